This design comes from an exercise in tuning for small area and a short achievable clock period on the open sky130 flow, not from production work. At most, simulation tests tie the RTL to the original design; equivalence was not proved. Runs are listed by start time; runs that overlapped did not see each other's results, and the first one shown may already differ from the original design. Not every run is shown, and edits may drop behaviour that the tests do not exercise. For runs 4 and 5, only the layout was checked, not whether the RTL still works. No activity file was given, so power comes from the tool's default toggle rates.

## flow/constraint.sdc

```tcl
create_clock -name core_clock -period 5.5 [get_ports {clock}]
set_input_delay 1.1000 -clock core_clock [delete_from_list [all_inputs] [get_ports {clock}]]
set_output_delay 1.1000 -clock core_clock [all_outputs]
set_load 0.01 [all_outputs]
```

## flow/run.sh

```bash
#!/bin/bash
# synth_recipe.tcl (not shown) runs the flow's synth.tcl, then flattens the netlist and writes it again
# the make line also repeats each setting of config.mk as NAME=value (left out here)
make -C /OpenROAD-flow-scripts/flow DESIGN_CONFIG=/design/flow/config.mk WORK_HOME=/design/flow/orfs CLKGATE_MAP_FILE= SYNTH_SCRIPT=/design/flow/synth_recipe.tcl finish
```

## flow/config.mk

```make
export PLATFORM = sky130hd
export DESIGN_NAME = burst_coalescer
export DESIGN_NICKNAME = burst_coalescer
export VERILOG_FILES = /design/flow/design.v
export SDC_FILE = /design/flow/constraint.sdc
export NUM_CORES = 4
export LEC_CHECK = 0
export CAP_MARGIN = 20
export CORE_MARGIN = 2
export CORE_UTILIZATION = 40
export SLEW_MARGIN = 20
```

## flow/design.v

```verilog
package bc_addr_pkg;
    typedef logic [16-1:0] word_addr_t;
    typedef logic [5-1:0] burstcount_t;
endpackage
package bc_ctrl_pkg;
    typedef enum logic {
        CAPT_EMPTY,
        CAPT_HELD
    } capt_state_e;
    typedef enum logic {
        REP_IDLE,
        REP_IN_BURST
    } rep_state_e;
endpackage
`timescale 1ns/1ps
module word_addr_adder (
    input  logic                                    clock,
    input  logic                                    aclrn,
    input  logic                                    i_valid,
    input  bc_addr_pkg::word_addr_t                              i_base_addr,
    input  logic [1:0]                              i_add_to_base_addr,
    output logic                                    o_valid,       
    output logic [(((16 / 2) < 5) ? 
                                 5 : (16 / 2))-1:0]               o_addr_lo,
    output logic [16-1:(((16 / 2) < 5) ? 
                                 5 : (16 / 2))] o_addr_hi      
);
    localparam int HI_W = 16 - (((16 / 2) < 5) ? 
                                 5 : (16 / 2));
    logic [(((16 / 2) < 5) ? 
                                 5 : (16 / 2)):0] sum_lo;      
    logic [HI_W-1:0]         base_hi;     
    always_ff @(posedge clock or negedge aclrn) begin
        if (!aclrn) begin
            o_valid <= 1'b0;
        end else begin
            o_valid <= i_valid;
        end
    end
    always_ff @(posedge clock) begin
        sum_lo  <= i_base_addr[(((16 / 2) < 5) ? 
                                 5 : (16 / 2))-1:0] + ((((16 / 2) < 5) ? 
                                 5 : (16 / 2)) + 1)'(i_add_to_base_addr);
        base_hi <= i_base_addr[16-1:(((16 / 2) < 5) ? 
                                 5 : (16 / 2))];
        o_addr_hi <= base_hi + HI_W'(sum_lo[(((16 / 2) < 5) ? 
                                 5 : (16 / 2))]);
    end
    assign o_addr_lo = sum_lo[(((16 / 2) < 5) ? 
                                 5 : (16 / 2))-1:0];     
endmodule
`timescale 1ns/1ps
module burst_builder (
    input  logic                                    clock,
    input  logic                                    aclrn,
    input  logic                                    i_valid,
    input  logic [(((16 / 2) < 5) ? 
                                 5 : (16 / 2))-1:0]               i_addr_lo,     
    input  logic [16-1:(((16 / 2) < 5) ? 
                                 5 : (16 / 2))] i_addr_hi,     
    input  logic                                    i_disable_timeout,
    output logic                                    o_burst_valid,
    output bc_addr_pkg::word_addr_t                              o_burst_addr,
    output bc_addr_pkg::burstcount_t                             o_burst_count
);
    localparam int BB   = $clog2((1 << (5 - 1)));         
    localparam int TO_W = $clog2(8);
    localparam int HI_W = 16 - (((16 / 2) < 5) ? 
                                 5 : (16 / 2));
    bc_ctrl_pkg::capt_state_e               capt_state;
    logic [(((16 / 2) < 5) ? 
                                 5 : (16 / 2))-1:0] capt_lo;
    logic [BB-1:0]             capt_next_in_burst;    
    logic                      capt_not_at_bound;     
    logic [HI_W-1:0]           capt_hi;
    logic [(((16 / 2) < 5) ? 
                                 5 : (16 / 2))-1:0] capt_next_lo;
    logic                      late_valid;
    logic                      held;
    logic                      cont_valid;            
    logic                      late_cont_valid;
    logic                      match_lo;              
    logic                      late_match;            
    logic                      coal_continue;
    logic                      late_done;
    logic [(((16 / 2) < 5) ? 
                                 5 : (16 / 2))-1:0] late_capt_lo;
    logic                      coal_done;             
    bc_addr_pkg::word_addr_t                coal_addr;
    logic [TO_W-1:0]           idle_cnt;
    logic                      timeout;
    logic                      add_one;
    logic                      load_next;             
    assign held = (capt_state == bc_ctrl_pkg::CAPT_HELD);
    always_ff @(posedge clock or negedge aclrn) begin
        if (!aclrn) begin
            capt_state <= bc_ctrl_pkg::CAPT_EMPTY;
        end else if (i_valid) begin
            capt_state <= bc_ctrl_pkg::CAPT_HELD;
        end else if (timeout) begin
            capt_state <= bc_ctrl_pkg::CAPT_EMPTY;     
        end
    end
    always_ff @(posedge clock) begin
        if (i_valid) begin
            capt_lo            <= i_addr_lo;
            capt_next_in_burst <= i_addr_lo[BB-1:0] + 1'b1;
            capt_not_at_bound  <= ~&i_addr_lo[BB-1:0];     
        end
        if (late_valid) begin
            capt_hi <= i_addr_hi;     
        end
        match_lo     <= (i_addr_lo == capt_next_lo);
        late_match   <= match_lo & (i_addr_hi == capt_hi);     
        late_capt_lo <= capt_lo;
        coal_addr    <= {capt_hi, late_capt_lo};
    end
    assign capt_next_lo  = {capt_lo[(((16 / 2) < 5) ? 
                                 5 : (16 / 2))-1:BB], capt_next_in_burst};
    assign coal_continue = late_match & late_cont_valid;
    assign timeout = held & ~i_valid & ~i_disable_timeout &
                     (idle_cnt == TO_W'(8 - 1));
    always_ff @(posedge clock or negedge aclrn) begin
        if (!aclrn) begin
            idle_cnt <= '0;
        end else if (i_valid || !held) begin
            idle_cnt <= '0;
        end else if (!i_disable_timeout) begin
            idle_cnt <= idle_cnt + 1'b1;
        end
    end
    always_ff @(posedge clock or negedge aclrn) begin
        if (!aclrn) begin
            late_valid      <= 1'b0;
            cont_valid      <= 1'b0;
            late_cont_valid <= 1'b0;
            late_done       <= 1'b0;
            coal_done       <= 1'b0;
            o_burst_valid   <= 1'b0;
            add_one         <= 1'b0;
            load_next       <= 1'b1;     
            o_burst_count   <= bc_addr_pkg::burstcount_t'(1);
        end else begin
            late_valid      <= i_valid;
            cont_valid      <= i_valid & held & capt_not_at_bound;
            late_cont_valid <= cont_valid;
            late_done       <= timeout | (i_valid & held);     
            coal_done       <= late_done;
            o_burst_valid   <= coal_done & ~coal_continue;
            add_one         <= coal_done & coal_continue;
            if (coal_done) begin
                load_next <= ~coal_continue;
            end
            if (o_burst_valid) begin
                o_burst_count <= bc_addr_pkg::burstcount_t'(1);
            end
            if (add_one) begin
                o_burst_count <= o_burst_count + 1'b1;
            end
        end
    end
    always_ff @(posedge clock) begin
        if (coal_done && load_next) begin
            o_burst_addr <= coal_addr;     
        end
    end
endmodule
`timescale 1ns/1ps
module show_ahead_fifo #(
    parameter int WIDTH     = 8,
    parameter int DEPTH     = 16,     
    parameter int AF_CUTOFF = 1       
) (
    input  logic             clock,
    input  logic             aclrn,
    input  logic             i_wr_req,
    input  logic [WIDTH-1:0] i_wr_data,
    input  logic             i_rd_ack,      
    output logic [WIDTH-1:0] o_rd_data,     
    output logic             o_empty,
    output logic             o_almost_full
);
    localparam int PTR_W = $clog2(DEPTH);
    localparam int CNT_W = $clog2(DEPTH + 1);
    logic [WIDTH-1:0] mem [DEPTH];
    logic [PTR_W-1:0] wr_ptr;
    logic [PTR_W-1:0] rd_ptr;
    logic [CNT_W-1:0] count;     
    always_ff @(posedge clock or negedge aclrn) begin
        if (!aclrn) begin
            wr_ptr <= '0;
            rd_ptr <= '0;
            count  <= '0;
        end else begin
            if (i_wr_req) wr_ptr <= wr_ptr + 1'b1;
            if (i_rd_ack) rd_ptr <= rd_ptr + 1'b1;
            if (i_wr_req && !i_rd_ack) begin
                count <= count + 1'b1;
            end else if (!i_wr_req && i_rd_ack) begin
                count <= count - 1'b1;
            end
        end
    end
    always_ff @(posedge clock) begin
        if (i_wr_req) begin
            mem[wr_ptr] <= i_wr_data;
        end
    end
    assign o_rd_data     = mem[rd_ptr];     
    assign o_empty       = (count == '0);   
    assign o_almost_full = (count >= CNT_W'(DEPTH - AF_CUTOFF));
endmodule
`timescale 1ns/1ps
module burst_repeater (
    input  logic        clock,
    input  logic        aclrn,
    input  logic        i_rep_empty,
    input  bc_addr_pkg::word_addr_t  i_rep_addr,
    input  bc_addr_pkg::burstcount_t i_rep_count,
    output logic        o_rep_rd_ack,        
    input  logic        i_ctrl_almost_full,
    output logic        o_ctrl_wr_req,
    output bc_addr_pkg::word_addr_t  o_ctrl_addr,
    output bc_addr_pkg::burstcount_t o_ctrl_count
);
    bc_ctrl_pkg::rep_state_e  state;
    bc_addr_pkg::burstcount_t remaining;        
    logic        remaining_eq_two;
    logic        go;               
    logic        is_last;
    assign go      = ~i_rep_empty & ~i_ctrl_almost_full;
    assign is_last = (state == bc_ctrl_pkg::REP_IN_BURST) ? remaining_eq_two
                                             : (i_rep_count == bc_addr_pkg::burstcount_t'(1));
    assign o_rep_rd_ack  = go & is_last;
    assign o_ctrl_wr_req = go;            
    assign o_ctrl_addr   = i_rep_addr;    
    assign o_ctrl_count  = i_rep_count;
    always_ff @(posedge clock or negedge aclrn) begin
        if (!aclrn) begin
            state            <= bc_ctrl_pkg::REP_IDLE;
            remaining        <= '0;
            remaining_eq_two <= 1'b0;
        end else if (go) begin
            if (state == bc_ctrl_pkg::REP_IDLE) begin
                remaining        <= i_rep_count;
                remaining_eq_two <= (i_rep_count == bc_addr_pkg::burstcount_t'(2));
                if (i_rep_count != bc_addr_pkg::burstcount_t'(1)) state <= bc_ctrl_pkg::REP_IN_BURST;
            end else begin
                remaining        <= remaining - 1'b1;
                remaining_eq_two <= (remaining == bc_addr_pkg::burstcount_t'(3));     
                if (remaining_eq_two) state <= bc_ctrl_pkg::REP_IDLE;
            end
        end
    end
endmodule
`timescale 1ns/1ps
module ctrl_queue (
    input  logic        clock,
    input  logic        aclrn,
    input  logic        i_wr_req,
    input  bc_addr_pkg::word_addr_t  i_wr_addr,
    input  bc_addr_pkg::burstcount_t i_wr_count,
    input  logic        i_rd_ack,
    output logic        o_empty,
    output bc_addr_pkg::word_addr_t  o_rd_addr,
    output bc_addr_pkg::burstcount_t o_rd_count,
    output logic        o_almost_full,
    output logic        o_disable_timeout     
);
    localparam int OCC_W = $clog2(64 + 1);
    logic [1:0]       occ_update;     
    logic [OCC_W-1:0] occ;            
    show_ahead_fifo #(
        .WIDTH     (5 + 16),
        .DEPTH     (64),
        .AF_CUTOFF (1)
    ) u_fifo (
        .clock         (clock),
        .aclrn         (aclrn),
        .i_wr_req      (i_wr_req),
        .i_wr_data     ({i_wr_count, i_wr_addr}),
        .i_rd_ack      (i_rd_ack),
        .o_rd_data     ({o_rd_count, o_rd_addr}),
        .o_empty       (o_empty),
        .o_almost_full (o_almost_full)
    );
    assign occ_update = (i_wr_req && !i_rd_ack) ? 2'b01 :
                        (!i_wr_req && i_rd_ack) ? 2'b11 : 2'b00;
    always_ff @(posedge clock or negedge aclrn) begin
        if (!aclrn) begin
            occ               <= '0;
            o_disable_timeout <= 1'b0;
        end else begin
            occ <= occ + {{(OCC_W - 1){occ_update[1]}}, occ_update[0]};
            o_disable_timeout <= (occ >= OCC_W'(64 / 2));
        end
    end
endmodule
`timescale 1ns/1ps
module burst_coalescer (
    input  logic        clock,
    input  logic        aclrn,
    input  logic        i_valid,
    input  bc_addr_pkg::word_addr_t  i_base_addr,
    input  logic [1:0]  i_add_to_base_addr,
    output logic        o_almost_full,         
    output logic        o_ctrl_empty,
    input  logic        i_ctrl_rd_ack,
    output bc_addr_pkg::word_addr_t  o_word_address,
    output bc_addr_pkg::burstcount_t o_burstcount,
    output logic        o_disable_timeout
);
    logic                                    addr_valid;
    logic [(((16 / 2) < 5) ? 
                                 5 : (16 / 2))-1:0]               addr_lo;
    logic [16-1:(((16 / 2) < 5) ? 
                                 5 : (16 / 2))] addr_hi;
    logic        burst_valid;
    bc_addr_pkg::word_addr_t  burst_addr;
    bc_addr_pkg::burstcount_t burst_count;
    logic        rep_empty;
    logic        rep_rd_ack;
    bc_addr_pkg::word_addr_t  rep_addr;
    bc_addr_pkg::burstcount_t rep_count;
    logic        ctrl_wr_req;
    bc_addr_pkg::word_addr_t  ctrl_addr;
    bc_addr_pkg::burstcount_t ctrl_count;
    logic        ctrl_almost_full;
    word_addr_adder u_adder (
        .clock (clock), .aclrn (aclrn),
        .i_valid (i_valid), .i_base_addr (i_base_addr), .i_add_to_base_addr (i_add_to_base_addr),
        .o_valid (addr_valid), .o_addr_lo (addr_lo), .o_addr_hi (addr_hi)
    );
    burst_builder u_builder (
        .clock (clock), .aclrn (aclrn),
        .i_valid (addr_valid), .i_addr_lo (addr_lo), .i_addr_hi (addr_hi),
        .i_disable_timeout (o_disable_timeout),
        .o_burst_valid (burst_valid), .o_burst_addr (burst_addr), .o_burst_count (burst_count)
    );
    show_ahead_fifo #(
        .WIDTH     (5 + 16),
        .DEPTH     (32),
        .AF_CUTOFF ((0 + 5))
    ) u_repeat_fifo (
        .clock (clock), .aclrn (aclrn),
        .i_wr_req (burst_valid), .i_wr_data ({burst_count, burst_addr}),
        .i_rd_ack (rep_rd_ack), .o_rd_data ({rep_count, rep_addr}),
        .o_empty (rep_empty), .o_almost_full (o_almost_full)
    );
    burst_repeater u_repeater (
        .clock (clock), .aclrn (aclrn),
        .i_rep_empty (rep_empty), .i_rep_addr (rep_addr), .i_rep_count (rep_count),
        .o_rep_rd_ack (rep_rd_ack), .i_ctrl_almost_full (ctrl_almost_full),
        .o_ctrl_wr_req (ctrl_wr_req), .o_ctrl_addr (ctrl_addr), .o_ctrl_count (ctrl_count)
    );
    ctrl_queue u_ctrl_queue (
        .clock (clock), .aclrn (aclrn),
        .i_wr_req (ctrl_wr_req), .i_wr_addr (ctrl_addr), .i_wr_count (ctrl_count),
        .i_rd_ack (i_ctrl_rd_ack), .o_empty (o_ctrl_empty),
        .o_rd_addr (o_word_address), .o_rd_count (o_burstcount),
        .o_almost_full (ctrl_almost_full), .o_disable_timeout (o_disable_timeout)
    );
endmodule
```

==> results of run 1 <==
## routing by layer
metal  track usage, %  share of wire, %  vias to the layer above
li1                 -                 -                    15400
met1             24.4                41                    20100
met2             30.8                51                     1109
met3             2.84               5.6                      232
met4             4.12               1.9                        0
met5                0                 0                        -
## registers in the layout, summed over array words and instances, names as in the netlist, 6 cells and up
name	flops
u_adder.base_hi	8
u_ctrl_queue.u_fifo.rd_ptr	6
u_repeat_fifo.count	6
u_ctrl_queue.u_fifo.wr_ptr	6
u_ctrl_queue.u_fifo.count	7
u_builder.capt_hi	8
u_ctrl_queue.occ	7
u_builder.capt_lo	8
u_builder.o_burst_addr	16
u_ctrl_queue.u_fifo.mem	1344
u_builder.coal_addr	16
u_builder.late_capt_lo	8
u_adder.sum_lo	9
u_repeat_fifo.mem	672
u_adder.o_addr_hi	8
## cells by family after synthesis
logic type,Yosys count,share of synthesized area [%]
compound gates,85,0.742
xor+xnor,67,0.707
fa+ha+maj,39,0.624
buf+inv,202,1.18
flops,2172,77.6
mux,663,17.5
simple gates,307,1.66
## area by class of cell
class	count	area share, %
repair buffers	207	2.00
inverters	26	0.106
well taps	2704	3.58
multi-input cells	1161	19.0
clock buffers	286	6.05
diodes	4	0.0106
flip-flops and latches	2172	68.1
clock inverters	101	1.09
## through the flow
step,util [%],setup slack [ps],cells,power (uW),area [um^2]
after detailed placement,42.4,901,6268,35700,87700
after global placement,42.4,809,6268,35500,87700
after CTS,45.7,64.0,6655,49700,94500
after global routing,45.7,0.225,6658,51100,94500
final,45.7,145,6661,49200,94500
after floorplan,-,819,3535,30300,83000
## placed cells by master (no fill, tap or decap), types with 23 or more instances in the layout
master | netlist | final
mux4_2 | 631 | 631
edfxtp_1 | 2053 | 2053
nand2_1 | 99 | 83
dfrtp_1 | 66 | 54
dfxtp_1 | 51 | 51
buf_4 | 3 | 144
mux2i_1 | 25 | 25
clkbuf_1 | 76 | 56
inv_1 | 25 | 23
ha_1 | 35 | 35
clkbuf_16 | 0 | 208
nor2_1 | 114 | 29
nor2_2 | 0 | 82
xnor2_1 | 48 | 48
clkinv_1 | 0 | 31
clkdlybuf4s50_1 | 0 | 44
clkinv_2 | 0 | 38
## power breakdown
group / switching, uW / internal, uW / leakage (uW)
Sequential: 758 / 20600 / 0.0197
Combinational: 7800 / 5950 / 0.00639
Clock: 6120 / 7960 / 0.00331
## worst paths after layout
check,to,cells past startpoint
max,o_word_address[15],5
min,u_builder.late_valid$_DFF_PN0_,1
max reg2reg,u_ctrl_queue.u_fifo.mem[21][8]$_DFFE_PP_,7
min reg2reg,u_builder.coal_addr[6]$_DFF_P_,0
max in group asynchronous,u_ctrl_queue.u_fifo.rd_ptr[1]$_DFFE_PN0P_,2
min in group core_clock,u_builder.coal_addr[6]$_DFF_P_,0
==> summary.txt, run 1 <==
Status
  • Outcome: finished clean

Setup path
  • Crit path kind: flip-flop to primary output
  • Critical path peak fanout: 29
  • Setup crit end kind: primary output
  • Slowest cell on the critical path: dfrtp_4
  • CP Data Arrival Time: 4260 ps
  • Reg2reg start: u_repeat_fifo.rd_ptr[0]$_DFFE_PN0P_
  • Crit-path cells: buf_4 > mux4_2 > mux4_2 > mux4_2 > clkdlybuf4s50_1
  • Worst path top cell family by delay: multiplexers
  • Largest stage delay, worst path: 780 ps
  • CP startpoint kind: flip-flop
  • CP required: 4400 ps
  • R2r setup slk: 950 ps
  • Critical path origin: u_ctrl_queue.u_fifo.rd_ptr[1]$_DFFE_PN0P_
  • Critical Path Most Common Cell: mux4_2
  • CP bufs+invs: 2

Synth
  • Mapped Nets: 3596
  • Number of synthesized flops with an enable pin: 2053
  • Synth Instances: 3535
  • Warnings from Yosys: 6
  • Post-Syn Area: 83000 um^2
  • Sequential fraction of the synthesis area: 77.6%
  • Synth cell count leaders: edfxtp_1, mux4_2, nor2_1, nand2_1, clkbuf_1
  • Synth Register Bits: 2172
  • Avg Cell Area, Syn: 23.5 um^2
  • Post-synth top area share: 74.3%
  • Most common cell in the synthesized netlist: edfxtp_1
  • Distinct cells, synth: 61
  • Main synth FF type: edfxtp_1
  • Yosys top cell by area: edfxtp_1
  • Synth async-reset ratio: 3.13%
  • Area contributors post-synth: edfxtp_1, mux4_2, dfrtp_1

STA
  • RSZ-0062 raised after global routing: false
  • Fin. max-slew vios: 0
  • Slew margin rel.: 26.9%
  • Final Cycle Share: 97.4%
  • Accumulated negative setup slack: 0 ps
  • Final clock skew: 56.9 ps
  • Final Hold Fails: 0
  • Hold slack: 153 ps
  • Fmax: 0.187 GHz
  • Final worst path period need: 5360 ps
  • Worst slew pin tran: 1100 ps
  • Final setup violation count: 0

Run
  • Maxcap violations: 0

Global route
  • First-pass GRT wire length: 274 mm
  • GRT Total Usage: 18.0%
  • GRT Residual Overflow: 0
  • Pin count of the biggest net entering global routing: 76
  • Antenna violations before repair: 8
  • Vias in the first global route: 38300

Placed design
  • RD Place Congestion: 0.763
  • Post-DP HPWL: 102 mm
  • Port bufs: 45

Drt
  • DR pass1 iterations: 6
  • # DRC: 0
  • Wirelength per Cell: 28.5 um
  • Drt first-iter violations: 4304
  • Via/cell ratio: 5.53
  • Via count: 36900
  • Total wire length: 190 mm
  • Antenna viol nets, final: 0

Die
  • Die area: 211000 um^2
  • Die Span Y: 460 um
  • Site row count: 167
  • Die width: 460 um
  • I/O Pins: 46
  • Initial Util: 40.2%
  • Core area: 207000 um^2

Layout
  • Share of cells above drive strength 1: 31.5%
  • Multi-input gate area: 18000 um^2
  • Final nets: 3837
  • Fill cell count: 16900
  • FF+latch area: 64400 um^2
  • Layout area overhead: 13.9%

Clock network
  • CTS tree: done
  • CTS buffer count: 208
  • CTS HTree Levels: 4
  • Skew-Pair Late Insertion Delay: 840 ps
  • Clk root buf: clkbuf_16
  • Sink Count: 2172
  • Clk slew on worst S/H paths: 60 ps
  • Hold_buf cts: 0
  • Cts repair resizes: 0
  • # Post-CTS Setup Buffers: 0
  • Max Buffers Root-to-Sink: 3

Power and ir drop
  • Maximum vdd ir drop: 0.487 mV
  • Pleak: 0.0294 uW
  • PD cells: 520 nW/um^2

Min path
  • Worst Hold Class: input port to async pin
==> run 2, diff against run 1 <==
--- a/flow/design.v
+++ b/flow/design.v
@@ -61,7 +61,7 @@
     input  logic                                    i_disable_timeout,
     output logic                                    o_burst_valid,
     output bc_addr_pkg::word_addr_t                              o_burst_addr,
-    output bc_addr_pkg::burstcount_t                             o_burst_count
+    output logic [3:0]                              o_burst_count    
 );
     localparam int BB   = $clog2((1 << (5 - 1)));         
     localparam int TO_W = $clog2(8);
@@ -139,7 +139,7 @@
             o_burst_valid   <= 1'b0;
             add_one         <= 1'b0;
             load_next       <= 1'b1;     
-            o_burst_count   <= bc_addr_pkg::burstcount_t'(1);
+            o_burst_count   <= 4'd1;
         end else begin
             late_valid      <= i_valid;
             cont_valid      <= i_valid & held & capt_not_at_bound;
@@ -152,7 +152,7 @@
                 load_next <= ~coal_continue;
             end
             if (o_burst_valid) begin
-                o_burst_count <= bc_addr_pkg::burstcount_t'(1);
+                o_burst_count <= 4'd1;
             end
             if (add_one) begin
                 o_burst_count <= o_burst_count + 1'b1;
@@ -167,9 +167,9 @@
 endmodule
 `timescale 1ns/1ps
 module show_ahead_fifo #(
-    parameter int WIDTH     = 8,
-    parameter int DEPTH     = 16,     
-    parameter int AF_CUTOFF = 1       
+    parameter int WIDTH    = 8,
+    parameter int DEPTH    = 16,     
+    parameter int AF_LEVEL = 15      
 ) (
     input  logic             clock,
     input  logic             aclrn,
@@ -184,21 +184,28 @@
     localparam int CNT_W = $clog2(DEPTH + 1);
     logic [WIDTH-1:0] mem [DEPTH];
     logic [PTR_W-1:0] wr_ptr;
-    logic [PTR_W-1:0] rd_ptr;
-    logic [CNT_W-1:0] count;     
+    logic [PTR_W-1:0] rd_next;     
+    logic [CNT_W-1:0] count;
+    logic [CNT_W-1:0] count_nx;
+    logic             head_from_wr;
+    always_comb begin
+        count_nx = count;
+        if (i_wr_req && !i_rd_ack) count_nx = count + 1'b1;
+        else if (!i_wr_req && i_rd_ack) count_nx = count - 1'b1;
+    end
     always_ff @(posedge clock or negedge aclrn) begin
         if (!aclrn) begin
-            wr_ptr <= '0;
-            rd_ptr <= '0;
-            count  <= '0;
+            wr_ptr        <= '0;
+            rd_next       <= PTR_W'(1);
+            count         <= '0;
+            o_empty       <= 1'b1;
+            o_almost_full <= 1'b0;
         end else begin
             if (i_wr_req) wr_ptr <= wr_ptr + 1'b1;
-            if (i_rd_ack) rd_ptr <= rd_ptr + 1'b1;
-            if (i_wr_req && !i_rd_ack) begin
-                count <= count + 1'b1;
-            end else if (!i_wr_req && i_rd_ack) begin
-                count <= count - 1'b1;
-            end
+            if (i_rd_ack) rd_next <= rd_next + 1'b1;
+            count         <= count_nx;
+            o_empty       <= (count_nx == '0);
+            o_almost_full <= (count_nx >= CNT_W'(AF_LEVEL));
         end
     end
     always_ff @(posedge clock) begin
@@ -206,35 +213,35 @@
             mem[wr_ptr] <= i_wr_data;
         end
     end
-    assign o_rd_data     = mem[rd_ptr];     
-    assign o_empty       = (count == '0);   
-    assign o_almost_full = (count >= CNT_W'(DEPTH - AF_CUTOFF));
+    assign head_from_wr = (count == '0) || ((count == CNT_W'(1)) && i_rd_ack);
+    always_ff @(posedge clock) begin
+        if (head_from_wr) begin
+            o_rd_data <= i_wr_data;
+        end else if (i_rd_ack) begin
+            o_rd_data <= mem[rd_next];
+        end
+    end
 endmodule
 `timescale 1ns/1ps
 module burst_repeater (
     input  logic        clock,
     input  logic        aclrn,
     input  logic        i_rep_empty,
-    input  bc_addr_pkg::word_addr_t  i_rep_addr,
-    input  bc_addr_pkg::burstcount_t i_rep_count,
+    input  logic [3:0]  i_rep_count,         
     output logic        o_rep_rd_ack,        
     input  logic        i_ctrl_almost_full,
-    output logic        o_ctrl_wr_req,
-    output bc_addr_pkg::word_addr_t  o_ctrl_addr,
-    output bc_addr_pkg::burstcount_t o_ctrl_count
+    output logic        o_ctrl_wr_req
 );
     bc_ctrl_pkg::rep_state_e  state;
-    bc_addr_pkg::burstcount_t remaining;        
+    logic [3:0]  remaining;        
     logic        remaining_eq_two;
     logic        go;               
     logic        is_last;
     assign go      = ~i_rep_empty & ~i_ctrl_almost_full;
     assign is_last = (state == bc_ctrl_pkg::REP_IN_BURST) ? remaining_eq_two
-                                             : (i_rep_count == bc_addr_pkg::burstcount_t'(1));
+                                             : (i_rep_count == 4'd1);
     assign o_rep_rd_ack  = go & is_last;
     assign o_ctrl_wr_req = go;            
-    assign o_ctrl_addr   = i_rep_addr;    
-    assign o_ctrl_count  = i_rep_count;
     always_ff @(posedge clock or negedge aclrn) begin
         if (!aclrn) begin
             state            <= bc_ctrl_pkg::REP_IDLE;
@@ -243,11 +250,11 @@
         end else if (go) begin
             if (state == bc_ctrl_pkg::REP_IDLE) begin
                 remaining        <= i_rep_count;
-                remaining_eq_two <= (i_rep_count == bc_addr_pkg::burstcount_t'(2));
-                if (i_rep_count != bc_addr_pkg::burstcount_t'(1)) state <= bc_ctrl_pkg::REP_IN_BURST;
+                remaining_eq_two <= (i_rep_count == 4'd2);
+                if (i_rep_count != 4'd1) state <= bc_ctrl_pkg::REP_IN_BURST;
             end else begin
                 remaining        <= remaining - 1'b1;
-                remaining_eq_two <= (remaining == bc_addr_pkg::burstcount_t'(3));     
+                remaining_eq_two <= (remaining == 4'd3);     
                 if (remaining_eq_two) state <= bc_ctrl_pkg::REP_IDLE;
             end
         end
@@ -259,7 +266,7 @@
     input  logic        aclrn,
     input  logic        i_wr_req,
     input  bc_addr_pkg::word_addr_t  i_wr_addr,
-    input  bc_addr_pkg::burstcount_t i_wr_count,
+    input  logic [3:0]  i_wr_count,           
     input  logic        i_rd_ack,
     output logic        o_empty,
     output bc_addr_pkg::word_addr_t  o_rd_addr,
@@ -267,32 +274,50 @@
     output logic        o_almost_full,
     output logic        o_disable_timeout     
 );
-    localparam int OCC_W = $clog2(64 + 1);
-    logic [1:0]       occ_update;     
-    logic [OCC_W-1:0] occ;            
-    show_ahead_fifo #(
-        .WIDTH     (5 + 16),
-        .DEPTH     (64),
-        .AF_CUTOFF (1)
-    ) u_fifo (
-        .clock         (clock),
-        .aclrn         (aclrn),
-        .i_wr_req      (i_wr_req),
-        .i_wr_data     ({i_wr_count, i_wr_addr}),
-        .i_rd_ack      (i_rd_ack),
-        .o_rd_data     ({o_rd_count, o_rd_addr}),
-        .o_empty       (o_empty),
-        .o_almost_full (o_almost_full)
-    );
-    assign occ_update = (i_wr_req && !i_rd_ack) ? 2'b01 :
-                        (!i_wr_req && i_rd_ack) ? 2'b11 : 2'b00;
+    localparam int DEPTH = 64;
+    localparam int PTR_W = $clog2(DEPTH);
+    localparam int CNT_W = $clog2(DEPTH + 1);
+    localparam int WIDTH = 16 + 4;
+    logic [WIDTH-1:0] mem [DEPTH];
+    logic [PTR_W-1:0] wr_ptr;
+    logic [PTR_W-1:0] rd_next;     
+    logic [CNT_W-1:0] count;
+    logic [CNT_W-1:0] count_nx;
+    logic             head_from_wr;
+    logic [WIDTH-1:0] head_nx;
+    always_comb begin
+        count_nx = count;
+        if (i_wr_req && !i_rd_ack) count_nx = count + 1'b1;
+        else if (!i_wr_req && i_rd_ack) count_nx = count - 1'b1;
+    end
     always_ff @(posedge clock or negedge aclrn) begin
         if (!aclrn) begin
-            occ               <= '0;
+            wr_ptr            <= '0;
+            rd_next           <= PTR_W'(1);
+            count             <= '0;
+            o_empty           <= 1'b1;
+            o_almost_full     <= 1'b0;
             o_disable_timeout <= 1'b0;
         end else begin
-            occ <= occ + {{(OCC_W - 1){occ_update[1]}}, occ_update[0]};
-            o_disable_timeout <= (occ >= OCC_W'(64 / 2));
+            if (i_wr_req) wr_ptr <= wr_ptr + 1'b1;
+            if (i_rd_ack) rd_next <= rd_next + 1'b1;
+            count             <= count_nx;
+            o_empty           <= (count_nx == '0);
+            o_almost_full     <= (count_nx >= CNT_W'(DEPTH - 1));
+            o_disable_timeout <= (count >= CNT_W'(DEPTH / 2));
+        end
+    end
+    always_ff @(posedge clock) begin
+        if (i_wr_req) begin
+            mem[wr_ptr] <= {i_wr_count, i_wr_addr};
+        end
+    end
+    assign head_from_wr = (count == '0) || ((count == CNT_W'(1)) && i_rd_ack);
+    assign head_nx      = head_from_wr ? {i_wr_count, i_wr_addr} : mem[rd_next];
+    always_ff @(posedge clock) begin
+        if (head_from_wr || i_rd_ack) begin
+            o_rd_addr  <= head_nx[16-1:0];
+            o_rd_count <= {(head_nx[WIDTH-1:16] == 4'd0), head_nx[WIDTH-1:16]};
         end
     end
 endmodule
@@ -317,14 +342,12 @@
                                  5 : (16 / 2))] addr_hi;
     logic        burst_valid;
     bc_addr_pkg::word_addr_t  burst_addr;
-    bc_addr_pkg::burstcount_t burst_count;
+    logic [3:0]  burst_count;     
     logic        rep_empty;
     logic        rep_rd_ack;
     bc_addr_pkg::word_addr_t  rep_addr;
-    bc_addr_pkg::burstcount_t rep_count;
+    logic [3:0]  rep_count;
     logic        ctrl_wr_req;
-    bc_addr_pkg::word_addr_t  ctrl_addr;
-    bc_addr_pkg::burstcount_t ctrl_count;
     logic        ctrl_almost_full;
     word_addr_adder u_adder (
         .clock (clock), .aclrn (aclrn),
@@ -338,9 +361,9 @@
         .o_burst_valid (burst_valid), .o_burst_addr (burst_addr), .o_burst_count (burst_count)
     );
     show_ahead_fifo #(
-        .WIDTH     (5 + 16),
+        .WIDTH     (4 + 16),
         .DEPTH     (32),
-        .AF_CUTOFF ((0 + 5))
+        .AF_LEVEL  (32 - (0 + 5))
     ) u_repeat_fifo (
         .clock (clock), .aclrn (aclrn),
         .i_wr_req (burst_valid), .i_wr_data ({burst_count, burst_addr}),
@@ -349,13 +372,13 @@
     );
     burst_repeater u_repeater (
         .clock (clock), .aclrn (aclrn),
-        .i_rep_empty (rep_empty), .i_rep_addr (rep_addr), .i_rep_count (rep_count),
+        .i_rep_empty (rep_empty), .i_rep_count (rep_count),
         .o_rep_rd_ack (rep_rd_ack), .i_ctrl_almost_full (ctrl_almost_full),
-        .o_ctrl_wr_req (ctrl_wr_req), .o_ctrl_addr (ctrl_addr), .o_ctrl_count (ctrl_count)
+        .o_ctrl_wr_req (ctrl_wr_req)
     );
     ctrl_queue u_ctrl_queue (
         .clock (clock), .aclrn (aclrn),
-        .i_wr_req (ctrl_wr_req), .i_wr_addr (ctrl_addr), .i_wr_count (ctrl_count),
+        .i_wr_req (ctrl_wr_req), .i_wr_addr (rep_addr), .i_wr_count (rep_count),
         .i_rd_ack (i_ctrl_rd_ack), .o_empty (o_ctrl_empty),
         .o_rd_addr (o_word_address), .o_rd_count (o_burstcount),
         .o_almost_full (ctrl_almost_full), .o_disable_timeout (o_disable_timeout)
==> run 2 against run 1 <==
Combinational power decreased by 9%. Cell count shrank 0.83%. Power decreased by 5.4%. Register-to-register slack better by 430 ps. Via count fell by 0.15%. Highest routed layer unchanged. Flip-flop and latch count shrank 60. Global-route usage grew 0.24 points. Area after synthesis decreased by 2.9%. Largest cell class unchanged. Core utilization about the same. Worst hold slack gained 17 ps. Final area decreased by 3.1%. First-iteration DRC count decreased by 2.3%.
==> summary.txt, run 2 <==
Placed design
  • RD Place Congestion: 0.856
  • Post-Place Worst Slack: 1130 ps
  • Port bufs: 45
  • Post-DP HPWL: 103 mm

Global route
  • Gr busiest metal: met2
  • GRT Total Usage: 18.3%
  • GR Layer Usage met2: 29.3%
  • Met1 Track Usage GR: 25.6%
  • Pin count of the biggest net entering global routing: 96
  • Antenna violations before repair: 3
  • GR Util met3: 2.94%
  • Vias in the first global route: 37600
  • GRT Residual Overflow: 0
  • First-pass GRT wire length: 270 mm

STA
  • Final clock skew: 33.4 ps
  • RSZ-0062 raised after global routing: false
  • Setup ws final: 1380 ps
  • Worst slew pin tran: 1040 ps
  • Fmax: 0.243 GHz
  • Final worst path period need: 4120 ps
  • Final Hold Fails: 0
  • Final setup violation count: 0
  • Slew margin rel.: 30.9%
  • Fin. max-slew vios: 0
  • Accumulated negative setup slack: 0 ps
  • Final Cycle Share: 74.9%

Setup path
  • FF-to-FF path depth: 6
  • Setup crit end kind: flip-flop
  • Crit path kind: flip-flop to flip-flop
  • CP startpoint kind: flip-flop
  • CP Data Arrival Time: 4760 ps
  • CP required: 6140 ps
  • Critical path peak fanout: 55
  • Reg-to-reg endpoint: u_ctrl_queue.o_rd_count[4]$_DFFE_PP_
  • Reg2reg start: u_ctrl_queue.rd_next[1]$_DFFE_PN0P_
  • R2r setup slk: 1380 ps

Clock network
  • Hold_buf cts: 0
  • Sink Count: 2112
  • Skew-Pair Late Insertion Delay: 830 ps
  • Clk root buf: clkbuf_16
  • CTS tree: done
  • Cts repair resizes: 0
  • # Post-CTS Setup Buffers: 0
  • Max Buffers Root-to-Sink: 3
  • CTS HTree Levels: 4
  • Clk slew on worst S/H paths: 70 ps
  • CTS buffer count: 198

Drt
  • # DRC: 0
  • Antenna viol nets, final: 0
  • Via/cell ratio: 5.57
  • Wirelength per Cell: 28.4 um
  • Drt first-iter violations: 4207
  • Total wire length: 187 mm
  • Via count: 36800
  • DR pass1 iterations: 5

Synth
  • Simple logic cell fraction of the synthesized area: 1.90%
  • Synth Register Bits: 2112
  • Area contributors post-synth: edfxtp_1, mux4_2, dfrtp_1
  • Main synth FF type: edfxtp_1
  • Yosys top cell by area: edfxtp_1
  • Post-synth top area share: 74.5%
  • Mux contribution to synthesized area: 16.9%
  • Distinct cells, synth: 64
  • Synth cell count leaders: edfxtp_1, mux4_2, nor2_1, clkbuf_1, mux2i_1
  • Sequential fraction of the synthesis area: 77.7%
  • Mapped Nets: 3591
  • Synth Instances: 3545
  • Adder-Cell Fraction of Synth Area: 0.382%
  • Combinational family with the most area after synthesis: multiplexers
  • Synth async-reset ratio: 2.98%
  • XOR/XNOR Fraction of Synth Area: 0.663%
  • Most common cell in the synthesized netlist: edfxtp_1
  • Post-Syn Area: 80600 um^2
  • Compound-cell area share of the yosys netlist: 1.26%
  • Warnings from Yosys: 5
  • Number of synthesized flops with an enable pin: 1998
  • Avg Cell Area, Syn: 22.7 um^2

Layout
  • Largest registers: u_ctrl_queue.mem: 1280 flops, u_repeat_fifo.mem: 640 flops, u_repeat_fifo.o_rd_data: 20 flops
  • Most frequent cells in the layout: edfxtp_1, mux4_2, clkbuf_16
  • Max reg flops: 1280
  • Most common cell after layout, fill and taps aside: edfxtp_1
  • Biggest register: u_ctrl_queue.mem
  • Final nets: 3827
  • Share of cells above drive strength 1: 29.3%
  • Layout area overhead: 13.6%

Min path
  • Worst Hold Class: input port to async pin

Power and ir drop
  • Maximum vdd ir drop: 0.358 mV
  • Pleak: 0.0285 uW
  • PD cells: 508 nW/um^2

Die
  • I/O Pins: 46
  • Die Span Y: 453 um
  • Initial Util: 40.3%
  • Site row count: 164
  • Core area: 200000 um^2
  • Die width: 453 um
  • Die area: 205000 um^2

Run
  • Maxcap violations: 0

Status
  • Outcome: finished clean
## run 2: changes by cell type in the layout (fill, tap and decap cells not counted), moves of 15 or more
cell      before   now
mux4_2       631   560
mux2i_1       25    82
edfxtp_1    2053  1998
o22ai_1        0    26
o21ai_0       19    43
a31oi_1        0    17
clkinv_1      31    47
nand2_2       16     1
## run 2: worst max path at each step
stage | startpoint | endpoint | slack (ps) | cells past startpoint
global route | u_ctrl_queue.rd_next[1]$_DFFE_PN0P_ | u_ctrl_queue.o_rd_count[4]$_DFFE_PP_ | 1410 | 6
finish | u_ctrl_queue.rd_next[1]$_DFFE_PN0P_ | u_ctrl_queue.o_rd_count[4]$_DFFE_PP_ | 1380 | 6
CTS | u_ctrl_queue.rd_next[1]$_DFFE_PN0P_ | u_ctrl_queue.o_rd_count[4]$_DFFE_PP_ | 1620 | 6
detailed placement | i_ctrl_rd_ack | u_ctrl_queue.o_rd_count[4]$_DFFE_PP_ | 1130 | 8
floorplan | u_repeat_fifo.o_rd_data[16]$_DFFE_PP_ | u_repeat_fifo.o_rd_data[0]$_DFFE_PP_ | 2330 | 7
global placement | i_ctrl_rd_ack | u_ctrl_queue.o_rd_count[4]$_DFFE_PP_ | 1170 | 8
## run 2: cell type report
cell class                      instances  area, um^2
Antenna cell                            2        5.00
Fill cell                           16500      108000
Timing Repair Buffer                  220        1980
Tap cell                             2656        3320
Inverter                               20        75.1
Multi-Input combinational cell       1229       17300
Clock buffer                          261        5360
Sequential cell                      2112       62600
Clock inverter                        106         876
## run 2: through the flow
stage	hold WS, ps	utilization (%)	std cells	power [uW]	area (um^2)
2_1_floorplan	310	-	3545	29000	80600
3_3_place_gp	311	42.6	6225	33600	85200
3_5_place_dp	312	42.6	6225	33700	85200
4_1_cts	119	45.7	6592	46900	91400
5_1_grt	150	45.8	6606	48300	91600
6_report	170	45.8	6606	46500	91600
## run 2: critical path, stage by stage (launching register included)
cell	delay, ps
dfrtp_4	1040
buf_4	820
mux4_2	410
a2111oi_1	920
a211oi_1	110
a221o_1	340
nor4_2	250
## run 2: logic make-up after synthesis
group,after synthesis
flip-flops,2112
multiplexers,662
buffers and inverters,204
AO/OA/AOI/OAI,158
adder cells (fa/ha/maj),24
AND/OR/NAND/NOR,324
XOR/XNOR,61
## run 2: per-layer routing
metal  share of wire [%]  vias up
li1                    -    15400
met1                  42    20000
met2                  49     1189
met3                 5.5      262
met4                 3.1        0
met5                   0        -
## run 2: power by group
part / switching, uW / internal [uW]
clock: 5800 / 7440
combinational: 6860 / 5620
sequential: 1250 / 19500
total: 13900 / 32600
==> run 3, diff against run 2 <==
--- a/flow/config.mk
+++ b/flow/config.mk
@@ -7,5 +7,7 @@
 export LEC_CHECK = 0
 export CAP_MARGIN = 20
 export CORE_MARGIN = 2
-export CORE_UTILIZATION = 40
+export CORE_UTILIZATION = 65
+export PLACE_DENSITY = 0.75
+export SETUP_SLACK_MARGIN = 3.0
 export SLEW_MARGIN = 20
==> run 3 against run 2 <==
Still clean. Synthesized cell count stayed put. Cell count is 12% lower. Non-clock buffer count is 166 higher. Largest cell class unchanged. Largest power group unchanged. Highest routed layer is now met5.
==> summary.txt, run 3 <==
Synth
  • Post-Syn Area: 80600 um^2
  • Warnings from Yosys: 5
  • Sequential fraction of the synthesis area: 77.7%
  • Synth async-reset ratio: 2.98%
  • Most common cell in the synthesized netlist: edfxtp_1
  • Main synth FF type: edfxtp_1
  • Mapped Nets: 3591
  • Yosys top cell by area: edfxtp_1
  • Distinct cells, synth: 64
  • Avg Cell Area, Syn: 22.7 um^2
  • Synth Instances: 3545
  • Synth Register Bits: 2112
  • Synth cell count leaders: edfxtp_1, mux4_2, nor2_1, clkbuf_1, mux2i_1
  • Area contributors post-synth: edfxtp_1, mux4_2, dfrtp_1
  • Number of synthesized flops with an enable pin: 1998
  • Post-synth top area share: 74.5%

Setup path
  • CP Data Arrival Time: 4090 ps
  • CP startpoint kind: flip-flop
  • Crit-path cells: buf_12 > buf_12 > buf_16 > buf_6 > mux2i_1 > o22ai_1 > nor2_1 > o21ai_0 > a221o_1 > nor4_2
  • Crit path kind: flip-flop to flip-flop
  • Critical path peak fanout: 15
  • Slowest cell on the critical path: dfstp_4
  • Setup crit end kind: flip-flop
  • CP required: 6170 ps
  • Critical Path Most Common Cell: buf_12
  • Largest stage delay, worst path: 670 ps

Layout
  • Biggest register: u_ctrl_queue.mem
  • Most frequent cells in the layout: edfxtp_1, mux4_2, clkbuf_16
  • Layout area overhead: 18.4%
  • Max reg flops: 1280
  • Most common cell after layout, fill and taps aside: edfxtp_1
  • Diodes inserted: 0
  • Share of cells above drive strength 1: 35.7%
  • Final nets: 4044
  • Largest registers: u_ctrl_queue.mem: 1280 flops, u_repeat_fifo.mem: 640 flops, u_repeat_fifo.o_rd_data: 20 flops

Clock network
  • CTS tree: done
  • Clk slew on worst S/H paths: 70 ps
  • Clk root buf: clkbuf_16
  • CTS buffer count: 198
  • Skew-Pair Late Insertion Delay: 870 ps
  • Max Buffers Root-to-Sink: 3
  • CTS HTree Levels: 4
  • Sink Count: 2112

STA
  • Worst slew pin tran: 1160 ps
  • Accumulated negative setup slack: 0 ps
  • Final Hold Fails: 0
  • Setup ws final: 2080 ps
  • Fin. max-slew vios: 0
  • Final setup violation count: 0
  • Final worst path period need: 3420 ps
  • Final clock skew: 48.8 ps
  • RSZ-0062 raised after global routing: true
  • Fmax: 0.293 GHz
  • Hold slack: 322 ps
  • Final Cycle Share: 62.1%
  • Slew margin rel.: 22.6%

Global route
  • First-pass GRT wire length: 325 mm
  • Antenna violations before repair: 7
  • Pin count of the biggest net entering global routing: 94
  • Vias in the first global route: 43400
  • GRT Residual Overflow: 0
  • GRT Total Usage: 37.3%

Drt
  • Via count: 44200
  • Via/cell ratio: 7.62
  • Total wire length: 250 mm
  • # DRC: 0
  • Drt first-iter violations: 8667
  • DR pass1 iterations: 8
  • Antenna viol nets, final: 0
  • Wirelength per Cell: 43.1 um

Die
  • Die area: 127000 um^2
  • Initial Util: 65.3%
  • Die width: 356 um
  • I/O Pins: 46
  • Site row count: 129
  • Die Span Y: 356 um
  • Core area: 123000 um^2

Power and ir drop
  • Final Power: 52700 uW
  • Pleak: 0.0305 uW
  • PD cells: 552 nW/um^2
  • Maximum vdd ir drop: 0.387 mV

Run
  • Maxcap violations: 0

Placed design
  • Post-DP HPWL: 101 mm
  • Port bufs: 45
  • Post-Place Worst Slack: 1340 ps
  • RD Place Congestion: 0.860

Status
  • Outcome: finished clean

Min path
  • Worst Hold Class: flip-flop to flip-flop
-- run 3: final timing paths --
check                      slack [ps]                                    to                           startpoint  cells past startpoint
setup / recovery                 2080  u_ctrl_queue.o_rd_count[4]$_DFFE_PP_  u_ctrl_queue.rd_next[0]$_DFFE_PN1P_                     10
hold / removal                    320        u_builder.coal_addr[2]$_DFF_P_    u_builder.late_capt_lo[2]$_DFF_P_                      0
setup reg to reg                 2080  u_ctrl_queue.o_rd_count[4]$_DFFE_PP_  u_ctrl_queue.rd_next[0]$_DFFE_PN1P_                     10
hold reg to reg                   320        u_builder.coal_addr[2]$_DFF_P_    u_builder.late_capt_lo[2]$_DFF_P_                      0
max in group asynchronous        4270   u_ctrl_queue.rd_next[2]$_DFFE_PN0P_                                aclrn                      1
min in group asynchronous         420     u_builder.idle_cnt[2]$_DFFE_PN0P_                                aclrn                      1
-- run 3: layout make-up --
cell class,instances,area (um^2)
well taps,1637,2050
repair buffers,386,5400
inverters,20,75.1
clock inverters,104,1050
flip-flops and latches,2112,62600
multi-input cells,1280,18700
clock buffers,265,5500
fillers,5673,27900
-- run 3: cell families after synthesis --
| group | after synthesis | synth area share [%] |
|---|---|---|
| adders and majority gates | 24 | 0.382 |
| muxes | 662 | 16.9 |
| AOI/OAI and AO/OA | 158 | 1.26 |
| DFF | 2112 | 77.7 |
| xor gates and xnor gates | 61 | 0.663 |
| and+or+nand+nor | 324 | 1.90 |
| buffers and inverters | 204 | 1.16 |
-- run 3: critical path, delay by kind of cell (launching register included) --
kind,cells,cell delay (ps)
and+or+nand+nor,2,480
DFF,1,670
AOI/OAI and AO/OA,3,890
buffers and inverters,4,690
muxes,1,520
-- run 3: routing by layer --
| metal | vias up | track usage, % | share of wire, % | wire (um) |
|---|---|---|---|---|
| li1 | 15900 | - | - | - |
| met1 | 22500 | 47.8 | 30 | 75800 |
| met2 | 4748 | 60.8 | 49 | 123000 |
| met3 | 1130 | 8.46 | 13 | 32300 |
| met4 | 10 | 19.3 | 7.5 | 18700 |
| met5 | - | 0 | 0.040 | 101 |
-- run 3: timing repair --
item / 4_1_cts / 5_1_grt
endpoints found under the setup margin: 1132 / 326
pin swaps: 90 / 27
gates cloned: 82 / 12
hold buffers: 0 / 0
hold endpoints to repair: 0 / 0
gates resized for setup: 324 / 66
setup buffers: 160 / 25
-- run 3: through the flow --
step	cell area, um^2	std cells	util (%)
floorplan	81000	3545	-
global placement	83700	5137	67.9
detailed placement	83700	5137	67.9
CTS	94400	5748	76.5
global route	95400	5804	77.4
finish	95400	5804	77.4
-- run 3: power breakdown --
part / switching, uW / internal, uW / total, uW
registers: 1260 / 19600 / 20800
logic: 9870 / 7920 / 17800
clock network: 6310 / 7800 / 14100
total: 17400 / 35300 / 52700
==> run 4, diff against run 3 <==
--- a/flow/design.v
+++ b/flow/design.v
@@ -180,45 +180,57 @@
     output logic             o_empty,
     output logic             o_almost_full
 );
-    localparam int PTR_W = $clog2(DEPTH);
+    localparam int SLOTS = DEPTH - 1;
+    localparam int PTR_W = $clog2(SLOTS);
     localparam int CNT_W = $clog2(DEPTH + 1);
-    logic [WIDTH-1:0] mem [DEPTH];
+    logic [WIDTH-1:0] mem [SLOTS];
     logic [PTR_W-1:0] wr_ptr;
-    logic [PTR_W-1:0] rd_next;     
-    logic [CNT_W-1:0] count;
+    logic [SLOTS-1:0] rd_oh;        
+    logic [CNT_W-1:0] count;        
     logic [CNT_W-1:0] count_nx;
     logic             head_from_wr;
+    logic             rd_adv;
+    logic [WIDTH-1:0] mem_q;
     always_comb begin
         count_nx = count;
         if (i_wr_req && !i_rd_ack) count_nx = count + 1'b1;
         else if (!i_wr_req && i_rd_ack) count_nx = count - 1'b1;
     end
+    assign head_from_wr = (count == '0) || ((count == CNT_W'(1)) && i_rd_ack);
+    assign rd_adv       = (i_rd_ack && (count != CNT_W'(1))) || (i_wr_req && head_from_wr);
     always_ff @(posedge clock or negedge aclrn) begin
         if (!aclrn) begin
             wr_ptr        <= '0;
-            rd_next       <= PTR_W'(1);
+            rd_oh         <= SLOTS'(1);
             count         <= '0;
             o_empty       <= 1'b1;
             o_almost_full <= 1'b0;
         end else begin
-            if (i_wr_req) wr_ptr <= wr_ptr + 1'b1;
-            if (i_rd_ack) rd_next <= rd_next + 1'b1;
+            if (i_wr_req) wr_ptr <= (wr_ptr == PTR_W'(SLOTS - 1)) ? '0 : wr_ptr + 1'b1;
+            if (rd_adv) rd_oh <= {rd_oh[SLOTS-2:0], rd_oh[SLOTS-1]};
             count         <= count_nx;
             o_empty       <= (count_nx == '0);
             o_almost_full <= (count_nx >= CNT_W'(AF_LEVEL));
         end
     end
-    always_ff @(posedge clock) begin
-        if (i_wr_req) begin
-            mem[wr_ptr] <= i_wr_data;
+    for (genvar i = 0; i < SLOTS; i++) begin : g_slot
+        always_ff @(posedge clock) begin
+            if (i_wr_req && wr_ptr == PTR_W'(i)) begin
+                mem[i] <= i_wr_data;
+            end
+        end
+    end
+    always_comb begin
+        mem_q = '0;
+        for (int i = 0; i < SLOTS; i++) begin
+            mem_q = mem_q | ({WIDTH{rd_oh[i]}} & mem[i]);
         end
     end
-    assign head_from_wr = (count == '0) || ((count == CNT_W'(1)) && i_rd_ack);
     always_ff @(posedge clock) begin
         if (head_from_wr) begin
             o_rd_data <= i_wr_data;
         end else if (i_rd_ack) begin
-            o_rd_data <= mem[rd_next];
+            o_rd_data <= mem_q;
         end
     end
 endmodule
@@ -274,46 +286,60 @@
     output logic        o_almost_full,
     output logic        o_disable_timeout     
 );
-    localparam int DEPTH = 64;
-    localparam int PTR_W = $clog2(DEPTH);
-    localparam int CNT_W = $clog2(DEPTH + 1);
+    localparam int DEPTH = 64 - 1;     
+    localparam int SLOTS = DEPTH - 1;
+    localparam int PTR_W = $clog2(SLOTS);
+    localparam int CNT_W = $clog2(64 + 1);
     localparam int WIDTH = 16 + 4;
-    logic [WIDTH-1:0] mem [DEPTH];
+    logic [WIDTH-1:0] mem [SLOTS];
+    logic [WIDTH-1:0] wr_data;
     logic [PTR_W-1:0] wr_ptr;
-    logic [PTR_W-1:0] rd_next;     
-    logic [CNT_W-1:0] count;
+    logic [SLOTS-1:0] rd_oh;        
+    logic [CNT_W-1:0] count;        
     logic [CNT_W-1:0] count_nx;
     logic             head_from_wr;
+    logic             rd_adv;
+    logic [WIDTH-1:0] mem_q;
     logic [WIDTH-1:0] head_nx;
+    assign wr_data = {i_wr_count, i_wr_addr};
     always_comb begin
         count_nx = count;
         if (i_wr_req && !i_rd_ack) count_nx = count + 1'b1;
         else if (!i_wr_req && i_rd_ack) count_nx = count - 1'b1;
     end
+    assign head_from_wr = (count == '0) || ((count == CNT_W'(1)) && i_rd_ack);
+    assign rd_adv       = (i_rd_ack && (count != CNT_W'(1))) || (i_wr_req && head_from_wr);
     always_ff @(posedge clock or negedge aclrn) begin
         if (!aclrn) begin
             wr_ptr            <= '0;
-            rd_next           <= PTR_W'(1);
+            rd_oh             <= SLOTS'(1);
             count             <= '0;
             o_empty           <= 1'b1;
             o_almost_full     <= 1'b0;
             o_disable_timeout <= 1'b0;
         end else begin
-            if (i_wr_req) wr_ptr <= wr_ptr + 1'b1;
-            if (i_rd_ack) rd_next <= rd_next + 1'b1;
+            if (i_wr_req) wr_ptr <= (wr_ptr == PTR_W'(SLOTS - 1)) ? '0 : wr_ptr + 1'b1;
+            if (rd_adv) rd_oh <= {rd_oh[SLOTS-2:0], rd_oh[SLOTS-1]};
             count             <= count_nx;
             o_empty           <= (count_nx == '0);
-            o_almost_full     <= (count_nx >= CNT_W'(DEPTH - 1));
-            o_disable_timeout <= (count >= CNT_W'(DEPTH / 2));
+            o_almost_full     <= (count_nx >= CNT_W'(DEPTH));
+            o_disable_timeout <= (count >= CNT_W'(64 / 2));
         end
     end
-    always_ff @(posedge clock) begin
-        if (i_wr_req) begin
-            mem[wr_ptr] <= {i_wr_count, i_wr_addr};
+    for (genvar i = 0; i < SLOTS; i++) begin : g_slot
+        always_ff @(posedge clock) begin
+            if (i_wr_req && wr_ptr == PTR_W'(i)) begin
+                mem[i] <= wr_data;
+            end
         end
     end
-    assign head_from_wr = (count == '0) || ((count == CNT_W'(1)) && i_rd_ack);
-    assign head_nx      = head_from_wr ? {i_wr_count, i_wr_addr} : mem[rd_next];
+    always_comb begin
+        mem_q = '0;
+        for (int i = 0; i < SLOTS; i++) begin
+            mem_q = mem_q | ({WIDTH{rd_oh[i]}} & mem[i]);
+        end
+    end
+    assign head_nx = head_from_wr ? wr_data : mem_q;
     always_ff @(posedge clock) begin
         if (head_from_wr || i_rd_ack) begin
             o_rd_addr  <= head_nx[16-1:0];
@@ -362,7 +388,7 @@
     );
     show_ahead_fifo #(
         .WIDTH     (4 + 16),
-        .DEPTH     (32),
+        .DEPTH     (32 - 1),     
         .AF_LEVEL  (32 - (0 + 5))
     ) u_repeat_fifo (
         .clock (clock), .aclrn (aclrn),
==> run 4 against run 3 <==
Combinational power fell by 78%. Cell count rose by 4.8%. Register-to-register slack improved by 770 ps. Clock power fell by 7%. Flip-flop and latch count did not move. Setup slack improved by 770 ps. Non-clock buffer count fell by 24. Worst hold slack improved by 6.0 ps. Largest cell class unchanged.
==> summary.txt, run 4 <==
Status
  • Outcome: finished clean

Power and ir drop
  • PD cells: 417 nW/um^2
  • Final Power: 36700 uW
  • Pleak: 0.0293 uW
  • Maximum vdd ir drop: 0.535 mV

Synth
  • Avg Cell Area, Syn: 18.8 um^2
  • Synth cell count leaders: edfxtp_1, a22oi_1, a22o_1, a221oi_1, clkbuf_1
  • Post-Syn Area: 76100 um^2
  • Mapped Nets: 4093
  • Most common cell in the synthesized netlist: edfxtp_1
  • Synth Instances: 4043
  • Post-synth top area share: 75.7%
  • Yosys top cell by area: edfxtp_1
  • Warnings from Yosys: 7
  • Sequential fraction of the synthesis area: 81.7%
  • Area contributors post-synth: edfxtp_1, dfrtp_1, a22o_1
  • Synth async-reset ratio: 6.77%
  • Main synth FF type: edfxtp_1
  • Distinct cells, synth: 61
  • Synth Register Bits: 2112
  • Number of synthesized flops with an enable pin: 1918

STA
  • Fmax: 0.378 GHz
  • Worst slew pin tran: 1100 ps
  • Slew margin rel.: 26.8%
  • Final clock skew: 28.3 ps
  • Accumulated negative setup slack: 0 ps
  • Final Hold Fails: 0
  • Final setup violation count: 0
  • Hold slack: 328 ps
  • Setup ws final: 2850 ps
  • Fin. max-slew vios: 0
  • RSZ-0062 raised after global routing: true
  • Final Cycle Share: 48.1%
  • Final worst path period need: 2650 ps

Global route
  • First-pass GRT wire length: 357 mm
  • GRT Total Usage: 44.1%
  • Vias in the first global route: 45400
  • Pin count of the biggest net entering global routing: 66
  • GRT Residual Overflow: 0
  • Antenna violations before repair: 8

Layout
  • Fill cell count: 6064
  • Largest registers: u_ctrl_queue.mem: 1240 flops, u_repeat_fifo.mem: 600 flops, u_ctrl_queue.rd_oh: 62 flops
  • Layout area overhead: 15.9%
  • Share of cells above drive strength 1: 20.8%
  • Final nets: 4441
  • Final core occ: 75.9%
  • Most common cell after layout, fill and taps aside: edfxtp_1
  • Biggest register: u_ctrl_queue.mem
  • Multi-input gate area: 14300 um^2
  • Max reg flops: 1240
  • Most frequent cells in the layout: edfxtp_1, a22oi_1, a22o_1
  • FF+latch area: 62300 um^2

Run
  • Maxcap violations: 0

Drt
  • DR pass1 iterations: 9
  • Drt first-iter violations: 11100
  • # DRC: 0
  • Antenna viol nets, final: 0
  • Via/cell ratio: 8.04
  • Via count: 48900
  • Total wire length: 269 mm
  • Wirelength per Cell: 44.3 um

Setup path
  • Reg-to-reg endpoint: u_ctrl_queue.o_rd_addr[11]$_DFFE_PP_
  • CP startpoint kind: flip-flop
  • Setup crit end kind: flip-flop
  • FF-to-FF path depth: 6
  • Critical path peak fanout: 17
  • Reg2reg start: u_ctrl_queue.rd_oh[27]$_DFFE_PN0P_
  • CP Data Arrival Time: 3210 ps
  • Critical Path Sink: u_ctrl_queue.o_rd_addr[11]$_DFFE_PP_
  • CP required: 6060 ps
  • R2r setup slk: 2850 ps
  • Crit path kind: flip-flop to flip-flop
  • Critical path origin: u_ctrl_queue.rd_oh[27]$_DFFE_PN0P_

Clock network
  • Clk slew on worst S/H paths: 60 ps
  • Sink Count: 2112
  • Hold_buf cts: 0
  • Max Buffers Root-to-Sink: 3
  • Clk root buf: clkbuf_16
  • CTS buffer count: 191
  • CTS HTree Levels: 4
  • CTS tree: done
  • Skew-Pair Late Insertion Delay: 830 ps

Die
  • Core area: 116000 um^2
  • Die area: 120000 um^2
  • Die width: 346 um
  • Initial Util: 65.5%
  • Die Span Y: 346 um
  • I/O Pins: 46
  • Site row count: 125

Placed design
  • Post-DP HPWL: 138 mm
  • RD Place Congestion: 0.906
  • Port bufs: 45
  • Post-Place Worst Slack: 1550 ps

Min path
  • Worst Hold Class: input port to async pin
run 4: stage by stage:
step	area [um^2]	std cells
2_1_floorplan	76300	4043
5_1_grt	88100	6076
3_5_place_dp	79700	5604
3_3_place_gp	79600	5600
6_report	88200	6082
4_1_cts	87100	6026
run 4: worst min-delay path by stage:
stage | endpoint | depth (start not counted) | from | slack (ps)
final | u_repeat_fifo.rd_oh[9]$_DFFE_PN0P_ | 1 | aclrn | 330
after global routing | u_builder.coal_addr[2]$_DFF_P_ | 0 | u_builder.late_capt_lo[2]$_DFF_P_ | 330
after CTS | u_builder.coal_addr[5]$_DFF_P_ | 0 | u_builder.late_capt_lo[5]$_DFF_P_ | 330
after detailed placement | u_builder.coal_addr[3]$_DFF_P_ | 0 | u_builder.late_capt_lo[3]$_DFF_P_ | 310
after global placement | u_builder.coal_addr[7]$_DFF_P_ | 0 | u_builder.late_capt_lo[7]$_DFF_P_ | 310
after floorplan | u_builder.coal_addr[0]$_DFF_P_ | 0 | u_builder.late_capt_lo[0]$_DFF_P_ | 310
run 4: critical path, cell delays in order, from the launching register on:
cell	delay (ps)
dfrtp_2	540
buf_12	230
a22o_1	280
a221oi_2	290
nand4_1	480
nor4_4	360
a21oi_1	120
run 4: logic make-up after synthesis:
family	share of synthesized area [%]
AOI/OAI and AO/OA	10.8
and+or+nand+nor	3.33
DFF	81.7
muxes	1.68
buffers and inverters	1.39
adders and majority gates	0.470
xor gates and xnor gates	0.541
run 4: what timing repair did:
| item | 4_1_cts | 5_1_grt |
|---|---|---|
| hold endpoints to repair | 0 | 0 |
| endpoints found under the setup margin | 881 | 684 |
| pin swaps | 52 | 54 |
| gates cloned | 17 | 10 |
| setup buffers | 51 | 39 |
| resized for setup | 271 | 120 |
run 4: layer usage:
layer  vias up  wire [um]  GRT usage, %
li1      17700          -             -
met1     23700      82000          58.5
met2      6166     108000          59.0
met3      1316      58800          22.3
met4        18      19900          25.1
met5         -        245         0.160
run 4: final cells by class:
cell class / instances / share of cell area, %
Antenna cell: 6 / 0.0170
Clock buffer: 273 / 6.13
Clock inverter: 81 / 0.809
Inverter: 21 / 0.0894
Multi-Input combinational cell: 1703 / 16.2
Sequential cell: 2112 / 70.7
Tap cell: 1524 / 2.16
Timing Repair Buffer: 362 / 3.95
run 4: power by group:
group	leakage (uW)	switching [uW]	internal (uW)	total, uW
Clock	0.00298	5750	7380	13100
Combinational	0.00677	3040	903	3940
Sequential	0.0196	529	19100	19700
==> run 5, diff against run 4 <==
--- a/flow/design.v
+++ b/flow/design.v
@@ -340,8 +340,11 @@
         end
     end
     assign head_nx = head_from_wr ? wr_data : mem_q;
-    always_ff @(posedge clock) begin
-        if (head_from_wr || i_rd_ack) begin
+    always_ff @(posedge clock or negedge aclrn) begin
+        if (!aclrn) begin
+            o_rd_addr  <= '0;
+            o_rd_count <= '0;
+        end else if (head_from_wr || i_rd_ack) begin
             o_rd_addr  <= head_nx[16-1:0];
             o_rd_count <= {(head_nx[WIDTH-1:16] == 4'd0), head_nx[WIDTH-1:16]};
         end
--- a/flow/config.mk
+++ b/flow/config.mk
@@ -7,7 +7,7 @@
 export LEC_CHECK = 0
 export CAP_MARGIN = 20
 export CORE_MARGIN = 2
-export CORE_UTILIZATION = 65
-export PLACE_DENSITY = 0.75
-export SETUP_SLACK_MARGIN = 3.0
+export CORE_UTILIZATION = 55
+export PLACE_DENSITY = 0.7
+export SETUP_SLACK_MARGIN = 3.3
 export SLEW_MARGIN = 20
==> run 5 against run 4 <==
Maximum frequency grew 0.74%. Critical path depth is 5 lower. Count of clock-buffer cells in the layout up 4. Critical endpoint is now o_ctrl_empty. Sequential power about the same. Largest power group unchanged.
==> summary.txt, run 5 <==
Synth
  • Post-Syn Area: 75800 um^2
  • Mapped Nets: 4157
  • Most common cell in the synthesized netlist: edfxtp_1
  • Post-synth top area share: 75.1%
  • Synth async-reset ratio: 7.77%
  • Synth Instances: 4107
  • Synth cell count leaders: edfxtp_1, a22oi_1, a22o_1, a221oi_1, clkbuf_1
  • Sequential fraction of the synthesis area: 81.9%
  • Number of synthesized flops with an enable pin: 1897
  • Distinct cells, synth: 63
  • Synth Register Bits: 2112
  • Area contributors post-synth: edfxtp_1, dfrtp_1, a22oi_1
  • Yosys top cell by area: edfxtp_1
  • Avg Cell Area, Syn: 18.5 um^2
  • Warnings from Yosys: 7
  • Main synth FF type: edfxtp_1

Setup path
  • Worst path top cell family by delay: flip-flops
  • Crit path kind: flip-flop to primary output
  • Slowest cell on the critical path: dfstp_2
  • CP bufs+invs: 1
  • CP startpoint kind: flip-flop
  • Setup crit end kind: primary output
  • Largest stage delay, worst path: 590 ps
  • CP required: 4400 ps
  • CP Data Arrival Time: 1530 ps
  • Critical path peak fanout: 1
  • Crit-path cells: buf_6

Placed design
  • Post-DP HPWL: 143 mm
  • Port bufs: 45
  • RD Place Congestion: 0.912
  • Cell count after placement: 5927
  • Area after DPL: 80100 um^2

STA
  • Slew margin rel.: 25.6%
  • Worst slew pin tran: 1120 ps
  • Final clock skew: 43.7 ps
  • Fin. max-slew vios: 0
  • Fmax: 0.381 GHz
  • Final worst path period need: 2630 ps
  • Accumulated negative setup slack: 0 ps
  • RSZ-0062 raised after global routing: true
  • Final Hold Fails: 0
  • Final Cycle Share: 47.8%
  • Final setup violation count: 0

Global route
  • First-pass GRT wire length: 370 mm
  • GRT Total Usage: 39.0%
  • Antenna violations before repair: 10
  • Pin count of the biggest net entering global routing: 87
  • Vias in the first global route: 45200
  • GRT Residual Overflow: 0

Layout
  • Final nets: 4601
  • Most frequent cells in the layout: edfxtp_1, a22oi_1, a22o_1
  • Post-route insts no fill: 6524
  • Layout area overhead: 19.9%
  • Final core occ: 66.3%
  • Most common cell after layout, fill and taps aside: edfxtp_1
  • Fin area: 90900 um^2
  • Biggest register: u_ctrl_queue.mem
  • Largest registers: u_ctrl_queue.mem: 1240 flops, u_repeat_fifo.mem: 600 flops, u_ctrl_queue.rd_oh: 62 flops
  • Max reg flops: 1240
  • Share of cells above drive strength 1: 23.6%
  • Fill cell count: 8666

Clock network
  • CTS HTree Levels: 4
  • Max Buffers Root-to-Sink: 3
  • CTS tree: done
  • Sink Count: 2112
  • Clk slew on worst S/H paths: 60 ps
  • Clk root buf: clkbuf_16
  • Skew-Pair Late Insertion Delay: 850 ps
  • CTS buffer count: 195

Status
  • Outcome: finished clean

Power and ir drop
  • Int Pwr: 28000 uW
  • PD cells: 414 nW/um^2
  • Clk pwr share: 35.9%
  • Reg power frac: 52.2%
  • Final Power: 37600 uW
  • Sw Ratio: 25.7%
  • Pleak: 0.0303 uW
  • Maximum vdd ir drop: 0.329 mV
  • Sw power: 9650 uW
  • Gate power share: 12.0%

Drt
  • Via count: 49700
  • Wirelength per Cell: 43.2 um
  • # DRC: 0
  • Antenna viol nets, final: 0
  • Via/cell ratio: 7.62
  • Total wire length: 282 mm
  • DR pass1 iterations: 8
  • Drt first-iter violations: 10600

Die
  • Die Span Y: 375 um
  • Site row count: 136
  • Die width: 375 um
  • Core area: 137000 um^2
  • Die area: 141000 um^2
  • Initial Util: 55.3%
  • I/O Pins: 46

Min path
  • Worst Hold Class: input port to async pin

Run
  • Maxcap violations: 0
-- run 5: layer usage --
metal | GRT usage [%] | routed length [um] | up-vias
met2 | 53.9 | 116000 | 5733
met3 | 17.7 | 55900 | 1306
met4 | 19.8 | 19500 | 14
li1 | - | - | 18000
met1 | 52.2 | 90400 | 24600
met5 | 1.13 | 230 | -
-- run 5: logic make-up after synthesis --
| group | synth area share [%] |
|---|---|
| flip-flops | 81.9 |
| multiplexers | 1.39 |
| adder cells (fa/ha/maj) | 0.472 |
| XOR/XNOR | 0.561 |
| AND/OR/NAND/NOR | 3.61 |
| buffers and inverters | 1.31 |
| AO/OA/AOI/OAI | 10.8 |
-- run 5: cell type report --
class | count | area (um^2) | area share [%]
Tap cell | 1794 | 2240 | 2.47
Clock inverter | 89 | 805 | 0.885
Clock buffer | 277 | 5560 | 6.11
Sequential cell | 2112 | 62200 | 68.4
Timing Repair Buffer | 452 | 5320 | 5.85
Antenna cell | 10 | 25.0 | 0.0275
Multi-Input combinational cell | 1766 | 14700 | 16.1
Inverter | 24 | 93.8 | 0.103
-- run 5: worst register-to-register path: cells and delay by family, from the launching register on --
family          cells  cell delay, ps
simple gates        2             730
compound gates      3             720
flops               1             450
mux                 1             340
buf+inv             1             170
-- run 5: what timing repair did --
item                        CTS  global route
setup endpoints to repair  1675          1395
gates resized for setup     413           245
gates cloned                 29             9
setup buffers               117            66
hold buffers                  0             0
pin swaps                    60            49
-- run 5: stage by stage --
stage | setup WS [ps] | hold WS, ps
CTS | 2830 | 295
detailed placement | 1710 | 312
global route | 2840 | 319
global placement | 1820 | 311
floorplan | 2510 | 310
finish | 2870 | 261
-- run 5: path summary, 6_finish.rpt --
check                      cells past startpoint                                 end  slack, ps                                   from
setup / recovery                               1                        o_ctrl_empty       2870         u_ctrl_queue.o_empty$_DFF_PN1_
hold / removal                                 1      u_builder.late_valid$_DFF_PN0_        260                                  aclrn
setup reg to reg                               7  u_repeat_fifo.rd_oh[3]$_DFFE_PN0P_       2920  u_repeat_fifo.o_rd_data[17]$_DFFE_PP_
hold reg to reg                                0      u_builder.coal_addr[1]$_DFF_P_        330      u_builder.late_capt_lo[1]$_DFF_P_
max in group asynchronous                      2  u_ctrl_queue.rd_oh[11]$_DFFE_PN0P_       3980                                  aclrn
min in group core_clock                        0      u_builder.coal_addr[1]$_DFF_P_        330      u_builder.late_capt_lo[1]$_DFF_P_
-- run 5: power groups by stage --
stage	logic (uW)	clock network [uW]	registers, uW
2_1_floorplan	1490	0	20000
3_3_place_gp	3110	0	19800
3_5_place_dp	3180	0	19900
4_1_cts	3910	13400	19600
5_1_grt	4520	14000	19700
6_report	4500	13500	19600
==> run 6, diff against run 5 <==
--- a/flow/design.v
+++ b/flow/design.v
@@ -169,7 +169,9 @@
 module show_ahead_fifo #(
     parameter int WIDTH    = 8,
     parameter int DEPTH    = 16,     
-    parameter int AF_LEVEL = 15      
+    parameter int AF_LEVEL = 15,     
+    parameter int ONE_LSB  = 0,      
+    parameter int ONE_W    = 1
 ) (
     input  logic             clock,
     input  logic             aclrn,
@@ -177,6 +179,7 @@
     input  logic [WIDTH-1:0] i_wr_data,
     input  logic             i_rd_ack,      
     output logic [WIDTH-1:0] o_rd_data,     
+    output logic             o_rd_one,      
     output logic             o_empty,
     output logic             o_almost_full
 );
@@ -226,11 +229,12 @@
             mem_q = mem_q | ({WIDTH{rd_oh[i]}} & mem[i]);
         end
     end
+    logic [WIDTH-1:0] head_nx;
+    assign head_nx = head_from_wr ? i_wr_data : mem_q;
     always_ff @(posedge clock) begin
-        if (head_from_wr) begin
-            o_rd_data <= i_wr_data;
-        end else if (i_rd_ack) begin
-            o_rd_data <= mem_q;
+        if (head_from_wr || i_rd_ack) begin
+            o_rd_data <= head_nx;
+            o_rd_one  <= (head_nx[ONE_LSB +: ONE_W] == ONE_W'(1));
         end
     end
 endmodule
@@ -240,6 +244,7 @@
     input  logic        aclrn,
     input  logic        i_rep_empty,
     input  logic [3:0]  i_rep_count,         
+    input  logic        i_rep_one,           
     output logic        o_rep_rd_ack,        
     input  logic        i_ctrl_almost_full,
     output logic        o_ctrl_wr_req
@@ -251,7 +256,7 @@
     logic        is_last;
     assign go      = ~i_rep_empty & ~i_ctrl_almost_full;
     assign is_last = (state == bc_ctrl_pkg::REP_IN_BURST) ? remaining_eq_two
-                                             : (i_rep_count == 4'd1);
+                                             : i_rep_one;
     assign o_rep_rd_ack  = go & is_last;
     assign o_ctrl_wr_req = go;            
     always_ff @(posedge clock or negedge aclrn) begin
@@ -263,7 +268,7 @@
             if (state == bc_ctrl_pkg::REP_IDLE) begin
                 remaining        <= i_rep_count;
                 remaining_eq_two <= (i_rep_count == 4'd2);
-                if (i_rep_count != 4'd1) state <= bc_ctrl_pkg::REP_IN_BURST;
+                if (!i_rep_one) state <= bc_ctrl_pkg::REP_IN_BURST;
             end else begin
                 remaining        <= remaining - 1'b1;
                 remaining_eq_two <= (remaining == 4'd3);     
@@ -301,7 +306,9 @@
     logic             rd_adv;
     logic [WIDTH-1:0] mem_q;
     logic [WIDTH-1:0] head_nx;
+    logic             not_empty;     
     assign wr_data = {i_wr_count, i_wr_addr};
+    assign o_empty = ~not_empty;
     always_comb begin
         count_nx = count;
         if (i_wr_req && !i_rd_ack) count_nx = count + 1'b1;
@@ -314,14 +321,14 @@
             wr_ptr            <= '0;
             rd_oh             <= SLOTS'(1);
             count             <= '0;
-            o_empty           <= 1'b1;
+            not_empty         <= 1'b0;
             o_almost_full     <= 1'b0;
             o_disable_timeout <= 1'b0;
         end else begin
             if (i_wr_req) wr_ptr <= (wr_ptr == PTR_W'(SLOTS - 1)) ? '0 : wr_ptr + 1'b1;
             if (rd_adv) rd_oh <= {rd_oh[SLOTS-2:0], rd_oh[SLOTS-1]};
             count             <= count_nx;
-            o_empty           <= (count_nx == '0);
+            not_empty         <= (count_nx != '0);
             o_almost_full     <= (count_nx >= CNT_W'(DEPTH));
             o_disable_timeout <= (count >= CNT_W'(64 / 2));
         end
@@ -376,6 +383,7 @@
     logic        rep_rd_ack;
     bc_addr_pkg::word_addr_t  rep_addr;
     logic [3:0]  rep_count;
+    logic        rep_one;         
     logic        ctrl_wr_req;
     logic        ctrl_almost_full;
     word_addr_adder u_adder (
@@ -392,16 +400,18 @@
     show_ahead_fifo #(
         .WIDTH     (4 + 16),
         .DEPTH     (32 - 1),     
-        .AF_LEVEL  (32 - (0 + 5))
+        .AF_LEVEL  (32 - (0 + 5)),
+        .ONE_LSB   (16),
+        .ONE_W     (4)
     ) u_repeat_fifo (
         .clock (clock), .aclrn (aclrn),
         .i_wr_req (burst_valid), .i_wr_data ({burst_count, burst_addr}),
-        .i_rd_ack (rep_rd_ack), .o_rd_data ({rep_count, rep_addr}),
+        .i_rd_ack (rep_rd_ack), .o_rd_data ({rep_count, rep_addr}), .o_rd_one (rep_one),
         .o_empty (rep_empty), .o_almost_full (o_almost_full)
     );
     burst_repeater u_repeater (
         .clock (clock), .aclrn (aclrn),
-        .i_rep_empty (rep_empty), .i_rep_count (rep_count),
+        .i_rep_empty (rep_empty), .i_rep_count (rep_count), .i_rep_one (rep_one),
         .o_rep_rd_ack (rep_rd_ack), .i_ctrl_almost_full (ctrl_almost_full),
         .o_ctrl_wr_req (ctrl_wr_req)
     );
--- a/flow/config.mk
+++ b/flow/config.mk
@@ -8,6 +8,8 @@
 export CAP_MARGIN = 20
 export CORE_MARGIN = 2
 export CORE_UTILIZATION = 55
+export CTS_CLUSTER_DIAMETER = 60
+export CTS_CLUSTER_SIZE = 24
 export PLACE_DENSITY = 0.7
 export SETUP_SLACK_MARGIN = 3.3
 export SLEW_MARGIN = 20
==> run 6 against run 5 <==
Still clean on timing, DRC and antenna. Critical path depth is 2 higher. Wire length is 0.30% higher. Via count is 0.25% higher. Setup slack worse by 93 ps. Register-to-register slack worse by 140 ps. Maximum frequency is 3.4% lower. Core utilization is 0.16 points lower. Critical endpoint is now u_repeat_fifo.mem[0][6]$_DFFE_PP_.
==> summary.txt, run 6 <==
Synth
  • Sequential fraction of the synthesis area: 81.9%
  • Synth Instances: 4119
  • Main synth FF type: edfxtp_1
  • Area contributors post-synth: edfxtp_1, a22oi_1, dfrtp_1
  • Most common cell in the synthesized netlist: edfxtp_1
  • Post-synth top area share: 75.1%
  • Warnings from Yosys: 7
  • Mapped Nets: 4168
  • Synth cell count leaders: edfxtp_1, a22oi_1, clkbuf_1, dfrtp_1, nor2_1
  • Synth async-reset ratio: 7.76%
  • Avg Cell Area, Syn: 18.4 um^2
  • Synth Register Bits: 2113
  • Post-Syn Area: 75800 um^2
  • Yosys top cell by area: edfxtp_1
  • Distinct cells, synth: 57
  • Number of synthesized flops with an enable pin: 1898

Setup path
  • CP required: 5930 ps
  • FF-to-FF path depth: 3
  • CP Data Arrival Time: 3150 ps
  • R2r setup slk: 2780 ps
  • Crit path kind: flip-flop to flip-flop
  • Critical path peak fanout: 10
  • Reg2reg start: u_repeat_fifo.wr_ptr[4]$_DFFE_PN0P_
  • Setup crit end kind: flip-flop
  • Reg-to-reg endpoint: u_repeat_fifo.mem[0][6]$_DFFE_PP_
  • CP startpoint kind: flip-flop

Layout
  • Most frequent cells in the layout: edfxtp_1, a22oi_1, buf_4
  • Biggest register: u_ctrl_queue.mem
  • Max reg flops: 1240
  • Final core occ: 66.1%
  • Final nets: 4625
  • Share of cells above drive strength 1: 25.8%
  • Largest registers: u_ctrl_queue.mem: 1240 flops, u_repeat_fifo.mem: 600 flops, u_ctrl_queue.rd_oh: 62 flops
  • Most common cell after layout, fill and taps aside: edfxtp_1
  • Layout area overhead: 19.6%
  • Fin area: 90700 um^2

Global route
  • Antenna violations before repair: 11
  • GRT Total Usage: 38.2%
  • GRT Residual Overflow: 0
  • Vias in the first global route: 44800
  • Pin count of the biggest net entering global routing: 85
  • First-pass GRT wire length: 365 mm

STA
  • Final setup violation count: 0
  • Final clock skew: 42.2 ps
  • Final Hold Fails: 0
  • Final Cycle Share: 49.5%
  • Fmax: 0.368 GHz
  • Fin. max-slew vios: 0
  • Slew margin rel.: 24.2%
  • RSZ-0062 raised after global routing: true
  • Accumulated negative setup slack: 0 ps
  • Worst slew pin tran: 1140 ps
  • Final worst path period need: 2720 ps

Power and ir drop
  • Reg power frac: 56.6%
  • Pleak: 0.0299 uW
  • Sw Ratio: 27.4%
  • Gate power share: 14.0%
  • Sw power: 9720 uW
  • Clk pwr share: 29.3%
  • PD cells: 390 nW/um^2
  • Maximum vdd ir drop: 0.346 mV
  • Int Pwr: 25700 uW

Clock network
  • CTS HTree Levels: 3
  • CTS buffer count: 120
  • Skew-Pair Late Insertion Delay: 810 ps
  • Clk slew on worst S/H paths: 90 ps
  • Max Buffers Root-to-Sink: 3
  • CTS tree: done
  • Sink Count: 2113
  • Clk root buf: clkbuf_16

Placed design
  • Post-DP HPWL: 142 mm
  • Port bufs: 45
  • RD Place Congestion: 0.891
  • Area after DPL: 79800 um^2

Run
  • Maxcap violations: 0

Drt
  • Wirelength per Cell: 43.6 um
  • Via count: 49800
  • # DRC: 0
  • Via/cell ratio: 7.68
  • Antenna viol nets, final: 0
  • Drt first-iter violations: 11700
  • DR pass1 iterations: 9
  • Total wire length: 283 mm

Die
  • Core area: 137000 um^2
  • Die width: 375 um
  • I/O Pins: 46
  • Die Span Y: 375 um
  • Initial Util: 55.3%
  • Site row count: 136
  • Die area: 141000 um^2

Status
  • Outcome: finished clean

Min path
  • Worst Hold Class: input port to async pin
[run 6: changes by cell type in the layout (fill, tap and decap cells not counted), sizes merged, moves of 16 or more]
| cell | previous run | this run |
|---|---|---|
| buf | 418 | 499 |
| o22ai | 24 | 5 |
| nor2 | 157 | 187 |
| nand3 | 137 | 97 |
| a221oi | 214 | 155 |
| a22o | 219 | 156 |
| clkinv | 68 | 36 |
| nand4 | 100 | 144 |
| a22oi | 494 | 610 |
| a311oi | 0 | 16 |
| clkbuf | 284 | 157 |
| inv | 29 | 46 |
[run 6: layer usage]
layer / global-route usage [%] / wire length, um
met5: 0.480 / 443
met1: 51.3 / 89600
met3: 18.7 / 60000
met2: 51.7 / 113000
met4: 19.4 / 20000
[run 6: area by class of cell]
class,count,area [um^2]
flip-flops and latches,2113,62300
fillers,8615,46400
multi-input cells,1790,15400
repair buffers,530,6450
clock buffers,147,3260
well taps,1794,2240
clock inverters,78,948
inverters,21,78.8
diodes,12,30.0
[run 6: cells by family (layout without fill, tap and decap cells)]
| kind of cell | Yosys count | count (layout) | share of synthesized area (%) |
|---|---|---|---|
| AOI/OAI and AO/OA | 1028 | 1029 | 10.6 |
| DFF | 2113 | 2113 | 81.9 |
| other | 0 | 12 | 0 |
| adders and majority gates | 27 | 27 | 0.455 |
| muxes | 99 | 99 | 1.46 |
| xor gates and xnor gates | 47 | 47 | 0.553 |
| and+or+nand+nor | 558 | 588 | 3.79 |
| buffers and inverters | 247 | 776 | 1.28 |
[run 6: worst max-delay path, cell delays in order (launching register included)]
cell and delay [ps]:
dfrtp_1 480, nor2b_1 280, nand2_1 550, nor2_2 1030
[run 6: power by group through the flow]
| stage | combinational [uW] | clock (uW) | sequential [uW] |
|---|---|---|---|
| after CTS | 4170 | 10300 | 20000 |
| after floorplan | 1520 | 0 | 20600 |
| final | 4960 | 10400 | 20100 |
| after global placement | 3340 | 0 | 20300 |
| after detailed placement | 3460 | 0 | 20300 |
| after global routing | 5020 | 10800 | 20100 |
[run 6: how the worst max path moves through the flow]
stage                     slack, ps  cells past startpoint                                  to                                   start
after global routing           2810                      3  u_repeat_fifo.mem[12][3]$_DFFE_PP_     u_repeat_fifo.wr_ptr[4]$_DFFE_PN0P_
after floorplan                3000                      5   u_ctrl_queue.mem[48][0]$_DFFE_PP_    u_ctrl_queue.o_almost_full$_DFF_PN0_
after detailed placement       1690                      6  u_ctrl_queue.rd_oh[36]$_DFFE_PN0P_                           i_ctrl_rd_ack
after global placement         1730                      6  u_ctrl_queue.rd_oh[55]$_DFFE_PN0P_                           i_ctrl_rd_ack
after CTS                      2950                      1                  o_word_address[13]  u_ctrl_queue.o_rd_addr[13]$_DFFE_PN0P_
final                          2780                      3   u_repeat_fifo.mem[0][6]$_DFFE_PP_     u_repeat_fifo.wr_ptr[4]$_DFFE_PN0P_
[run 6: timing repair]
item | 4_1_cts | 5_1_grt
gates resized for setup | 558 | 274
setup endpoints to repair | 1787 | 1341
cloned | 34 | 14
setup buffers | 167 | 113
hold buffers | 0 | 0
pin swaps | 107 | 131
[run 6: metrics by stage]
stage | total power, uW | worst slack, ps | hold WS, ps | cells
after CTS | 34500 | 2950 | 338 | 6345
after floorplan | 22100 | 3000 | 310 | 4119
after global placement | 23600 | 1730 | 314 | 5913
after detailed placement | 23800 | 1690 | 317 | 5919
after global routing | 36000 | 2810 | 345 | 6473
final | 35400 | 2780 | 317 | 6485
==> run 7, diff against run 6 <==
--- a/flow/config.mk
+++ b/flow/config.mk
@@ -13,3 +13,4 @@
 export PLACE_DENSITY = 0.7
 export SETUP_SLACK_MARGIN = 3.3
 export SLEW_MARGIN = 20
+export TNS_END_PERCENT = 10
==> run 7 against run 6 <==
Critical path depth grew 1. Worst hold slack lost 110 ps. Register-to-register slack gained 160 ps. Power shrank 3.7%. First-iteration DRC count shrank 20%. Cell count shrank 1.8%. Final area shrank 3.7%. Critical path type unchanged. Critical endpoint is now u_ctrl_queue.mem[24][1]$_DFFE_PP_.
==> summary.txt, run 7 <==
Setup path
  • Reg-to-reg endpoint: u_ctrl_queue.mem[24][1]$_DFFE_PP_
  • CP Data Arrival Time: 2940 ps
  • Setup crit end kind: flip-flop
  • FF-to-FF path depth: 4
  • Reg2reg start: u_ctrl_queue.wr_ptr[3]$_DFFE_PN0P_
  • Critical path peak fanout: 17
  • R2r setup slk: 2940 ps
  • Crit path kind: flip-flop to flip-flop
  • CP required: 5880 ps
  • CP startpoint kind: flip-flop

Die
  • Core area: 137000 um^2
  • I/O Pins: 46
  • Initial Util: 55.3%
  • Site row count: 136
  • Die width: 375 um
  • Die area: 141000 um^2
  • Die Span Y: 375 um

Layout
  • Largest registers: u_ctrl_queue.mem: 1240 flops, u_repeat_fifo.mem: 600 flops, u_ctrl_queue.rd_oh: 62 flops
  • Biggest register: u_ctrl_queue.mem
  • Share of cells above drive strength 1: 22.0%
  • Most frequent cells in the layout: edfxtp_1, a22oi_1, buf_4
  • Final core occ: 63.7%
  • Final nets: 4518
  • Max reg flops: 1240
  • Layout area overhead: 15.2%
  • Most common cell after layout, fill and taps aside: edfxtp_1
  • Fin area: 87400 um^2

Clock network
  • CTS tree: done
  • Hold_buf cts: 0
  • CTS HTree Levels: 3
  • Skew-Pair Late Insertion Delay: 800 ps
  • CTS buffer count: 116
  • Max Buffers Root-to-Sink: 3
  • Clk root buf: clkbuf_16
  • Clk slew on worst S/H paths: 90 ps
  • Sink Count: 2113

STA
  • Fmax: 0.391 GHz
  • Hold slack: 204 ps
  • Worst slew pin tran: 1160 ps
  • Final setup violation count: 0
  • Fin. max-slew vios: 0
  • RSZ-0062 raised after global routing: true
  • Final Cycle Share: 46.5%
  • Final Hold Fails: 0
  • Final worst path period need: 2560 ps
  • Accumulated negative setup slack: 0 ps
  • Slew margin rel.: 22.8%
  • Final clock skew: 75.8 ps

Placed design
  • RD Place Congestion: 0.891
  • Port bufs: 45
  • Area after DPL: 79800 um^2
  • Post-DP HPWL: 146 mm

Run
  • Maxcap violations: 0

Min path
  • Worst Hold Class: input port to async pin

Synth
  • Avg Cell Area, Syn: 18.4 um^2
  • Sequential fraction of the synthesis area: 81.9%
  • Most common cell in the synthesized netlist: edfxtp_1
  • Synth Instances: 4119
  • Distinct cells, synth: 57
  • Main synth FF type: edfxtp_1
  • Synth cell count leaders: edfxtp_1, a22oi_1, clkbuf_1, dfrtp_1, nor2_1
  • Warnings from Yosys: 7
  • Synth async-reset ratio: 7.76%
  • Yosys top cell by area: edfxtp_1
  • Post-synth top area share: 75.1%
  • Area contributors post-synth: edfxtp_1, a22oi_1, dfrtp_1
  • Mapped Nets: 4168
  • Synth Register Bits: 2113
  • Number of synthesized flops with an enable pin: 1898
  • Post-Syn Area: 75800 um^2

Global route
  • First-pass GRT wire length: 362 mm
  • GRT Residual Overflow: 0
  • Vias in the first global route: 44200
  • Antenna violations before repair: 5
  • GRT Total Usage: 37.9%
  • Pin count of the biggest net entering global routing: 108

Drt
  • Total wire length: 271 mm
  • Via/cell ratio: 7.49
  • Wirelength per Cell: 42.6 um
  • Drt first-iter violations: 9389
  • Antenna viol nets, final: 0
  • # DRC: 0
  • Via count: 47700
  • DR pass1 iterations: 10

Power and ir drop
  • PD cells: 390 nW/um^2
  • Pleak: 0.0287 uW
  • Maximum vdd ir drop: 0.382 mV

Status
  • Outcome: finished clean
## run 7: worst max path at each step
stage	from	endpoint	slack [ps]	cells past startpoint
finish	u_ctrl_queue.wr_ptr[3]$_DFFE_PN0P_	u_ctrl_queue.mem[24][1]$_DFFE_PP_	2940	4
global route	u_ctrl_queue.o_rd_addr[13]$_DFFE_PN0P_	o_word_address[13]	2980	1
CTS	u_ctrl_queue.o_almost_full$_DFF_PN0_	u_ctrl_queue.mem[50][16]$_DFFE_PP_	2930	6
detailed placement	i_ctrl_rd_ack	u_ctrl_queue.rd_oh[14]$_DFFE_PN0P_	1670	5
global placement	i_ctrl_rd_ack	u_ctrl_queue.rd_oh[5]$_DFFE_PN0P_	1670	5
floorplan	u_ctrl_queue.o_almost_full$_DFF_PN0_	u_ctrl_queue.mem[48][0]$_DFFE_PP_	3000	5
## run 7: layer usage
metal,GRT usage [%],wire [um],share of wire [%]
met5,0,106,0.039
met4,27.6,25900,9.5
met3,12.0,44300,16
met2,56.1,117000,43
met1,47.5,84500,31
## run 7: critical path: stages (launching register included)
cell     delay [ps]
dfrtp_1         540
nor2b_1         350
nand2_2         320
nor2_4          410
buf_4           490
## run 7: cell type report
class                           count  area [um^2]
Multi-Input combinational cell   1767        14100
Inverter                           21         78.8
Clock buffer                      150         3180
Clock inverter                     67          818
Sequential cell                  2113        62300
Timing Repair Buffer              450         4640
Fill cell                        9112        49800
Antenna cell                        5         12.5
Tap cell                         1794         2240
## run 7: cells by family after synthesis
kind of cell,count (synthesis),synth area share [%]
compound gates,1028,10.6
xor+xnor,47,0.553
fa+ha+maj,27,0.455
buf+inv,247,1.28
flops,2113,81.9
mux,99,1.46
simple gates,558,3.79
## run 7: stage by stage
| stage | cells | total power (uW) | setup slack (ps) |
|---|---|---|---|
| 2_1_floorplan | 4119 | 22000 | 3000 |
| 3_3_place_gp | 5953 | 23600 | 1670 |
| 3_5_place_dp | 5955 | 23700 | 1670 |
| 4_1_cts | 6307 | 33600 | 2930 |
| 5_1_grt | 6362 | 34700 | 2980 |
| 6_report | 6367 | 34100 | 2940 |
## run 7: timing repair
item | CTS | global route
pin swaps | 65 | 19
setup endpoints to repair | 1676 | 1483
setup buffers | 127 | 45
gates resized for setup | 452 | 80
gates cloned | 8 | 4
## run 7: report_power, final
| part | switching, uW | leakage [uW] | internal, uW |
|---|---|---|---|
| Clock | 5390 | 0.00193 | 4590 |
| Sequential | 578 | 0.0196 | 19400 |
| Combinational | 3140 | 0.00716 | 961 |
| Total | 9110 | 0.0287 | 25000 |

## separate check: timing with driven ports
The flow's constraints put no driver on any port. The routed layouts listed below were extracted and timed again, unchanged, in two steps. Step 1 sets driving cells, clkbuf_16 on the clock port and buf_2 on the other inputs (assumed; they add their load-dependent delay and slew). Step 2 times the ports against the registers' clock, not the clock port: input delays grow and output delays shrink by t, the midpoint of the rising clock arrivals with the driver on. Slacks: no drivers / after step 1 / after step 2; pairs: no drivers / after step 1.
| run | t (ns) | setup slack, ns | worst register clock-pin slew, ns | pins driven straight from the clock port |
|---|---|---|---|---|
| run 1 | 0.894 | 0.145 / 0.067 / 0.953 | 0.07 / 0.07 | 1 |
| run 2 | 0.897 | 1.382 / 1.382 / 1.097 | 0.07 / 0.07 | 1 |
| run 3 | 0.926 | 2.083 / 2.083 / 1.983 | 0.07 / 0.07 | 1 |
| run 4 | 0.892 | 2.853 / 2.807 / 2.285 | 0.07 / 0.07 | 1 |
| run 5 | 0.909 | 2.872 / 2.795 / 2.568 | 0.07 / 0.07 | 1 |
| run 6 | 0.870 | 2.779 / 2.779 / 2.748 | 0.10 / 0.10 | 1 |
| run 7 | 0.851 | 2.943 / 2.877 / 2.399 | 0.10 / 0.10 | 1 |
After both steps every run listed still meets setup and hold. The setup slack of run 4, which loses most, moves by -0.046 ns with the drivers and by -0.568 ns with both steps.
